Context: an optimization exercise on an open-source flow, tuned for small area, a short achievable clock period and few clock cycles. The choices shown serve that exercise and are no tape-out recipe.
In this exercise RTL edits were held to simulation tests only and were not proved equivalent to the original.
The runs stand in the order in which they began. Some may have run side by side, so a run need not build on the results above it, and the first need not be the original design.
The series may have gaps, and a smaller design here may also do less where the tests do not look.

`design.v`:
```
package pxe_pkg;
  localparam int WORD_W = 32;
  typedef logic [WORD_W-1:0] word_t;
  localparam logic [1:0] KIND_NUMBER   = 2'd0;
  localparam logic [1:0] KIND_OPERATOR = 2'd1;
  localparam logic [1:0] OP_ADD = 2'd0;
  localparam logic [1:0] OP_SUB = 2'd1;
  localparam logic [1:0] OP_MUL = 2'd2;
  localparam logic [1:0] OP_DIV = 2'd3;
  localparam logic [2:0] ST_OK            = 3'd0;
  localparam logic [2:0] ST_FEW_OPERANDS  = 3'd1;
  localparam logic [2:0] ST_DIV_ZERO      = 3'd2;
  localparam logic [2:0] ST_UNEXPECTED    = 3'd3;
  localparam logic [2:0] ST_FEW_OPERATORS = 3'd4;
  localparam logic [2:0] ST_OVERFLOW      = 3'd5;
  typedef struct packed {
    logic [1:0]         token_kind;
    logic signed [31:0] number_value;
    logic [1:0]         op_code;
    logic               last_token;
  } tok_req_t;
  typedef struct packed {
    logic signed [31:0] result_value;
    logic [2:0]         status;
  } res_req_t;
  typedef struct packed {
    logic push;
    logic pop;
  } cell_ctl_t;
endpackage
module pxe_cell (
  input  logic              clk,
  input  pxe_pkg::cell_ctl_t ctl,
  input  pxe_pkg::word_t    prev,
  input  pxe_pkg::word_t    next,
  output pxe_pkg::word_t    q
);
  always_ff @(posedge clk) begin
    if (ctl.push) begin
      q <= prev;
    end else if (ctl.pop) begin
      q <= next;
    end
  end
endmodule
module pxe_div (
  input  logic           clk,
  input  logic           rst,
  input  logic           start,
  input  pxe_pkg::word_t dividend,
  input  pxe_pkg::word_t divisor,
  output logic           done,
  output pxe_pkg::word_t quotient
);
  localparam int STEPS = pxe_pkg::WORD_W;
  localparam int CNT_W = $clog2(STEPS);
  logic                      busy;
  logic [CNT_W-1:0]          cnt;
  pxe_pkg::word_t            rem;
  pxe_pkg::word_t            quo;
  pxe_pkg::word_t            dvs;
  logic                      neg;
  logic [pxe_pkg::WORD_W:0]  rem_sh;
  logic [pxe_pkg::WORD_W:0]  diff;
  pxe_pkg::word_t            mag_a;
  pxe_pkg::word_t            mag_b;
  assign mag_a  = dividend[pxe_pkg::WORD_W-1] ? -dividend : dividend;
  assign mag_b  = divisor[pxe_pkg::WORD_W-1] ? -divisor : divisor;
  assign rem_sh = {rem, quo[pxe_pkg::WORD_W-1]};
  assign diff   = rem_sh - {1'b0, dvs};
  assign quotient = neg ? -quo : quo;
  always_ff @(posedge clk) begin
    if (rst) begin
      busy <= 1'b0;
      done <= 1'b0;
    end else begin
      done <= 1'b0;
      if (start) begin
        busy <= 1'b1;
        cnt  <= '0;
        rem  <= '0;
        quo  <= mag_a;
        dvs  <= mag_b;
        neg  <= dividend[pxe_pkg::WORD_W-1] ^ divisor[pxe_pkg::WORD_W-1];
      end else if (busy) begin
        if (!diff[pxe_pkg::WORD_W]) begin
          rem <= diff[pxe_pkg::WORD_W-1:0];
          quo <= {quo[pxe_pkg::WORD_W-2:0], 1'b1};
        end else begin
          rem <= rem_sh[pxe_pkg::WORD_W-1:0];
          quo <= {quo[pxe_pkg::WORD_W-2:0], 1'b0};
        end
        cnt <= cnt + 1'b1;
        if (cnt == STEPS - 1) begin
          busy <= 1'b0;
          done <= 1'b1;
        end
      end
    end
  end
endmodule
module postfix_expression_evaluator_unit #(
  parameter int STACK_DEPTH = 64
) (
  input  logic              clk,
  input  logic              rst,
  input  logic              tok_valid,
  output logic              tok_stall,
  input  pxe_pkg::tok_req_t tok,
  output logic              res_valid,
  input  logic              res_stall,
  output pxe_pkg::res_req_t res,
  input  logic              cfg_valid,
  output logic              cfg_ready,
  input  logic              cfg_data
);
  localparam int CNT_W = $clog2(STACK_DEPTH + 1);
  typedef enum logic [1:0] {S_IDLE, S_DIV, S_WB, S_FIN} state_t;
  state_t                state;
  logic [CNT_W-1:0]      count;
  logic [2:0]            err;
  logic                  skip;
  logic                  last_q;
  pxe_pkg::word_t        alu_res;
  pxe_pkg::word_t        cell_q [STACK_DEPTH];
  pxe_pkg::word_t        top_in;
  logic                  accept;
  logic                  is_num;
  logic                  is_op;
  logic                  full;
  logic                  few;
  logic                  do_push;
  logic                  do_wb;
  logic                  do_alu;
  logic                  div_zero;
  logic                  div_start;
  logic                  div_done;
  pxe_pkg::word_t        div_quo;
  logic                  fin_fire;
  state_t                tok_next;
  pxe_pkg::res_req_t     res_next;
  assign cfg_ready = 1'b1;
  assign tok_stall = (state != S_IDLE);
  assign accept    = tok_valid && !tok_stall;
  assign is_num    = (tok.token_kind == pxe_pkg::KIND_NUMBER);
  assign is_op     = (tok.token_kind == pxe_pkg::KIND_OPERATOR);
  assign full      = (count >= STACK_DEPTH);
  assign few       = (count < 2);
  assign do_push   = accept && (err == pxe_pkg::ST_OK) && is_num && !full;
  assign do_wb     = (state == S_WB);
  assign div_zero  = (cell_q[0] == '0);
  assign do_alu    = accept && (err == pxe_pkg::ST_OK) && is_op && !few &&
                     (tok.op_code != pxe_pkg::OP_DIV);
  assign div_start = accept && (err == pxe_pkg::ST_OK) && is_op && !few &&
                     (tok.op_code == pxe_pkg::OP_DIV) && !div_zero;
  assign fin_fire  = (state == S_FIN) && (!res_valid || !res_stall);
  assign tok_next  = tok.last_token ? S_FIN : S_IDLE;
  assign top_in    = do_wb ? alu_res : pxe_pkg::word_t'(tok.number_value);
  always_comb begin
    res_next.result_value = '0;
    res_next.status       = err;
    if (err == pxe_pkg::ST_OK) begin
      if (count == '0) begin
        res_next.status = pxe_pkg::ST_FEW_OPERANDS;
      end else if (count > 1) begin
        res_next.status = pxe_pkg::ST_FEW_OPERATORS;
      end else begin
        res_next.result_value = signed'(cell_q[0]);
      end
    end
  end
  genvar i;
  generate
    for (i = 0; i < STACK_DEPTH; i++) begin : g_cell
      pxe_pkg::word_t prev_d;
      pxe_pkg::word_t next_d;
      pxe_pkg::cell_ctl_t ctl_d;
      if (i == 0) begin : g_top
        assign prev_d    = top_in;
        assign ctl_d     = {do_push || do_wb, 1'b0};
      end else begin : g_body
        assign prev_d    = cell_q[i-1];
        assign ctl_d     = {do_push, do_wb};
      end
      if (i == STACK_DEPTH - 1) begin : g_end
        assign next_d = '0;
      end else begin : g_mid
        assign next_d = cell_q[i+1];
      end
      pxe_cell u_cell (
        .clk  (clk),
        .ctl  (ctl_d),
        .prev (prev_d),
        .next (next_d),
        .q    (cell_q[i])
      );
    end
  endgenerate
  pxe_div u_div (
    .clk      (clk),
    .rst      (rst),
    .start    (div_start),
    .dividend (cell_q[1]),
    .divisor  (cell_q[0]),
    .done     (div_done),
    .quotient (div_quo)
  );
  always_ff @(posedge clk) begin
    if (rst) begin
      state     <= S_IDLE;
      count     <= '0;
      err       <= pxe_pkg::ST_OK;
      skip      <= 1'b0;
      res_valid <= 1'b0;
    end else begin
      if (cfg_valid && cfg_ready) begin
        skip <= cfg_data;
      end
      if (fin_fire) begin
        res_valid <= 1'b1;
      end else if (res_valid && !res_stall) begin
        res_valid <= 1'b0;
      end
      unique case (state)
        S_IDLE: begin
          if (accept) begin
            last_q <= tok.last_token;
            if (div_start) begin
              state <= S_DIV;
            end else if (do_alu) begin
              state <= S_WB;
            end else begin
              state <= tok_next;
            end
            if (err == pxe_pkg::ST_OK) begin
              priority if (is_num) begin
                if (full) begin
                  err <= pxe_pkg::ST_OVERFLOW;
                end else begin
                  count <= count + 1'b1;
                end
              end else if (is_op) begin
                if (few) begin
                  err <= pxe_pkg::ST_FEW_OPERANDS;
                end else begin
                  unique case (tok.op_code)
                    pxe_pkg::OP_ADD: begin
                      alu_res <= cell_q[1] + cell_q[0];
                    end
                    pxe_pkg::OP_SUB: begin
                      alu_res <= cell_q[1] - cell_q[0];
                    end
                    pxe_pkg::OP_MUL: begin
                      alu_res <= cell_q[1] * cell_q[0];
                    end
                    pxe_pkg::OP_DIV: begin
                      if (div_zero) begin
                        err <= pxe_pkg::ST_DIV_ZERO;
                      end
                    end
                  endcase
                end
              end else begin
                if (!skip) begin
                  err <= pxe_pkg::ST_UNEXPECTED;
                end
              end
            end
          end
        end
        S_DIV: begin
          if (div_done) begin
            alu_res <= div_quo;
            state   <= S_WB;
          end
        end
        S_WB: begin
          count <= count - 1'b1;
          state <= last_q ? S_FIN : S_IDLE;
        end
        S_FIN: begin
          if (fin_fire) begin
            res       <= res_next;
            count     <= '0;
            err       <= pxe_pkg::ST_OK;
            state     <= S_IDLE;
          end
        end
      endcase
    end
  end
endmodule
module postfix_eval_top (
  input  logic        clk,
  input  logic        rst,
  input  logic        tok_valid,
  output logic        tok_stall,
  input  logic [1:0]  tok_kind,
  input  logic [31:0] tok_value,
  input  logic [1:0]  tok_op,
  input  logic        tok_last,
  output logic        res_valid,
  input  logic        res_stall,
  output logic [31:0] res_value,
  output logic [2:0]  res_status,
  input  logic        cfg_valid,
  output logic        cfg_ready,
  input  logic        cfg_data
);
  pxe_pkg::tok_req_t tok;
  pxe_pkg::res_req_t res;
  assign tok.token_kind   = tok_kind;
  assign tok.number_value = tok_value;
  assign tok.op_code      = tok_op;
  assign tok.last_token   = tok_last;
  assign res_value        = res.result_value;
  assign res_status       = res.status;
  postfix_expression_evaluator_unit #(
    .STACK_DEPTH(64)
  ) u_pxe (
    .clk       (clk),
    .rst       (rst),
    .tok_valid (tok_valid),
    .tok_stall (tok_stall),
    .tok       (tok),
    .res_valid (res_valid),
    .res_stall (res_stall),
    .res       (res),
    .cfg_valid (cfg_valid),
    .cfg_ready (cfg_ready),
    .cfg_data  (cfg_data)
  );
endmodule
```
`run.sh`:
```
#!/bin/bash
# synth_recipe.tcl (not shown) runs the flow's synth.tcl, then flattens the netlist and writes it again
# the make line also repeats each setting of config.mk as NAME=value (left out here)
make -C /OpenROAD-flow-scripts/flow DESIGN_CONFIG=/design/flow/config.mk WORK_HOME=/design/flow/orfs CLKGATE_MAP_FILE= SYNTH_SCRIPT=/design/flow/synth_recipe.tcl finish
```
`config.mk`:
```
export PLATFORM = sky130hd
export DESIGN_NAME = postfix_eval_top
export DESIGN_NICKNAME = postfix_eval_top
export VERILOG_FILES = /design/flow/design.v
export SDC_FILE = /design/flow/constraint.sdc
export NUM_CORES = 4
export LEC_CHECK = 0
export CAP_MARGIN = 20
export CORE_MARGIN = 2
export CORE_UTILIZATION = 40
export SLEW_MARGIN = 20
```
`constraint.sdc`:
```
create_clock -name core_clock -period 10.0 [get_ports {clk}]
set_input_delay 2.0000 -clock core_clock [delete_from_list [all_inputs] [get_ports {clk}]]
set_output_delay 2.0000 -clock core_clock [all_outputs]
set_load 0.01 [all_outputs]
```
==> run_results.csv, run 1 <==
group,metric,value,unit
timing,slew_headroom,8.848,%
cts,cts.path.max_buffers,4,
cts,cts_hold_buf,0,
global_route,grtUsageMet3,2.672,%
timing,tightest_slew,1367,ps
cts,clock_sinks,2234,
layout,drive_above_1_share,4.593,%
global_route,antenna_found_initial,8,
routing,first_pass_iters,6,
timing,holdWs,441.4,ps
floorplan,coreArea,287400,um^2
logic_synthesis,syn_area_per_cell,9.834,um^2
logic_synthesis,synth_area,115200,um^2
setup_path,timing.critical_path.mode_cell,"fa_1",
hold_path,hold_class,"register to register",
setup_path,slowest_delay,710,ps
global_route,gr-total-overflow,0,
place,io_buffers,79,
routing,vias_per_cell,5.013,
logic_synthesis,yosys.area.top_type,"edfxtp_1",
layout,seq_area,66920,um^2
logic_synthesis,synth_flop_cell,"edfxtp_1",
setup_path,worstSetupPathType,"register to register",
routing,drt_iter0_drc,6772,
global_route,grt_usage,16.78,%
layout,nets,12189,
timing,hold_viol_final,0,
logic_synthesis,synth.net_count,12374,
setup_path,worstPathMaxFanout,14,
logic_synthesis,synth_edf_count,2218,
timing,setup-violations-final,0,
place,pre_cts_ws,2032,ps
routing,antenna_left,0,
floorplan,initial_core_util,40.10,%
global_route,grt_pass1_wl,406100,um
logic_synthesis,ys_ff_latch,2234,
timing,rsz0062_at_grt,"false",
routing,dr_total_vias,77791,
timing,finalCriticalPeriod,8037,ps
logic_synthesis,syn-instance-count,11718,
cts,cts-buffers-inserted,241,
routing,drc,0,
cts,htree_levels,4,
routing,totalWireLength,249000,um
floorplan,die_h,540.8,um
cts,postCtsSetupRepairBufs,0,
global_route,grt_busiest_layer,"met2",
timing,fmax,124.4,MHz
logic_synthesis,synth_cell_types,77,
logic_synthesis,synthTopCellsByArea,"edfxtp_1 (58%), nand2_1 (21%), fa_1 (7.1%)",
routing,wl_per_cell,16.04,um
global_route,use_met1,23.62,%
layout,syn_to_final_growth,10.61,%
floorplan,io-pin-count,81,
place,dp.cells,15068,
place,gp_congestion,0.9414,
logic_synthesis,async_flop_share,0,%
global_route,grt_max_degree,264,
logic_synthesis,ys_warn_count,4,
setup_path,crit_path_cell_trace,"buf_4 -> and2_1 -> fa_1 -> inv_1 -> fa_1 -> fa_1 -> fa_1 -> inv_1 -> fa_1 -> ha_1 -> fa_1 -> fa_1 -> ha_1 -> a21oi_1 -> nand2_1 -> a2111o_1 -> a31o_2 -> a221o_1 -> a211oi_1 -> nor2_1 -> mux2i_1 -> a2111oi_0 -> a221oi_1",
cts,clock-root-buffer,"clkbuf_16",
setup_path,cp.arrival,8630,ps
floorplan,dieArea,292400,um^2
cts,ctsResizeCount,0,
setup_path,end_kind,"register",
layout,finalNonFillerCells,15519,
setup_path,start_kind,"register",
timing,finalClockSkew,72.10,ps
logic_synthesis,synth_top_cell_area_share,57.80,%
global_route,grt_pass1_vias,76206,
logic_synthesis,ys_seq_area_share,58.07,%
job,maxCapViolations,0,
setup_path,critPathRequiredTime,10600,ps
cts,cts_tree,"done",
layout,multi_input_area,44360,um^2
floorplan,die_x,540.8,um
cts,clk_pin_slew,60,ps
run_status,status,"timing/DRC/antenna clean",
timing,setup_ws,1963,ps
cts,clk_latency,920,ps
timing,slew_viol_final,0,
layout,fillers,27119,
timing,tns,0,ps
global_route,globalRouteMet2Util,26.32,%
place,place_hpwl,154900,um
setup_path,cp_slowest_cell,"edfxtp_1",
timing,finalCritPeriodShare,80.37,%
floorplan,std_cell_rows,197,
[Yosys cell counts, drive strengths merged (19+ instances only)]
cell type	number
nand2	6337
edfxtp	2218
clkbuf	618
inv	434
fa	410
and2	373
ha	203
xnor2	165
nor2	152
a21oi	128
o21ai	123
xor2	90
a21o	51
a211oi	38
mux2	33
nand3	27
o31ai	24
nor3	22
or4	22
buf	21
nand2b	19
[path summary, 6_finish.rpt]
check	end	cells after the start	slack (ps)	start
max	u_pxe.alu_res[30]	23	1960	u_pxe.g_cell[1].u_cell.q[13]
min	u_pxe.u_div.done	2	440	u_pxe.u_div.busy
max reg2reg	u_pxe.alu_res[30]	23	1960	u_pxe.g_cell[1].u_cell.q[13]
min reg2reg	u_pxe.u_div.done	2	440	u_pxe.u_div.busy
[logic make-up (layout without fill, tap and decap cells)]
kind of cell / Yosys count / count (layout) / share of synthesized area, %
AO/OA/AOI/OAI: 462 / 462 / 2.543
XOR/XNOR: 255 / 255 / 1.938
adder cells (fa/ha/maj): 613 / 613 / 9.326
buffers and inverters: 1074 / 1092 / 3.513
flip-flops: 2234 / 2234 / 58.07
multiplexers: 45 / 45 / 0.4267
other: 1 / 3 / 0.003254
AND/OR/NAND/NOR: 7034 / 7034 / 24.18
[through the flow]
| stage | utilization (%) | instance area (um^2) |
|---|---|---|
| 2_1_floorplan | - | 115300 |
| 3_3_place_gp | 41.66 | 119700 |
| 3_5_place_dp | 41.67 | 119800 |
| 4_1_cts | 44.32 | 127400 |
| 5_1_grt | 44.35 | 127500 |
| 6_report | 44.35 | 127500 |
[registers in the layout (all words and copies together) (netlist names)]
| register | count |
|---|---|
| u_pxe.alu_res | 32 |
| u_pxe.count | 7 |
| u_pxe.err | 3 |
| u_pxe.g_cell.u_cell.q | 2048 |
| u_pxe.last_q | 1 |
| u_pxe.res | 35 |
| u_pxe.res_valid | 1 |
| u_pxe.skip | 1 |
| u_pxe.state | 2 |
| u_pxe.u_div.busy | 1 |
| u_pxe.u_div.cnt | 5 |
| u_pxe.u_div.done | 1 |
| u_pxe.u_div.dvs | 32 |
| u_pxe.u_div.neg | 1 |
| u_pxe.u_div.quo | 32 |
| u_pxe.u_div.rem | 32 |
[layout by cell type (no fill, tap or decap), drive strengths merged, types with 8 or more instances in the layout]
cell           synthesis  routed
a211o                  8       8
a211oi                38      38
a21o                  51      51
a21oi                128     128
a31oi                  8       8
and2                 373     373
and3                  11      11
buf                   21     132
bufinv                 0      18
clkbuf               618     293
clkdlybuf4s50          0      79
clkinv                 1     115
clkinvlp               0      11
dfxtp                 16      16
edfxtp              2218    2218
fa                   410     410
ha                   203     203
inv                  434     444
mux2                  33      33
mux2i                 12      12
nand2               6337    6337
nand2b                19      19
nand3                 27      27
nand4                 11      11
nor2                 152     152
nor2b                 11      11
nor3                  22      22
nor4                  18      18
o211ai                10      10
o21a                  12      12
o21ai                123     123
o21bai                 8       8
o31ai                 24      24
o41ai                 10      10
or3                   11      11
or4                   22      22
xnor2                165     165
xor2                  90      90
[critical path: cells and delay by family (launching register included)]
kind / cells / cell delay, ps
flops: 1 / 710
compound gates: 7 / 2050
mux: 1 / 120
simple gates: 3 / 390
fa+ha+maj: 9 / 3990
buf+inv: 3 / 480
[area by class of cell]
class                           instances  share of cell area [%]
Clock buffer                          293                   4.932
Multi-Input combinational cell       8410                   34.80
Antenna cell                            2                0.003926
Tap cell                             3781                   3.711
Clock inverter                        153                   1.051
Timing Repair Buffer                  211                   1.716
Sequential cell                      2234                   52.50
Inverter                              435                   1.281
[routing by layer]
metal,vias up,part of all wire (%),wire (um)
met1,38063,46,114100
li1,37400,-,-
met5,-,0.0052,13
met2,1824,45,112500
met3,502,5.4,13540
met4,2,3.6,8868
Testbench counts, summed over its fixed seeds: cycles 100,855.
Power of run 1 is not shown: default switching activity piles up to over one toggle a cycle in this logic, so the estimate is an artifact.
==> run 2, diff against run 1 <==
==> design.v (replaced) <==
package pxe_pkg;
  localparam int WORD_W = 32;
  typedef logic [WORD_W-1:0] word_t;
  localparam logic [1:0] KIND_NUMBER   = 2'd0;
  localparam logic [1:0] KIND_OPERATOR = 2'd1;
  localparam logic [1:0] OP_ADD = 2'd0;
  localparam logic [1:0] OP_SUB = 2'd1;
  localparam logic [1:0] OP_MUL = 2'd2;
  localparam logic [1:0] OP_DIV = 2'd3;
  localparam logic [2:0] ST_OK            = 3'd0;
  localparam logic [2:0] ST_FEW_OPERANDS  = 3'd1;
  localparam logic [2:0] ST_DIV_ZERO      = 3'd2;
  localparam logic [2:0] ST_UNEXPECTED    = 3'd3;
  localparam logic [2:0] ST_FEW_OPERATORS = 3'd4;
  localparam logic [2:0] ST_OVERFLOW      = 3'd5;
  typedef struct packed {
    logic [1:0]         token_kind;
    logic signed [31:0] number_value;
    logic [1:0]         op_code;
    logic               last_token;
  } tok_req_t;
  typedef struct packed {
    logic signed [31:0] result_value;
    logic [2:0]         status;
  } res_req_t;
  typedef struct packed {
    logic push;
    logic pop;
  } cell_ctl_t;
endpackage
module pxe_cell (
  input  pxe_pkg::word_t a,
  input  pxe_pkg::word_t b,
  output pxe_pkg::word_t r0,
  output pxe_pkg::word_t r1,
  output pxe_pkg::word_t r2,
  output pxe_pkg::word_t r3
);
  logic [31:0] r [17];
  function automatic logic [31:0] fs(logic [31:0] x, logic [31:0] y, logic [31:0] z);
    fs = x ^ y ^ z;
  endfunction
  function automatic logic [31:0] fc(logic [31:0] x, logic [31:0] y, logic [31:0] z);
    logic [31:0] m;
    m = (x & y) | (x & z) | (y & z);
    fc = {m[30:0], 1'b0};
  endfunction
  always_comb begin
    logic [32:0] bx;
    logic [31:0] negrow;
    bx = {b, 1'b0};
    negrow = '0;
    for (int i = 0; i < 16; i++) begin
      logic neg, one, two;
      logic [31:0] mag;
      neg = bx[2*i+2];
      one = bx[2*i+1] ^ bx[2*i];
      two = (bx[2*i+2] & ~bx[2*i+1] & ~bx[2*i]) | (~bx[2*i+2] & bx[2*i+1] & bx[2*i]);
      mag = ({32{one}} & a) | ({32{two}} & {a[30:0], 1'b0});
      r[i] = ({32{neg}} ^ mag) << (2 * i);
      negrow[2*i] = neg;
    end
    r[16] = negrow;
  end
  logic [31:0] l1 [12];
  logic [31:0] l2 [8];
  logic [31:0] l3 [6];
  always_comb begin
    for (int i = 0; i < 5; i++) begin
      l1[2*i]   = fs(r[3*i], r[3*i+1], r[3*i+2]);
      l1[2*i+1] = fc(r[3*i], r[3*i+1], r[3*i+2]);
    end
    l1[10] = r[15];
    l1[11] = r[16];
    for (int i = 0; i < 4; i++) begin
      l2[2*i]   = fs(l1[3*i], l1[3*i+1], l1[3*i+2]);
      l2[2*i+1] = fc(l1[3*i], l1[3*i+1], l1[3*i+2]);
    end
    for (int i = 0; i < 2; i++) begin
      l3[2*i]   = fs(l2[3*i], l2[3*i+1], l2[3*i+2]);
      l3[2*i+1] = fc(l2[3*i], l2[3*i+1], l2[3*i+2]);
    end
    l3[4] = l2[6];
    l3[5] = l2[7];
  end
  assign r0 = fs(l3[0], l3[1], l3[2]);
  assign r1 = fc(l3[0], l3[1], l3[2]);
  assign r2 = fs(l3[3], l3[4], l3[5]);
  assign r3 = fc(l3[3], l3[4], l3[5]);
endmodule
module pxe_csa42 (
  input  pxe_pkg::word_t a,
  input  pxe_pkg::word_t b,
  input  pxe_pkg::word_t c,
  input  pxe_pkg::word_t d,
  output pxe_pkg::word_t s,
  output pxe_pkg::word_t t
);
  logic [31:0] x, y, m1, m2;
  assign x  = a ^ b ^ c;
  assign m1 = (a & b) | (a & c) | (b & c);
  assign y  = {m1[30:0], 1'b0};
  assign s  = x ^ y ^ d;
  assign m2 = (x & y) | (x & d) | (y & d);
  assign t  = {m2[30:0], 1'b0};
endmodule
module pxe_div (
  input  logic           clk,
  input  logic           start,
  input  logic           align,
  input  logic           step,
  input  pxe_pkg::word_t dividend,
  input  pxe_pkg::word_t divisor,
  output logic           zero_q,     
  output logic           last_step,  
  output pxe_pkg::word_t result
);
  logic [31:0] rem;
  logic [31:0] dvs;
  logic [31:0] quo;
  logic [3:0]  left;    
  logic        neg;
  logic [5:0]  lza, lzb;
  logic        zq;
  function automatic logic [5:0] clz32(logic [31:0] x);
    logic [5:0] n;
    n = 6'd32;
    for (int i = 0; i < 32; i++) begin
      if (x[i]) n = 6'(31 - i);
    end
    clz32 = n;
  endfunction
  logic [31:0] mag_a, mag_b;
  logic [5:0]  lz_a, lz_b;
  logic [6:0]  nbits;      
  logic [3:0]  nsteps;     
  assign mag_a     = dividend[31] ? -dividend : dividend;
  assign mag_b     = divisor[31] ? -divisor : divisor;
  assign lz_a      = clz32(mag_a);
  assign lz_b      = clz32(mag_b);
  assign zero_q    = zq;
  assign nbits     = 7'(lzb) - 7'(lza);
  assign nsteps    = nbits[4:1];
  assign last_step = (left == '0);
  logic [33:0] d1, d2;
  logic [34:0] d3, s3, c3;
  logic [1:0]  q;
  logic [31:0] r_n;
  assign d1 = {2'b0, rem} - {2'b0, dvs};
  assign d2 = {2'b0, rem} - {1'b0, dvs, 1'b0};
  logic [34:0] x0, x1, x2, mj;
  assign x0 = {3'b0, rem};
  assign x1 = ~{3'b0, dvs};
  assign x2 = ~{2'b0, dvs, 1'b0};
  assign s3 = x0 ^ x1 ^ x2;
  assign mj = (x0 & x1) | (x0 & x2) | (x1 & x2);
  assign c3 = {mj[33:0], 1'b1};
  assign d3 = s3 + c3 + 35'd1;
  always_comb begin
    if (!d3[34]) begin
      q = 2'd3; r_n = d3[31:0];
    end else if (!d2[33]) begin
      q = 2'd2; r_n = d2[31:0];
    end else if (!d1[33]) begin
      q = 2'd1; r_n = d1[31:0];
    end else begin
      q = 2'd0; r_n = rem;
    end
  end
  assign result = neg ? -quo : quo;
  always_ff @(posedge clk) begin
    if (start) begin
      rem <= mag_a;
      dvs <= mag_b;
      neg <= dividend[31] ^ divisor[31];
      lza <= lz_a;
      lzb <= lz_b;
      zq  <= (lz_a > lz_b);
      quo <= '0;
    end else if (align) begin
      dvs  <= dvs << {nsteps, 1'b0};
      left <= nsteps;
    end else if (step) begin
      rem  <= r_n;
      dvs  <= dvs >> 2;
      quo  <= {quo[29:0], q};
      left <= left - 1'b1;
    end
  end
endmodule
module postfix_expression_evaluator_unit #(
  parameter int STACK_DEPTH = 64
) (
  input  logic              clk,
  input  logic              rst,
  input  logic              tok_valid,
  output logic              tok_stall,
  input  pxe_pkg::tok_req_t tok,
  output logic              res_valid,
  input  logic              res_stall,
  output pxe_pkg::res_req_t res,
  input  logic              cfg_valid,
  output logic              cfg_ready,
  input  logic              cfg_data
);
  localparam int MEM_N = STACK_DEPTH - 2;
  typedef enum logic [2:0] {S_IDLE, S_MULB, S_DALN, S_DIT, S_DFIN, S_RFIN} state_t;
  state_t         state;
  logic [6:0]     cnt;
  logic [2:0]     err;
  logic           skip;
  logic           last_q;
  pxe_pkg::word_t tos;
  pxe_pkg::word_t nos;
  pxe_pkg::word_t m2, m3;
  pxe_pkg::word_t cell_q [MEM_N];
  logic              cv;
  pxe_pkg::tok_req_t ct;
  logic              cskip;
  assign cfg_ready = 1'b1;
  assign tok_stall = cv && (state != S_IDLE);
  always_ff @(posedge clk) begin
    if (!tok_stall) begin
      ct    <= tok;
      cskip <= skip;
    end
  end
  logic exec, is_num, is_op, ok, full, few, dz;
  logic t_push, t_as, t_mul, t_div;
  logic [2:0] t_err;
  assign exec   = cv && (state == S_IDLE);
  assign is_num = (ct.token_kind == pxe_pkg::KIND_NUMBER);
  assign is_op  = (ct.token_kind == pxe_pkg::KIND_OPERATOR);
  assign ok     = (err == pxe_pkg::ST_OK);
  assign full   = cnt[6];
  assign few    = (cnt[6:1] == '0);
  assign dz     = (tos == '0);
  assign t_push = exec && ok && is_num && !full;
  assign t_as   = exec && ok && is_op && !few && !ct.op_code[1];
  assign t_mul  = exec && ok && is_op && !few && (ct.op_code == pxe_pkg::OP_MUL);
  assign t_div  = exec && ok && is_op && !few && (ct.op_code == pxe_pkg::OP_DIV) && !dz;
  always_comb begin
    t_err = err;
    if (ok) begin
      if (is_num) begin
        if (full) t_err = pxe_pkg::ST_OVERFLOW;
      end else if (is_op) begin
        if (few) t_err = pxe_pkg::ST_FEW_OPERANDS;
        else if (ct.op_code == pxe_pkg::OP_DIV && dz) t_err = pxe_pkg::ST_DIV_ZERO;
      end else if (!cskip) begin
        t_err = pxe_pkg::ST_UNEXPECTED;
      end
    end
  end
  pxe_pkg::word_t mr0, mr1, mr2, mr3, ms, mt, add_a, add_b, sum, div_r;
  logic div_zero_q, div_last, sub, mulb;
  pxe_cell u_mul (
    .a  (nos),
    .b  (tos),
    .r0 (mr0),
    .r1 (mr1),
    .r2 (mr2),
    .r3 (mr3)
  );
  pxe_csa42 u_csa (
    .a (tos),
    .b (nos),
    .c (m2),
    .d (m3),
    .s (ms),
    .t (mt)
  );
  assign mulb  = (state == S_MULB);
  assign sub   = !mulb && ct.op_code[0];
  assign add_a = mulb ? ms : nos;
  assign add_b = mulb ? mt : (tos ^ {32{sub}});
  assign sum   = add_a + add_b + {31'd0, sub};
  pxe_div u_div (
    .clk       (clk),
    .start     (t_div),
    .align     (state == S_DALN),
    .step      (state == S_DIT),
    .dividend  (nos),
    .divisor   (tos),
    .zero_q    (div_zero_q),
    .last_step (div_last),
    .result    (div_r)
  );
  logic           pop;
  pxe_pkg::word_t pop_val;
  assign pop     = t_as || mulb ||
                   (state == S_DALN && div_zero_q) || (state == S_DFIN);
  assign pop_val = (state == S_DALN) ? '0 :
                   (state == S_DFIN) ? div_r : sum;
  logic           ev;
  pxe_pkg::word_t n_tos;
  logic [6:0]     n_cnt;
  logic [2:0]     n_err;
  always_comb begin
    n_tos = tos;
    n_cnt = cnt;
    n_err = err;
    ev    = 1'b0;
    if (exec) begin
      n_err = t_err;
      ev    = ct.last_token && !t_mul && !t_div;
      if (t_push) begin
        n_tos = ct.number_value;
        n_cnt = cnt + 7'd1;
      end
    end
    if (pop) begin
      n_tos = pop_val;
      n_cnt = cnt - 7'd1;
      ev    = exec ? ct.last_token : last_q;
    end
    if (state == S_RFIN) ev = 1'b1;
  end
  logic out_free;
  pxe_pkg::res_req_t r_next;
  assign out_free = !res_valid || !res_stall;
  always_comb begin
    r_next.result_value = '0;
    r_next.status       = n_err;
    if (n_err == pxe_pkg::ST_OK) begin
      if (n_cnt == '0) begin
        r_next.status = pxe_pkg::ST_FEW_OPERANDS;
      end else if (n_cnt != 7'd1) begin
        r_next.status = pxe_pkg::ST_FEW_OPERATORS;
      end else begin
        r_next.result_value = n_tos;
      end
    end
  end
  always_ff @(posedge clk) begin
    if (t_push) begin
      tos <= ct.number_value;
      nos <= tos;
    end else if (t_mul) begin
      tos <= mr0;
      nos <= mr1;
    end else if (pop) begin
      tos <= pop_val;
      nos <= cell_q[0];
    end
  end
  always_ff @(posedge clk) begin
    m2 <= mr2;
    m3 <= mr3;
  end
  logic c_hold;
  assign c_hold = !(t_push || pop);
  genvar g;
  generate
    for (g = 0; g < MEM_N; g++) begin : g_cell
      pxe_pkg::word_t prev_d, next_d;
      if (g == 0) begin : g_top
        assign prev_d = nos;
      end else begin : g_body
        assign prev_d = cell_q[g-1];
      end
      if (g == MEM_N - 1) begin : g_end
        assign next_d = '0;
      end else begin : g_mid
        assign next_d = cell_q[g+1];
      end
      always_ff @(posedge clk) begin
        cell_q[g] <= ({32{c_hold}} & cell_q[g]) | ({32{t_push}} & prev_d) | ({32{pop}} & next_d);
      end
    end
  endgenerate
  always_ff @(posedge clk) begin
    if (exec) last_q <= ct.last_token;
  end
  always_ff @(posedge clk) begin
    if (rst) begin
      cv        <= 1'b0;
      state     <= S_IDLE;
      cnt       <= '0;
      err       <= pxe_pkg::ST_OK;
      skip      <= 1'b0;
      res_valid <= 1'b0;
    end else begin
      if (!tok_stall) cv <= tok_valid;
      if (cfg_valid) skip <= cfg_data;
      if (res_valid && !res_stall) res_valid <= 1'b0;
      cnt <= n_cnt;
      err <= n_err;
      unique case (state)
        S_IDLE: begin
          if (t_mul)      state <= S_MULB;
          else if (t_div) state <= S_DALN;
        end
        S_MULB:  state <= S_IDLE;
        S_DALN:  state <= div_zero_q ? S_IDLE : S_DIT;
        S_DIT:   if (div_last) state <= S_DFIN;
        S_DFIN:  state <= S_IDLE;
        S_RFIN:  ;
        default: state <= S_IDLE;
      endcase
      if (ev) begin
        if (out_free) begin
          res_valid <= 1'b1;
          res       <= r_next;
          cnt       <= '0;
          err       <= pxe_pkg::ST_OK;
          state     <= S_IDLE;
        end else begin
          state     <= S_RFIN;
        end
      end
    end
  end
endmodule
module postfix_eval_top (
  input  logic        clk,
  input  logic        rst,
  input  logic        tok_valid,
  output logic        tok_stall,
  input  logic [1:0]  tok_kind,
  input  logic [31:0] tok_value,
  input  logic [1:0]  tok_op,
  input  logic        tok_last,
  output logic        res_valid,
  input  logic        res_stall,
  output logic [31:0] res_value,
  output logic [2:0]  res_status,
  input  logic        cfg_valid,
  output logic        cfg_ready,
  input  logic        cfg_data
);
  pxe_pkg::tok_req_t tok;
  pxe_pkg::res_req_t res;
  assign tok.token_kind   = tok_kind;
  assign tok.number_value = tok_value;
  assign tok.op_code      = tok_op;
  assign tok.last_token   = tok_last;
  assign res_value        = res.result_value;
  assign res_status       = res.status;
  postfix_expression_evaluator_unit #(
    .STACK_DEPTH(64)
  ) u_pxe (
    .clk       (clk),
    .rst       (rst),
    .tok_valid (tok_valid),
    .tok_stall (tok_stall),
    .tok       (tok),
    .res_valid (res_valid),
    .res_stall (res_stall),
    .res       (res),
    .cfg_valid (cfg_valid),
    .cfg_ready (cfg_ready),
    .cfg_data  (cfg_data)
  );
endmodule
--- a/config.mk
+++ b/config.mk
@@ -6,6 +6,8 @@
 export NUM_CORES = 4
 export LEC_CHECK = 0
+export ABC_CLOCK_PERIOD_IN_PS = 3500
 export CAP_MARGIN = 20
 export CORE_MARGIN = 2
 export CORE_UTILIZATION = 40
+export SETUP_SLACK_MARGIN = 5
 export SLEW_MARGIN = 20
==> run 2 against run 1 <==
- global-route usage increased by 2.7 points
- design area down 4.8%
- critical path type unchanged
- critical path depth decreased by 3
- fmax is 60% higher
- synthesized cell count up 11%
- non-clock buffer count is 106 higher
- synthesized area decreased by 5.5%
==> run_results.csv, run 2 <==
group,metric,value,unit
timing,finalCriticalPeriod,5030,ps
logic_synthesis,synth_top_cell_area_share,37.93,%
layout,top_regs,"u_pxe.cell_q x1984, u_pxe.ct x37, u_pxe.res x35",
global_route,gr-total-overflow,0,
setup_path,worstPathMaxFanout,25,
layout,fillers,26318,
timing,rsz0062_at_grt,"true",
global_route,grt_pass1_wl,453000,um
global_route,grt_pass1_vias,81544,
routing,dr_total_vias,89250,
floorplan,initial_core_util,40.23,%
cts,cts_hold_buf,0,
routing,drc,0,
timing,hold_viol_final,0,
routing,totalWireLength,285300,um
floorplan,die_h,525.9,um
hold_path,min_from,"u_pxe.skip",
routing,wl_per_cell,17.49,um
cts,htree_levels,4,
timing,finalClockSkew,85.68,ps
logic_synthesis,ys_seq_area_share,43.91,%
timing,slew_viol_final,0,
layout,seq_area,47840,um^2
setup_path,worstSetupPathType,"register to register",
layout,syn_to_final_growth,11.44,%
timing,setup_ws,4970,ps
routing,vias_per_cell,5.472,
layout,final_cell_mix,"nand2_1 (4425), a22oi_1 (2196), dfxtp_1 (2064)",
cts,clk_pin_slew,70,ps
cts,cts-buffers-inserted,240,
timing,finalCritPeriodShare,50.30,%
place,pre_cts_ws,3475,ps
logic_synthesis,syn-instance-count,12983,
global_route,grt_max_degree,237,
setup_path,reg2reg_from,"u_pxe.tos[7]",
global_route,grt_usage,19.52,%
floorplan,dieArea,276500,um^2
layout,largest_register,"u_pxe.cell_q",
routing,first_pass_iters,9,
cts,cts.path.max_buffers,3,
layout,drive_above_1_share,5.973,%
timing,slew_headroom,16.63,%
layout,final_common_cell,"nand2_1",
layout,largest_reg_flops,1984,
logic_synthesis,syn_area_per_cell,8.391,um^2
timing,tns,0,ps
logic_synthesis,synth_flop_cell,"dfxtp_1",
routing,drt_iter0_drc,9073,
logic_synthesis,ys_ff_latch,2281,
place,io_buffers,79,
cts,cts_tree,"done",
place,gp_congestion,0.9771,
logic_synthesis,synthTopCellsByArea,"dfxtp_1 (38%), nand2_1 (15%), a22oi_1 (15%)",
logic_synthesis,synth_cell_types,98,
floorplan,std_cell_rows,191,
setup_path,start_kind,"register",
place,place_hpwl,181000,um
cts,clk_latency,900,ps
run_status,status,"timing/DRC/antenna clean",
logic_synthesis,yosys.area.top_type,"dfxtp_1",
timing,holdWs,440.4,ps
logic_synthesis,synth_area,108900,um^2
setup_path,cp.arrival,5620,ps
layout,stdcell_area,121400,um^2
layout,multi_input_area,56820,um^2
place,place_area,111800,um^2
global_route,antenna_found_initial,7,
setup_path,crit_path_start,"u_pxe.tos[7]",
cts,clock_sinks,2281,
floorplan,io-pin-count,81,
timing,tightest_slew,1250,ps
setup_path,critPathRequiredTime,10590,ps
layout,nets,13061,
cts,clock-root-buffer,"clkbuf_16",
hold_path,hold_class,"register to register",
logic_synthesis,synth.net_count,13499,
timing,fmax,198.8,MHz
logic_synthesis,async_flop_share,0,%
logic_synthesis,ys_warn_count,8,
logic_synthesis,synth_edf_count,217,
logic_synthesis,synth_most_common_cell,"nand2_1",
logic_synthesis,synthTopCellsByCount,"nand2_1 (4428), a22oi_1 (2197), dfxtp_1 (2064)",
routing,antenna_left,0,
job,maxCapViolations,0,
setup_path,end_kind,"register",
floorplan,die_x,525.9,um
timing,setup-violations-final,0,
floorplan,coreArea,270800,um^2
==> run 2: changes by cell type after synthesis, sizes merged, moves of 190 or more <==
cell    delta
a22oi   +2196
dfxtp   +2048
edfxtp  -2001
nand2   -1909
and2     -354
xnor2    +250
clkbuf   +209
a21oi    +190
==> run 2: layer usage <==
| layer | track usage [%] | wire length [um] | vias up |
|---|---|---|---|
| li1 | - | - | 44228 |
| met1 | 26.68 | 128200 | 42019 |
| met2 | 30.31 | 126000 | 2373 |
| met3 | 3.259 | 18130 | 622 |
| met4 | 8.349 | 12880 | 8 |
| met5 | 0 | 48 | - |
==> run 2: timing repair <==
| action | CTS | global route |
|---|---|---|
| gates resized for setup | 58 | 95 |
| endpoints found under the hold margin | 0 | 0 |
| gates cloned | 2 | 4 |
| setup buffers | 12 | 68 |
| pin swaps | 5 | 17 |
| endpoints found under the setup margin | 518 | 474 |
==> run 2: metrics by stage <==
| step | util (%) | cells |
|---|---|---|
| after detailed placement | 41.30 | 15786 |
| after global routing | 44.83 | 16311 |
| after CTS | 44.46 | 16237 |
| after global placement | 41.30 | 15786 |
| after floorplan | - | 12983 |
| final | 44.83 | 16311 |
==> run 2: path summary, 6_finish.rpt <==
kind,endpoint,slack [ps],depth (start not counted)
setup / recovery,u_pxe.tos[31],4970,20
hold / removal,u_pxe.cskip,440,0
setup reg to reg,u_pxe.tos[31],4970,20
hold reg to reg,u_pxe.cskip,440,0
==> run 2: cell families (layout without fill, tap and decap cells) <==
kind of cell	count (synthesis)	in the layout	share of synthesized area, %
AO/OA/AOI/OAI	3284	3285	21.45
XOR/XNOR	516	516	4.156
adder cells (fa/ha/maj)	473	473	7.080
buffers and inverters	1265	1020	4.439
flip-flops	2281	2281	43.91
multiplexers	58	58	0.5364
other	1	2	0.003442
AND/OR/NAND/NOR	5105	5106	18.42
==> run 2: layout make-up <==
class                      instances  share of cell area, %
antenna                            1               0.002061
clock buffer                     355                  5.793
timing repair buffer             317                  2.520
multi-input combinational       9439                  46.81
sequential                      2281                  39.41
inverter                         266                 0.8658
clock inverter                    82                 0.9245
tap                             3570                  3.680
==> run 2: worst max-delay path: stages (launching register included) <==
cell      delay, ps
edfxtp_1        410
buf_4           350
nand2_1         120
o22ai_1         230
buf_6           280
a22oi_1         130
xnor2_1         210
fa_1            500
fa_1            550
inv_1            50
fa_1            370
xnor2_1         180
xnor2_1         160
xnor2_1         160
xnor2_1         160
xnor2_1         150
xor2_1          220
xnor2_1         180
xnor2_1         110
mux2i_1         130
o21ai_1          70
Testbench counts for the RTL of run 2, summed over its fixed seeds: cycles 42,309.
Power of run 2 is not shown: the default activity estimate is doubtful for this run.
==> run 3, diff against run 2 <==
--- a/design.v
+++ b/design.v
@@ -205,6 +205,11 @@
 );
   localparam int MEM_N = STACK_DEPTH - 2;
-  typedef enum logic [2:0] {S_IDLE, S_MULB, S_DALN, S_DIT, S_DFIN, S_RFIN} state_t;
+  typedef enum logic [1:0] {S_IDLE, S_MULB, S_DWAIT, S_RFIN} state_t;
+  typedef enum logic [1:0] {D_OFF, D_ALN, D_IT, D_FIN} dstate_t;
   state_t         state;
+  dstate_t        dst;
+  logic           dbg;       
+  logic           mbg;       
+  logic           bg_one;    
   logic [6:0]     cnt;
   logic [2:0]     err;
@@ -218,6 +223,7 @@
   pxe_pkg::tok_req_t ct;
   logic              cskip;
+  logic              exec;
   assign cfg_ready = 1'b1;
-  assign tok_stall = cv && (state != S_IDLE);
+  assign tok_stall = cv && !exec;
   always_ff @(posedge clk) begin
     if (!tok_stall) begin
@@ -226,18 +232,21 @@
     end
   end
-  logic exec, is_num, is_op, ok, full, few, dz;
+  logic is_num, is_op, is_div, ok, full, few, dz, div_busy;
   logic t_push, t_as, t_mul, t_div;
   logic [2:0] t_err;
-  assign exec   = cv && (state == S_IDLE);
-  assign is_num = (ct.token_kind == pxe_pkg::KIND_NUMBER);
-  assign is_op  = (ct.token_kind == pxe_pkg::KIND_OPERATOR);
-  assign ok     = (err == pxe_pkg::ST_OK);
-  assign full   = cnt[6];
-  assign few    = (cnt[6:1] == '0);
-  assign dz     = (tos == '0);
-  assign t_push = exec && ok && is_num && !full;
-  assign t_as   = exec && ok && is_op && !few && !ct.op_code[1];
-  assign t_mul  = exec && ok && is_op && !few && (ct.op_code == pxe_pkg::OP_MUL);
-  assign t_div  = exec && ok && is_op && !few && (ct.op_code == pxe_pkg::OP_DIV) && !dz;
+  assign div_busy = (dst != D_OFF);
+  assign is_num   = (ct.token_kind == pxe_pkg::KIND_NUMBER);
+  assign is_op    = (ct.token_kind == pxe_pkg::KIND_OPERATOR);
+  assign is_div   = is_op && (ct.op_code == pxe_pkg::OP_DIV);
+  assign exec     = cv && ((state == S_IDLE) ? !(div_busy && (is_div || ct.last_token)) :
+                             (state == S_MULB) ? (mbg && !ct.last_token && !res_valid) : 1'b0);
+  assign ok       = (err == pxe_pkg::ST_OK);
+  assign full     = cnt[6];
+  assign few      = (cnt[6:1] == '0);
+  assign dz       = (tos == '0);
+  assign t_push   = exec && ok && is_num && !full;
+  assign t_as     = exec && ok && is_op && !few && !ct.op_code[1];
+  assign t_mul    = exec && ok && is_op && !few && (ct.op_code == pxe_pkg::OP_MUL);
+  assign t_div    = exec && ok && is_div && !few && !dz;
   always_comb begin
     t_err = err;
@@ -247,5 +256,5 @@
       end else if (is_op) begin
         if (few) t_err = pxe_pkg::ST_FEW_OPERANDS;
-        else if (ct.op_code == pxe_pkg::OP_DIV && dz) t_err = pxe_pkg::ST_DIV_ZERO;
+        else if (is_div && dz) t_err = pxe_pkg::ST_DIV_ZERO;
       end else if (!cskip) begin
         t_err = pxe_pkg::ST_UNEXPECTED;
@@ -253,6 +262,6 @@
     end
   end
-  pxe_pkg::word_t mr0, mr1, mr2, mr3, ms, mt, add_a, add_b, sum, div_r;
-  logic div_zero_q, div_last, sub, mulb;
+  pxe_pkg::word_t mr0, mr1, mr2, mr3, ms, mt, add_a, add_b, sum, div_r, div_v;
+  logic div_zero_q, div_last, div_done, sub, mulb;
   pxe_cell u_mul (
     .a  (nos),
@@ -279,6 +288,6 @@
     .clk       (clk),
     .start     (t_div),
-    .align     (state == S_DALN),
-    .step      (state == S_DIT),
+    .align     (dst == D_ALN),
+    .step      (dst == D_IT),
     .dividend  (nos),
     .divisor   (tos),
@@ -287,10 +296,10 @@
     .result    (div_r)
   );
+  assign div_done = (dst == D_ALN && div_zero_q) || (dst == D_FIN);
+  assign div_v    = (dst == D_ALN) ? '0 : div_r;
   logic           pop;
   pxe_pkg::word_t pop_val;
-  assign pop     = t_as || mulb ||
-                   (state == S_DALN && div_zero_q) || (state == S_DFIN);
-  assign pop_val = (state == S_DALN) ? '0 :
-                   (state == S_DFIN) ? div_r : sum;
+  assign pop     = t_as || (mulb && !mbg) || (div_done && !dbg);
+  assign pop_val = (state == S_DWAIT) ? div_v : sum;
   logic           ev;
   pxe_pkg::word_t n_tos;
@@ -313,15 +322,20 @@
       n_tos = pop_val;
       n_cnt = cnt - 7'd1;
-      ev    = exec ? ct.last_token : last_q;
+      ev    = exec ? ct.last_token : (mulb && last_q);
     end
     if (state == S_RFIN) ev = 1'b1;
   end
-  logic out_free;
+  logic out_free, bg_ev;
   pxe_pkg::res_req_t r_next;
   assign out_free = !res_valid || !res_stall;
+  assign bg_ev    = (div_done && dbg) || (mulb && mbg);
   always_comb begin
     r_next.result_value = '0;
     r_next.status       = n_err;
-    if (n_err == pxe_pkg::ST_OK) begin
+    if (bg_ev) begin
+      r_next.status = pxe_pkg::ST_OK;
+      if (bg_one) r_next.result_value = (mulb && mbg) ? sum : div_v;
+      else        r_next.status       = pxe_pkg::ST_FEW_OPERATORS;
+    end else if (n_err == pxe_pkg::ST_OK) begin
       if (n_cnt == '0) begin
         r_next.status = pxe_pkg::ST_FEW_OPERANDS;
@@ -346,6 +360,8 @@
   end
   always_ff @(posedge clk) begin
-    m2 <= mr2;
-    m3 <= mr3;
+    if (t_mul) begin
+      m2 <= mr2;
+      m3 <= mr3;
+    end
   end
   logic c_hold;
@@ -372,4 +388,7 @@
   always_ff @(posedge clk) begin
     if (exec) last_q <= ct.last_token;
+    if (t_div) dbg <= ct.last_token;
+    if (t_mul) mbg <= ct.last_token;
+    if ((t_div || t_mul) && ct.last_token) bg_one <= (cnt == 7'd2);
   end
   always_ff @(posedge clk) begin
@@ -377,4 +396,5 @@
       cv        <= 1'b0;
       state     <= S_IDLE;
+      dst       <= D_OFF;
       cnt       <= '0;
       err       <= pxe_pkg::ST_OK;
@@ -389,15 +409,30 @@
       unique case (state)
         S_IDLE: begin
-          if (t_mul)      state <= S_MULB;
-          else if (t_div) state <= S_DALN;
+          if (t_mul)                           state <= S_MULB;
+          else if (t_div && !ct.last_token)    state <= S_DWAIT;
         end
-        S_MULB:  state <= S_IDLE;
-        S_DALN:  state <= div_zero_q ? S_IDLE : S_DIT;
-        S_DIT:   if (div_last) state <= S_DFIN;
-        S_DFIN:  state <= S_IDLE;
+        S_MULB:  if (!mbg || out_free) state <= S_IDLE;
+        S_DWAIT: if (div_done) state <= S_IDLE;
         S_RFIN:  ;
         default: state <= S_IDLE;
       endcase
-      if (ev) begin
+      unique case (dst)
+        D_OFF:   if (t_div) dst <= D_ALN;
+        D_ALN:   if (!div_zero_q) dst <= D_IT;
+                 else if (!dbg || out_free) dst <= D_OFF;
+        D_IT:    if (div_last) dst <= D_FIN;
+        D_FIN:   if (!dbg || out_free) dst <= D_OFF;
+        default: dst <= D_OFF;
+      endcase
+      if ((t_div || t_mul) && ct.last_token) begin
+        cnt <= '0;
+        err <= pxe_pkg::ST_OK;
+      end
+      if (bg_ev) begin
+        if (out_free) begin
+          res_valid <= 1'b1;
+          res       <= r_next;
+        end
+      end else if (ev) begin
         if (out_free) begin
           res_valid <= 1'b1;
==> run 3 against run 2 <==
- critical path depth unchanged
- still clean
- first-iteration DRC count up 6.9%
- utilization up 0.25 points
- highest routed layer unchanged
==> run_results.csv, run 3 <==
group,metric,value,unit
run_status,status,"timing/DRC/antenna clean",
logic_synthesis,ys_warn_count,8,
cts,clk_latency,850,ps
logic_synthesis,synth_flop_cell,"dfxtp_1",
routing,drt_iter0_drc,9701,
logic_synthesis,synth_fa_ha_area_share,7.066,%
routing,antenna_left,0,
timing,slew_viol_final,0,
layout,fillers,26604,
logic_synthesis,synth_simple_gate_area_share,18.16,%
timing,tns,0,ps
hold_path,hold_class,"register to register",
layout,final_cell_mix,"nand2_1 (4398), a22oi_1 (2190), dfxtp_1 (2031)",
logic_synthesis,ys_seq_area_share,43.80,%
place,place_hpwl,181600,um
timing,rsz0062_at_grt,"true",
floorplan,initial_core_util,40.24,%
floorplan,die_x,528.9,um
timing,finalCriticalPeriod,4906,ps
global_route,grt_pass1_vias,83266,
floorplan,io-pin-count,81,
global_route,grt_usage,19.95,%
logic_synthesis,synth_most_common_cell,"nand2_1",
logic_synthesis,ys_ff_latch,2285,
timing,hold_viol_final,0,
timing,slew_headroom,19.57,%
global_route,grt_max_degree,238,
routing,wl_per_cell,17.89,um
timing,finalCritPeriodShare,49.06,%
logic_synthesis,synth_cell_types,92,
floorplan,die_h,528.9,um
layout,largest_reg_flops,1984,
logic_synthesis,synthTopCellsByCount,"nand2_1 (4403), a22oi_1 (2191), dfxtp_1 (2033)",
timing,fmax,203.8,MHz
timing,setup_ws,5094,ps
logic_synthesis,async_flop_share,0,%
layout,seq_area,48270,um^2
place,io_buffers,79,
logic_synthesis,synth_area,110200,um^2
logic_synthesis,synth_edf_count,252,
layout,largest_register,"u_pxe.cell_q",
layout,final_common_cell,"nand2_1",
logic_synthesis,syn-instance-count,13104,
routing,totalWireLength,294900,um
logic_synthesis,syn_area_per_cell,8.410,um^2
setup_path,worstSetupPathType,"register to register",
logic_synthesis,yosys.area.top_type,"dfxtp_1",
global_route,antenna_found_initial,7,
setup_path,worstPathMaxFanout,28,
cts,cts.path.max_buffers,4,
timing,setup-violations-final,0,
routing,drc,0,
global_route,gr-total-overflow,0,
routing,vias_per_cell,5.545,
job,maxCapViolations,0,
layout,top_regs,"u_pxe.cell_q x1984, u_pxe.ct x37, u_pxe.res x35",
timing,holdWs,449.4,ps
setup_path,cp.arrival,5440,ps
layout,syn_to_final_growth,12.03,%
logic_synthesis,synth_comb_area_leader,"compound AO/OA/AOI/OAI gates",
routing,first_pass_iters,9,
cts,clk_pin_slew,60,ps
logic_synthesis,synthTopCellsByArea,"dfxtp_1 (37%), nand2_1 (15%), a22oi_1 (15%)",
place,pre_cts_ws,3900,ps
setup_path,end_kind,"register",
layout,multi_input_area,57650,um^2
hold_path,min_from,"u_pxe.cell_q[50][15]",
logic_synthesis,synth_compound_area_share,21.24,%
cts,clock-root-buffer,"clkbuf_16",
cts,clock_sinks,2285,
place,gp_congestion,0.9396,
global_route,grt_pass1_wl,464300,um
cts,cts_hold_buf,0,
logic_synthesis,synth.net_count,13626,
layout,nets,13221,
logic_synthesis,synth_top_cell_area_share,36.93,%
setup_path,crit_path_start,"u_pxe.nos[1]",
cts,htree_levels,5,
floorplan,coreArea,273900,um^2
floorplan,std_cell_rows,192,
cts,cts-buffers-inserted,268,
setup_path,reg2reg_from,"u_pxe.nos[1]",
logic_synthesis,yosys.area_share.xor_xnor,4.125,%
cts,cts_tree,"done",
timing,tightest_slew,1206,ps
routing,dr_total_vias,91415,
timing,finalClockSkew,64.74,ps
setup_path,critPathRequiredTime,10530,ps
setup_path,start_kind,"register",
layout,drive_above_1_share,6.283,%
logic_synthesis,muxShareOfSynthArea,1.152,%
floorplan,dieArea,279700,um^2
-- run 3: cell count changes after synthesis, sizes merged, moves of 28 or more --
cell    change
o22ai      +34
dfxtp      -31
buf        -65
a31oi      -30
nand3      -28
mux2i      +64
edfxtp     +35
clkbuf     +78
o21ai      +32
-- run 3: routing by layer --
metal	routed length, um	global-route usage [%]
met3	22920	3.634
met4	13700	8.780
met1	132300	27.88
met2	126000	29.91
met5	29	0
-- run 3: final timing paths --
| kind | to | slack, ps | depth (start not counted) |
|---|---|---|---|
| hold / removal | u_pxe.cell_q[49][15] | 450 | 2 |
| hold reg to reg | u_pxe.cell_q[49][15] | 450 | 2 |
| setup reg to reg | u_pxe.u_div.zq | 5090 | 20 |
| setup / recovery | u_pxe.u_div.zq | 5090 | 20 |
-- run 3: stage by stage --
step / cells / util, % / area [um^2]
final: 16485 / 45.08 / 123500
after global routing: 16484 / 45.08 / 123500
after CTS: 16398 / 44.64 / 122300
after detailed placement: 15912 / 41.30 / 113100
after global placement: 15912 / 41.30 / 113100
after floorplan: 13104 / - / 110200
-- run 3: critical path, cell delays in order (launching register included) --
cell and delay, ps:
edfxtp_1 360, buf_6 300, clkinvlp_4 280, ha_2 290, nand2b_1 170, xnor2_1 200
o311a_1 340, o21ai_0 280, a21oi_1 120, o21ai_0 220, nand2_1 100, a311o_1 350
a311oi_2 380, ha_1 300, nor2b_1 130, o21a_1 160, o21a_1 150, o21ai_0 140
nand2b_1 70, a21oi_1 160, a31oi_1 60
-- run 3: cell type report --
| cell class | count | area share (%) |
|---|---|---|
| Multi-Input combinational cell | 9524 | 46.69 |
| Sequential cell | 2285 | 39.10 |
| Inverter | 287 | 0.9010 |
| Clock inverter | 79 | 0.6405 |
| Timing Repair Buffer | 333 | 2.678 |
| Tap cell | 3589 | 3.637 |
| Clock buffer | 384 | 6.345 |
| Antenna cell | 4 | 0.008108 |
-- run 3: logic make-up after synthesis --
kind of cell / count (synthesis)
AO/OA/AOI/OAI: 3306
XOR/XNOR: 519
adder cells (fa/ha/maj): 479
buffers and inverters: 1299
flip-flops: 2285
multiplexers: 126
other: 1
AND/OR/NAND/NOR: 5089
-- run 3: what timing repair did --
item / CTS / global route
resized for setup: 80 / 127
setup buffers: 21 / 73
hold endpoints to repair: 0 / 0
endpoints found under the setup margin: 1029 / 1496
pin swaps: 4 / 18
gates cloned: 2 / 10
Testbench counts for the RTL of run 3, summed over its fixed seeds: cycles 40,790.
Power of run 3 is not shown: the default activity estimate is doubtful for this run.
==> run 4, diff against run 3 <==
--- a/design.v
+++ b/design.v
@@ -122,5 +122,4 @@
   logic        neg;
   logic [5:0]  lza, lzb;
-  logic        zq;
   function automatic logic [5:0] clz32(logic [31:0] x);
     logic [5:0] n;
@@ -132,29 +131,27 @@
   endfunction
   logic [31:0] mag_a, mag_b;
-  logic [5:0]  lz_a, lz_b;
   logic [6:0]  nbits;      
   logic [3:0]  nsteps;     
   assign mag_a     = dividend[31] ? -dividend : dividend;
   assign mag_b     = divisor[31] ? -divisor : divisor;
-  assign lz_a      = clz32(mag_a);
-  assign lz_b      = clz32(mag_b);
-  assign zero_q    = zq;
+  assign zero_q    = (lza > lzb);
   assign nbits     = 7'(lzb) - 7'(lza);
   assign nsteps    = nbits[4:1];
   assign last_step = (left == '0);
   logic [33:0] d1, d2;
-  logic [34:0] d3, s3, c3;
+  logic [34:0] d3;
   logic [1:0]  q;
   logic [31:0] r_n;
   assign d1 = {2'b0, rem} - {2'b0, dvs};
   assign d2 = {2'b0, rem} - {1'b0, dvs, 1'b0};
-  logic [34:0] x0, x1, x2, mj;
-  assign x0 = {3'b0, rem};
-  assign x1 = ~{3'b0, dvs};
-  assign x2 = ~{2'b0, dvs, 1'b0};
-  assign s3 = x0 ^ x1 ^ x2;
-  assign mj = (x0 & x1) | (x0 & x2) | (x1 & x2);
-  assign c3 = {mj[33:0], 1'b1};
-  assign d3 = s3 + c3 + 35'd1;
+  logic [34:0] x0, x1, x2, s3, mj;
+  logic [35:0] d3w;
+  assign x0  = {3'b0, rem};
+  assign x1  = ~{3'b0, dvs};
+  assign x2  = ~{2'b0, dvs, 1'b0};
+  assign s3  = x0 ^ x1 ^ x2;
+  assign mj  = (x0 & x1) | (x0 & x2) | (x1 & x2);
+  assign d3w = {s3, 1'b1} + {mj[33:0], 1'b1, 1'b1};
+  assign d3  = d3w[35:1];
   always_comb begin
     if (!d3[34]) begin
@@ -173,10 +170,9 @@
       rem <= mag_a;
       dvs <= mag_b;
+      lza <= clz32(mag_a);
+      lzb <= clz32(mag_b);
       neg <= dividend[31] ^ divisor[31];
-      lza <= lz_a;
-      lzb <= lz_b;
-      zq  <= (lz_a > lz_b);
       quo <= '0;
-    end else if (align) begin
+    end else if (align && !zero_q) begin
       dvs  <= dvs << {nsteps, 1'b0};
       left <= nsteps;
@@ -233,5 +229,5 @@
   end
   logic is_num, is_op, is_div, ok, full, few, dz, div_busy;
-  logic t_push, t_as, t_mul, t_div;
+  logic t_push, t_as, t_mul, t_div, t_pop;
   logic [2:0] t_err;
   assign div_busy = (dst != D_OFF);
@@ -249,4 +245,5 @@
   assign t_mul    = exec && ok && is_op && !few && (ct.op_code == pxe_pkg::OP_MUL);
   assign t_div    = exec && ok && is_div && !few && !dz;
+  assign t_pop    = exec && ok && is_op && !few && (ct.op_code != pxe_pkg::OP_MUL);
   always_comb begin
     t_err = err;
@@ -296,10 +293,9 @@
     .result    (div_r)
   );
-  assign div_done = (dst == D_ALN && div_zero_q) || (dst == D_FIN);
-  assign div_v    = (dst == D_ALN) ? '0 : div_r;
-  logic           pop;
-  pxe_pkg::word_t pop_val;
-  assign pop     = t_as || (mulb && !mbg) || (div_done && !dbg);
-  assign pop_val = (state == S_DWAIT) ? div_v : sum;
+  assign div_done = (dst == D_FIN);
+  assign div_v    = div_r;
+  logic           pop, div_wb;
+  assign pop    = t_pop || (mulb && !mbg);
+  assign div_wb = div_done && !dbg;
   logic           ev;
   pxe_pkg::word_t n_tos;
@@ -320,7 +316,10 @@
     end
     if (pop) begin
-      n_tos = pop_val;
+      n_tos = sum;
       n_cnt = cnt - 7'd1;
-      ev    = exec ? ct.last_token : (mulb && last_q);
+      ev    = exec ? (ct.last_token && !t_div) : (mulb && last_q);
+    end
+    if (div_wb) begin
+      n_tos = div_v;
     end
     if (state == S_RFIN) ev = 1'b1;
@@ -355,7 +354,8 @@
       nos <= mr1;
     end else if (pop) begin
-      tos <= pop_val;
+      tos <= sum;
       nos <= cell_q[0];
     end
+    if (div_wb) tos <= div_v;
   end
   always_ff @(posedge clk) begin
@@ -419,6 +419,5 @@
       unique case (dst)
         D_OFF:   if (t_div) dst <= D_ALN;
-        D_ALN:   if (!div_zero_q) dst <= D_IT;
-                 else if (!dbg || out_free) dst <= D_OFF;
+        D_ALN:   dst <= div_zero_q ? D_FIN : D_IT;
         D_IT:    if (div_last) dst <= D_FIN;
         D_FIN:   if (!dbg || out_free) dst <= D_OFF;
==> flow/run.sh (new file) <==
#!/bin/bash
# The standard layout (standard.sh: ORFS synthesis to the final
# layout, unchanged) with the timing repair asked to aim for 6 ns of setup
# slack at the design's 10 ns clock, i.e. for paths of 4 ns.
set -o pipefail
bash standard.sh SETUP_SLACK_MARGIN=6.0 finish > standard_flow.log 2>&1
==> standard.sh (new file) <==
#!/bin/bash
# synth_recipe.tcl (not shown) runs the flow's synth.tcl, then flattens the netlist and writes it again
# the make line also repeats each setting of config.mk as NAME=value (left out here)
make -C /OpenROAD-flow-scripts/flow DESIGN_CONFIG=/design/flow/config.mk WORK_HOME=/design/flow/orfs CLKGATE_MAP_FILE= SYNTH_SCRIPT=/design/flow/synth_recipe.tcl "${@:-finish}"
--- a/config.mk
+++ b/config.mk
@@ -6,8 +6,8 @@
 export NUM_CORES = 4
 export LEC_CHECK = 0
-export ABC_CLOCK_PERIOD_IN_PS = 3500
+export ABC_CLOCK_PERIOD_IN_PS = 3000
 export CAP_MARGIN = 20
 export CORE_MARGIN = 2
-export CORE_UTILIZATION = 40
+export CORE_UTILIZATION = 50
 export SETUP_SLACK_MARGIN = 5
 export SLEW_MARGIN = 20
removed: run.sh
==> run 4 against run 3 <==
- first-iteration DRC count is 2.0% higher
- clock-buffer cell count is 34 lower
- die area is 20% lower
- utilization is 13 points higher
- non-clock buffer count is 247 higher
- fmax is 0.71% lower
- hold slack better by 2.4 ps
- critical path depth is 3 lower
- wire length is 12% higher
==> run_results.csv, run 4 <==
group,metric,value,unit
cts,clk_pin_slew,60,ps
cts,cts_tree,"done",
logic_synthesis,ys_seq_area_share,44.00,%
logic_synthesis,synth_top_cell_area_share,37.07,%
setup_path,critPathRequiredTime,10660,ps
timing,fmax,202.4,MHz
setup_path,cp.arrival,5600,ps
floorplan,std_cell_rows,172,
floorplan,dieArea,223300,um^2
layout,top_regs,"u_pxe.cell_q x1984, u_pxe.ct x37, u_pxe.res x35",
global_route,grt_usage,28.28,%
setup_path,worstPathMaxFanout,24,
timing,tightest_slew,1262,ps
setup_path,end_kind,"register",
logic_synthesis,syn_area_per_cell,8.445,um^2
logic_synthesis,synth_flop_cell,"dfxtp_1",
logic_synthesis,synthTopCellsByCount,"nand2_1 (4434), a22oi_1 (2204), dfxtp_1 (2033)",
timing,rsz0062_at_grt,"true",
global_route,antenna_found_initial,17,
place,io_buffers,79,
timing,holdWs,451.9,ps
layout,largest_reg_flops,1984,
cts,htree_levels,4,
layout,syn_to_final_growth,16.04,%
routing,vias_per_cell,5.925,
logic_synthesis,ys_ff_latch,2286,
routing,first_pass_iters,7,
logic_synthesis,async_flop_share,0,%
cts,clock-root-buffer,"clkbuf_16",
global_route,gr-total-overflow,0,
timing,finalCritPeriodShare,49.41,%
floorplan,die_h,472.6,um
logic_synthesis,ys_warn_count,8,
global_route,grt_pass1_wl,506300,um
logic_synthesis,yosys.area.top_type,"dfxtp_1",
global_route,grt_max_degree,240,
logic_synthesis,synth_area,109800,um^2
routing,wl_per_cell,20.79,um
place,pre_cts_ws,4174,ps
timing,tns,0,ps
timing,setup-violations-final,0,
hold_path,hold_class,"register to register",
cts,clock_sinks,2286,
routing,antenna_left,0,
place,gp_congestion,0.9798,
cts,clk_latency,880,ps
setup_path,start_kind,"register",
timing,finalClockSkew,64.64,ps
floorplan,die_x,472.6,um
cts,cts.path.max_buffers,3,
job,maxCapViolations,0,
logic_synthesis,syn-instance-count,12999,
timing,setup_ws,5059,ps
floorplan,initial_core_util,50.16,%
layout,drive_above_1_share,11.76,%
timing,finalCriticalPeriod,4941,ps
layout,final_cell_mix,"nand2_1 (4385), a22oi_1 (2111), dfxtp_1 (2030)",
run_status,status,"timing/DRC/antenna clean",
logic_synthesis,synthTopCellsByArea,"dfxtp_1 (37%), nand2_1 (15%), a22oi_1 (15%)",
logic_synthesis,synth.net_count,13520,
layout,nets,13352,
routing,drt_iter0_drc,9892,
setup_path,worstSetupPathType,"register to register",
layout,fillers,18957,
layout,final_common_cell,"nand2_1",
global_route,grt_pass1_vias,86744,
floorplan,coreArea,218900,um^2
place,dp.cells,15106,
routing,dr_total_vias,94195,
timing,slew_headroom,15.89,%
logic_synthesis,synth_most_common_cell,"nand2_1",
floorplan,io-pin-count,81,
timing,hold_viol_final,0,
logic_synthesis,synth_edf_count,253,
logic_synthesis,synth_cell_types,92,
cts,cts-buffers-inserted,232,
routing,totalWireLength,330500,um
timing,slew_viol_final,0,
layout,largest_register,"u_pxe.cell_q",
layout,finalNonFillerCells,15899,
routing,drc,0,
place,place_hpwl,201600,um
## run 4: repair_timing
item,CTS,global route
setup endpoints to repair,2298,977
setup buffers,244,76
gates cloned,33,9
hold buffers,0,0
pin swaps,251,185
resized for setup,591,311
## run 4: area by class of cell
| class | instances | area (um^2) | area share, % |
|---|---|---|---|
| antenna | 6 | 15.01 | 0.01179 |
| clock buffer | 350 | 7012 | 5.505 |
| clock inverter | 75 | 849.6 | 0.6670 |
| inverter | 285 | 1257 | 0.9872 |
| multi-input combinational | 9443 | 59920 | 47.04 |
| sequential | 2286 | 48300 | 37.92 |
| tap | 2871 | 3592 | 2.820 |
| timing repair buffer | 580 | 6397 | 5.022 |
| timing repair inverter | 3 | 33.78 | 0.02652 |
## run 4: worst max-delay path: stages (launching register included)
cell and delay [ps]:
edfxtp_1 490, buf_4 490, a22oi_1 220, xnor2_1 230
fa_1 470, fa_1 510, inv_2 50, fa_2 390
xnor2_2 140, xnor2_1 180, xnor2_1 170, xnor2_1 170
xnor2_1 160, xor2_1 240, xnor3_1 330, a21oi_1 160
o21ai_1 110, a31oi_1 200
## run 4: cell families after synthesis
group	Yosys count	share of synthesized area, %
simple gates	5075	18.12
compound gates	3259	21.25
flops	2286	44.00
buf+inv	1280	4.419
xor+xnor	528	4.232
fa+ha+maj	478	7.083
mux	92	0.8947
other cells	1	0.003416
## run 4: path summary, 6_finish.rpt
| path | start | to | slack (ps) | depth (start not counted) |
|---|---|---|---|---|
| max | u_pxe.nos[16] | u_pxe.tos[31] | 5060 | 17 |
| min | u_pxe.cell_q[61][28] | u_pxe.cell_q[61][28] | 450 | 2 |
| min reg2reg | u_pxe.cell_q[61][28] | u_pxe.cell_q[61][28] | 450 | 2 |
| max reg2reg | u_pxe.nos[16] | u_pxe.tos[31] | 5060 | 17 |
## run 4: per-stage QoR
stage                     instance area [um^2]  utilization, %
final                                   127400           58.20
after global routing                    127400           58.20
after CTS                               125200           57.20
after detailed placement                112400           51.36
after global placement                  112400           51.36
after floorplan                         111000               -
## run 4: routing by layer
metal / GRT usage [%] / wire, um / part of all wire, % / vias up
li1: - / - / - / 44905
met1: 37.20 / 139000 / 42 / 45129
met2: 44.28 / 148500 / 45 / 3232
met3: 5.767 / 25150 / 7.6 / 915
met4: 13.88 / 17820 / 5.4 / 14
met5: 0 / 70 / 0.021 / -
Testbench counts for the RTL of run 4, summed over its fixed seeds: cycles 41,436.
Power of run 4 is not shown: the default activity estimate is doubtful for this run.
==> run 5, diff against run 4 <==
--- a/design.v
+++ b/design.v
@@ -35,5 +35,7 @@
   output pxe_pkg::word_t r1,
   output pxe_pkg::word_t r2,
-  output pxe_pkg::word_t r3
+  output pxe_pkg::word_t r3,
+  output pxe_pkg::word_t r4,
+  output pxe_pkg::word_t r5
 );
   logic [31:0] r [17];
@@ -65,5 +67,4 @@
   logic [31:0] l1 [12];
   logic [31:0] l2 [8];
-  logic [31:0] l3 [6];
   always_comb begin
     for (int i = 0; i < 5; i++) begin
@@ -77,31 +78,35 @@
       l2[2*i+1] = fc(l1[3*i], l1[3*i+1], l1[3*i+2]);
     end
-    for (int i = 0; i < 2; i++) begin
-      l3[2*i]   = fs(l2[3*i], l2[3*i+1], l2[3*i+2]);
-      l3[2*i+1] = fc(l2[3*i], l2[3*i+1], l2[3*i+2]);
-    end
-    l3[4] = l2[6];
-    l3[5] = l2[7];
   end
-  assign r0 = fs(l3[0], l3[1], l3[2]);
-  assign r1 = fc(l3[0], l3[1], l3[2]);
-  assign r2 = fs(l3[3], l3[4], l3[5]);
-  assign r3 = fc(l3[3], l3[4], l3[5]);
+  assign r0 = fs(l2[0], l2[1], l2[2]);
+  assign r1 = fc(l2[0], l2[1], l2[2]);
+  assign r2 = fs(l2[3], l2[4], l2[5]);
+  assign r3 = fc(l2[3], l2[4], l2[5]);
+  assign r4 = l2[6];
+  assign r5 = l2[7];
 endmodule
-module pxe_csa42 (
+module pxe_csa62 (
   input  pxe_pkg::word_t a,
   input  pxe_pkg::word_t b,
   input  pxe_pkg::word_t c,
   input  pxe_pkg::word_t d,
+  input  pxe_pkg::word_t e,
+  input  pxe_pkg::word_t f,
   output pxe_pkg::word_t s,
   output pxe_pkg::word_t t
 );
-  logic [31:0] x, y, m1, m2;
-  assign x  = a ^ b ^ c;
-  assign m1 = (a & b) | (a & c) | (b & c);
-  assign y  = {m1[30:0], 1'b0};
-  assign s  = x ^ y ^ d;
-  assign m2 = (x & y) | (x & d) | (y & d);
-  assign t  = {m2[30:0], 1'b0};
+  logic [31:0] x0, y0, x1, y1, x2, y2, m0, m1, m2, m3;
+  assign x0 = a ^ b ^ c;
+  assign m0 = (a & b) | (a & c) | (b & c);
+  assign y0 = {m0[30:0], 1'b0};
+  assign x1 = d ^ e ^ f;
+  assign m1 = (d & e) | (d & f) | (e & f);
+  assign y1 = {m1[30:0], 1'b0};
+  assign x2 = x0 ^ y0 ^ x1;
+  assign m2 = (x0 & y0) | (x0 & x1) | (y0 & x1);
+  assign y2 = {m2[30:0], 1'b0};
+  assign s  = x2 ^ y2 ^ y1;
+  assign m3 = (x2 & y2) | (x2 & y1) | (y2 & y1);
+  assign t  = {m3[30:0], 1'b0};
 endmodule
 module pxe_div (
@@ -214,5 +219,5 @@
   pxe_pkg::word_t tos;
   pxe_pkg::word_t nos;
-  pxe_pkg::word_t m2, m3;
+  pxe_pkg::word_t m2, m3, m4, m5;
   pxe_pkg::word_t cell_q [MEM_N];
   logic              cv;
@@ -259,5 +264,5 @@
     end
   end
-  pxe_pkg::word_t mr0, mr1, mr2, mr3, ms, mt, add_a, add_b, sum, div_r, div_v;
+  pxe_pkg::word_t mr0, mr1, mr2, mr3, mr4, mr5, ms, mt, add_a, add_b, sum, div_r, div_v;
   logic div_zero_q, div_last, div_done, sub, mulb;
   pxe_cell u_mul (
@@ -267,11 +272,15 @@
     .r1 (mr1),
     .r2 (mr2),
-    .r3 (mr3)
+    .r3 (mr3),
+    .r4 (mr4),
+    .r5 (mr5)
   );
-  pxe_csa42 u_csa (
+  pxe_csa62 u_csa (
     .a (tos),
     .b (nos),
     .c (m2),
     .d (m3),
+    .e (m4),
+    .f (m5),
     .s (ms),
     .t (mt)
@@ -363,4 +372,6 @@
       m2 <= mr2;
       m3 <= mr3;
+      m4 <= mr4;
+      m5 <= mr5;
     end
   end
==> run.sh (new file) <==
#!/bin/bash
# synth_recipe.tcl (not shown) runs the flow's synth.tcl, then flattens the netlist and writes it again
# the make line also repeats each setting of config.mk as NAME=value (left out here)
make -C /OpenROAD-flow-scripts/flow DESIGN_CONFIG=/design/flow/config.mk WORK_HOME=/design/flow/orfs CLKGATE_MAP_FILE= SYNTH_SCRIPT=/design/flow/synth_recipe.tcl finish
--- a/config.mk
+++ b/config.mk
@@ -6,8 +6,8 @@
 export NUM_CORES = 4
 export LEC_CHECK = 0
-export ABC_CLOCK_PERIOD_IN_PS = 3000
+export ABC_CLOCK_PERIOD_IN_PS = 3500
 export CAP_MARGIN = 20
 export CORE_MARGIN = 2
-export CORE_UTILIZATION = 50
+export CORE_UTILIZATION = 45
 export SETUP_SLACK_MARGIN = 5
 export SLEW_MARGIN = 20
removed: flow/run.sh
removed: standard.sh
==> run 5 against run 4 <==
- still clean
- cell count rose by 1.9%
- sequential share of layout area grew 1.9 points
- wire length shrank 6.1%
- synthesized area grew 1.4%
- first-iteration DRC count down 3.9%
- clock-buffer cell count increased by 2
- via count fell by 1.3%
- die area up 13%
- sequential cell count is 22 higher
- worst setup slack better by 1.3 ps
- critical path type unchanged
- critical endpoint is now u_pxe.tos[19]
- highest routed layer unchanged
==> run_results.csv, run 5 <==
group,metric,value,unit
run_status,status,"timing/DRC/antenna clean",
routing,antenna_left,0,
timing,hold_viol_final,0,
logic_synthesis,ys_seq_area_share,44.00,%
logic_synthesis,synth.net_count,13783,
layout,final_common_cell,"nand2_1",
layout,top_regs,"u_pxe.cell_q x1984, u_pxe.ct x37, u_pxe.res x35",
logic_synthesis,synth_top_cell_area_share,36.58,%
global_route,grt_pass1_wl,483400,um
global_route,gr-total-overflow,0,
floorplan,coreArea,245900,um^2
floorplan,io-pin-count,81,
timing,fmax,202.4,MHz
floorplan,die_h,501.2,um
cts,clk_pin_slew,60,ps
logic_synthesis,synth_area,111300,um^2
cts,clk_latency,900,ps
timing,rsz0062_at_grt,"true",
routing,totalWireLength,310300,um
global_route,grt_pass1_vias,85137,
global_route,grt_usage,23.60,%
routing,dr_total_vias,92950,
timing,finalClockSkew,84.44,ps
place,place_hpwl,201800,um
setup_path,critPathRequiredTime,10590,ps
cts,cts.path.max_buffers,3,
timing,tightest_slew,1193,ps
logic_synthesis,synth_most_common_cell,"nand2_1",
logic_synthesis,synthTopCellsByArea,"dfxtp_1 (37%), nand2_1 (15%), a22oi_1 (15%)",
layout,fillers,22491,
global_route,antenna_found_initial,10,
setup_path,slowest_delay,680,ps
logic_synthesis,synth_edf_count,275,
setup_path,cp_slowest_cell,"ha_2",
setup_path,start_kind,"register",
layout,largest_reg_flops,1984,
layout,largest_register,"u_pxe.cell_q",
place,dp.cells,15714,
floorplan,std_cell_rows,182,
layout,finalNonFillerCells,16201,
logic_synthesis,syn-instance-count,13258,
place,gp_congestion,0.9607,
layout,drive_above_1_share,5.380,%
setup_path,end_kind,"register",
logic_synthesis,synth_cell_types,86,
cts,htree_levels,4,
setup_path,worstPathMaxFanout,20,
setup_path,crit_path_cell_trace,"buf_6 -> inv_2 -> ha_2 -> a22oi_1 -> xnor2_1 -> fa_1 -> fa_1 -> inv_1 -> fa_1 -> nand2_1 -> nand2_1 -> a21oi_1 -> o22ai_1",
cts,clock-root-buffer,"clkbuf_16",
logic_synthesis,synth_flop_cell,"dfxtp_1",
hold_path,hold_class,"register to register",
cts,clock_sinks,2308,
routing,route.met3.wl,19540,um
routing,first_pass_iters,6,
routing,wl_per_cell,19.16,um
floorplan,die_x,501.2,um
timing,slew_viol_final,0,
logic_synthesis,ys_warn_count,7,
floorplan,initial_core_util,45.24,%
timing,tns,0,ps
layout,final_cell_mix,"nand2_1 (4443), a22oi_1 (2205), dfxtp_1 (2031)",
setup_path,worstSetupPathType,"register to register",
layout,nets,13295,
logic_synthesis,synthTopCellsByCount,"nand2_1 (4446), a22oi_1 (2205), dfxtp_1 (2033)",
cts,cts_tree,"done",
cts,cts-buffers-inserted,241,
layout,syn_to_final_growth,10.64,%
global_route,grt_max_degree,244,
setup_path,timing.critical_path.mode_cell,"fa_1",
timing,slew_headroom,19.90,%
routing,wl_met2,134800,um
setup_path,cp.arrival,5530,ps
routing,vias_per_cell,5.737,
logic_synthesis,async_flop_share,0,%
routing,wl_met1,141500,um
logic_synthesis,yosys.area.top_type,"dfxtp_1",
routing,drc,0,
layout,seq_area,48960,um^2
timing,setup-violations-final,0,
place,io_buffers,79,
floorplan,dieArea,251200,um^2
layout,finish.utilization,50.05,%
layout,multi_input_area,57600,um^2
logic_synthesis,ys_ff_latch,2308,
cts,cts_hold_buf,0,
job,maxCapViolations,0,
timing,finalCritPeriodShare,49.40,%
logic_synthesis,syn_area_per_cell,8.392,um^2
routing,drt_iter0_drc,9503,
routing,highest_layer,"met5",
timing,finalCriticalPeriod,4940,ps
==> run 5: cell type report <==
| cell class | instances | area share, % |
|---|---|---|
| Clock inverter | 95 | 1.029 |
| Tap cell | 3220 | 3.273 |
| Sequential cell | 2308 | 39.77 |
| Inverter | 381 | 1.177 |
| Clock buffer | 352 | 5.794 |
| Timing Repair Buffer | 263 | 2.152 |
| Antenna cell | 7 | 0.01423 |
| Multi-Input combinational cell | 9575 | 46.79 |
==> run 5: kinds of logic after synthesis <==
family                     count (synthesis)  share of synthesized area [%]
and+or+nand+nor                         5186                          18.32
AOI/OAI and AO/OA                       3306                          21.18
muxes                                     87                         0.8085
adders and majority gates                482                          7.026
DFF                                     2308                          44.00
buffers and inverters                   1379                          4.656
other                                      1                       0.003370
xor gates and xnor gates                 509                          4.007
==> run 5: final timing paths <==
kind                       from            end  slack, ps  cells past startpoint
setup / recovery  u_pxe.tos[11]  u_pxe.tos[19]       5060                     13
hold / removal       u_pxe.skip    u_pxe.cskip        450                      0
setup reg to reg  u_pxe.tos[11]  u_pxe.tos[19]       5060                     13
hold reg to reg      u_pxe.skip    u_pxe.cskip        450                      0
==> run 5: repair_timing <==
item,in CTS,in global routing
gates cloned,2,5
gates resized for setup,64,66
pin swaps,4,7
endpoints found under the setup margin,859,963
setup buffers,8,18
==> run 5: through the flow <==
step                hold slack [ps]  area, um^2  setup WS [ps]
floorplan                     407.6      111300           5105
global placement              425.1      113800           3921
detailed placement            422.0      113800           4150
CTS                           432.2      122600           4783
global route                  450.1      123100           4976
finish                        445.5      123100           5060
==> run 5: critical path, delay by kind of cell, from the launching register on <==
kind | cells | cell delay [ps]
adder cells (fa/ha/maj) | 4 | 2280
AND/OR/NAND/NOR | 2 | 260
AO/OA/AOI/OAI | 3 | 620
XOR/XNOR | 1 | 230
flip-flops | 1 | 380
buffers and inverters | 3 | 790
==> run 5: metal layers <==
| layer | up-vias | global-route usage (%) |
|---|---|---|
| li1 | 45074 | - |
| met1 | 44643 | 33.09 |
| met2 | 2600 | 35.81 |
| met3 | 629 | 3.923 |
| met4 | 4 | 10.03 |
| met5 | - | 0 |
Testbench counts for the RTL of run 5, summed over its fixed seeds: cycles 41,436.
Power of run 5 is not shown: the default activity estimate is doubtful for this run.
==> run 6, diff against run 5 <==
==> flow/run.sh (new file) <==
#!/bin/bash
# The standard layout (standard.sh: ORFS synthesis to the final
# layout, unchanged) with the timing repair asked to aim for 5.5 ns of setup
# slack at the design's 10 ns clock, i.e. for paths of 4.5 ns.
set -o pipefail
bash standard.sh SETUP_SLACK_MARGIN=5.5 finish > standard_flow.log 2>&1
==> standard.sh (new file) <==
#!/bin/bash
# synth_recipe.tcl (not shown) runs the flow's synth.tcl, then flattens the netlist and writes it again
# the make line also repeats each setting of config.mk as NAME=value (left out here)
make -C /OpenROAD-flow-scripts/flow DESIGN_CONFIG=/design/flow/config.mk WORK_HOME=/design/flow/orfs CLKGATE_MAP_FILE= SYNTH_SCRIPT=/design/flow/synth_recipe.tcl "${@:-finish}"
removed: run.sh
==> run 6 against run 5 <==
- die area unchanged
- wire length increased by 2.7%
- synthesized area unchanged
- utilization increased by 0.76 points
- critical path type unchanged
- clock skew increased by 25 ps
- register-to-register slack improved by 400 ps
- first-iteration DRC count increased by 2.4%
- design area increased by 1.5%
- via count increased by 0.94%
- critical endpoint is now u_pxe.res[34]
- non-clock buffer count increased by 83
- sequential cell count unchanged
- clock-buffer cell count decreased by 18
==> run_results.csv, run 6 <==
group,metric,value,unit
layout,final_cell_mix,"nand2_1 (4440), a22oi_1 (2203), dfxtp_1 (2029)",
routing,drt_iter0_drc,9727,
run_status,status,"timing/DRC/antenna clean",
job,maxCapViolations,0,
timing,rsz0062_at_grt,"true",
routing,dr_total_vias,93827,
layout,syn_to_final_growth,12.33,%
logic_synthesis,syn_area_per_cell,8.392,um^2
layout,top_regs,"u_pxe.cell_q x1984, u_pxe.ct x37, u_pxe.res x35",
layout,final_common_cell,"nand2_1",
global_route,grt_pass1_wl,492600,um
setup_path,worstSetupPathType,"register to register",
routing,vias_per_cell,5.763,
cts,clk_latency,900,ps
cts,htree_levels,4,
place,io_buffers,79,
routing,drc,0,
logic_synthesis,synthTopCellsByCount,"nand2_1 (4446), a22oi_1 (2205), dfxtp_1 (2033)",
layout,largest_register,"u_pxe.cell_q",
global_route,gr-total-overflow,0,
setup_path,end_kind,"register",
logic_synthesis,synth_area,111300,um^2
hold_path,hold_class,"register to register",
timing,hold_viol_final,0,
routing,first_pass_iters,9,
cts,cts-buffers-inserted,238,
logic_synthesis,ys_seq_area_share,44.00,%
layout,finalNonFillerCells,16282,
routing,totalWireLength,318700,um
logic_synthesis,yosys.area.top_type,"dfxtp_1",
logic_synthesis,ys_warn_count,7,
timing,slew_headroom,25.61,%
global_route,grt_max_degree,257,
logic_synthesis,syn-instance-count,13258,
timing,finalClockSkew,109.1,ps
place,pre_cts_ws,4294,ps
logic_synthesis,synth_flop_cell,"dfxtp_1",
setup_path,reg2reg_from,"u_pxe.m2[14]",
floorplan,die_x,501.2,um
cts,clock_sinks,2308,
hold_path,hold_end,"u_pxe.cell_q[11][9]",
cts,clk_pin_slew,60,ps
setup_path,cp.arrival,5130,ps
setup_path,r2r_slack,5460,ps
global_route,grt_pass1_vias,85847,
logic_synthesis,synth_cell_types,86,
logic_synthesis,synth_top_cell_area_share,36.58,%
place,gp_congestion,0.9763,
logic_synthesis,synth.net_count,13783,
hold_path,whs_path_depth,2,
layout,nets,13375,
floorplan,io-pin-count,81,
setup_path,worstPathMaxFanout,4,
place,place_hpwl,203900,um
setup_path,reg2reg_to,"u_pxe.res[34]",
logic_synthesis,synthTopCellsByArea,"dfxtp_1 (37%), nand2_1 (15%), a22oi_1 (15%)",
hold_path,min_from,"u_pxe.cell_q[12][9]",
layout,finish.utilization,50.82,%
global_route,antenna_found_initial,23,
layout,drive_above_1_share,6.687,%
setup_path,start_kind,"register",
floorplan,coreArea,245900,um^2
layout,largest_reg_flops,1984,
floorplan,dieArea,251200,um^2
cts,clock-root-buffer,"clkbuf_16",
routing,wl_per_cell,19.57,um
setup_path,rr_worst_depth,17,
logic_synthesis,synth_edf_count,275,
cts,cts_tree,"done",
floorplan,die_h,501.2,um
timing,tightest_slew,1116,ps
timing,setup-violations-final,0,
place,dp.cells,15710,
timing,tns,0,ps
floorplan,std_cell_rows,182,
timing,setup_ws,5462,ps
floorplan,initial_core_util,45.24,%
global_route,grt_usage,24.07,%
timing,finalCritPeriodShare,45.38,%
setup_path,critPathRequiredTime,10590,ps
timing,slew_viol_final,0,
cts,cts.path.max_buffers,3,
logic_synthesis,ys_ff_latch,2308,
timing,fmax,220.4,MHz
routing,antenna_left,0,
logic_synthesis,synth_most_common_cell,"nand2_1",
timing,finalCriticalPeriod,4538,ps
logic_synthesis,async_flop_share,0,%
==> run 6: area by class of cell <==
cell class / instances / area, um^2
clock buffer: 334 / 6984
clock inverter: 111 / 1431
sequential: 2308 / 48960
inverter: 381 / 1529
tap: 3220 / 4029
multi-input combinational: 9574 / 58150
timing repair inverter: 1 / 5.005
antenna: 7 / 17.52
fill: 22581 / 121000
timing repair buffer: 346 / 3867
==> run 6: timing repair <==
action,4_1_cts,5_1_grt
cloned,9,10
gates resized for setup,143,187
setup buffers,49,51
endpoints found under the setup margin,1584,1515
hold buffers,0,0
pin swaps,19,53
==> run 6: through the flow <==
step                hold WS, ps  instance area (um^2)
floorplan                 407.6                111300
global placement          435.3                113800
detailed placement        429.0                113900
global route              455.7                125000
CTS                       424.5                123600
finish                    433.0                125000
==> run 6: cell families after synthesis <==
group	share of synthesized area, %
simple gates	18.32
compound gates	21.18
fa+ha+maj	7.026
buf+inv	4.656
xor+xnor	4.007
mux	0.8085
flops	44.00
other cells	0.003370
==> run 6: layer usage <==
metal / vias up / global-route usage [%] / wire length, um
met5: - / 0 / 102
met4: 16 / 9.961 / 14950
met3: 759 / 4.299 / 22210
met2: 2869 / 36.95 / 139200
met1: 44892 / 33.31 / 142200
li1: 45291 / - / -
==> run 6: worst max-delay path, stage by stage (launching register included) <==
cell and delay, ps:
edfxtp_1 410, fa_1 610, fa_1 450, ha_1 290, nand2_1 70, nand2_2 70
ha_4 290, nand4_1 130, a211oi_2 250, o21ai_2 100, a21oi_1 150, buf_4 160
a31oi_4 120, o31a_1 320, o311ai_2 300, xnor2_1 140, o21a_1 120, a221o_1 260
==> run 6: how the worst max path moves through the flow <==
stage,startpoint,to,slack (ps),depth (start not counted)
floorplan,u_pxe.tos[11],u_pxe.tos[27],5510,17
global placement,u_pxe.tos[3],u_pxe.tos[30],4410,19
detailed placement,u_pxe.ct[1],u_pxe.res[10],4290,13
CTS,u_pxe.cv,u_pxe.res[34],5400,12
global route,u_pxe.m2[14],u_pxe.res[34],5330,17
finish,u_pxe.m2[14],u_pxe.res[34],5460,17
Power of run 6 is not shown: the default activity estimate is doubtful for this run.
==> run 7, diff against run 6 <==
--- a/design.v
+++ b/design.v
@@ -224,4 +224,5 @@
   pxe_pkg::tok_req_t ct;
   logic              cskip;
+  logic              cwait;     
   logic              exec;
   assign cfg_ready = 1'b1;
@@ -231,4 +232,6 @@
       ct    <= tok;
       cskip <= skip;
+      cwait <= tok.last_token ||
+               (tok.token_kind == pxe_pkg::KIND_OPERATOR && tok.op_code == pxe_pkg::OP_DIV);
     end
   end
@@ -240,5 +243,5 @@
   assign is_op    = (ct.token_kind == pxe_pkg::KIND_OPERATOR);
   assign is_div   = is_op && (ct.op_code == pxe_pkg::OP_DIV);
-  assign exec     = cv && ((state == S_IDLE) ? !(div_busy && (is_div || ct.last_token)) :
+  assign exec     = cv && ((state == S_IDLE) ? !(div_busy && cwait) :
                              (state == S_MULB) ? (mbg && !ct.last_token && !res_valid) : 1'b0);
   assign ok       = (err == pxe_pkg::ST_OK);
--- a/config.mk
+++ b/config.mk
@@ -9,5 +9,5 @@
 export CAP_MARGIN = 20
 export CORE_MARGIN = 2
-export CORE_UTILIZATION = 45
+export CORE_UTILIZATION = 50
 export SETUP_SLACK_MARGIN = 5
 export SLEW_MARGIN = 20
==> run 7 against run 6 <==
- register-to-register slack worse by 100 ps
- clock skew is 48 ps lower
- worst setup slack worse by 100 ps
- clock-buffer cell count is 10 higher
- wire length is 2.4% higher
- synthesized cell count is 0.84% lower
- via count is 0.76% higher
- sequential cell count is 1 higher
- global-route usage is 3.4 points higher
- first-iteration DRC count is 4.1% higher
- cell count is 2.0% lower
- critical path type unchanged
- highest routed layer unchanged
==> run_results.csv, run 7 <==
group,metric,value,unit
run_status,status,"timing/DRC/antenna clean",
routing,drt_iter0_drc,10124,
logic_synthesis,synth_top_cell_area_share,36.64,%
logic_synthesis,synth_cell_types,85,
routing,wl_per_cell,20.44,um
layout,fillers,19592,
layout,largest_reg_flops,1984,
setup_path,critPathRequiredTime,10610,ps
setup_path,timing.critical_path.mode_cell,"fa_1",
logic_synthesis,syn-instance-count,13147,
logic_synthesis,ys_seq_area_share,44.10,%
layout,top_regs,"u_pxe.cell_q x1984, u_pxe.ct x37, u_pxe.res x35",
timing,tightest_slew,1118,ps
layout,final_cell_mix,"nand2_1 (4385), a22oi_1 (2201), dfxtp_1 (2029)",
cts,cts_tree,"done",
routing,first_pass_iters,7,
logic_synthesis,syn_area_per_cell,8.449,um^2
global_route,grt_pass1_vias,85833,
cts,cts.path.max_buffers,3,
layout,largest_register,"u_pxe.cell_q",
routing,vias_per_cell,5.923,
setup_path,start_kind,"register",
floorplan,coreArea,221400,um^2
floorplan,die_x,475.3,um
logic_synthesis,ys_warn_count,7,
timing,finalClockSkew,61.29,ps
timing,rsz0062_at_grt,"true",
place,place_hpwl,203900,um
timing,setup-violations-final,0,
timing,slew_viol_final,0,
layout,syn_to_final_growth,12.29,%
global_route,antenna_found_initial,9,
layout,drive_above_1_share,6.910,%
floorplan,std_cell_rows,173,
timing,fmax,215.5,MHz
setup_path,worstSetupPathType,"register to register",
cts,clock_sinks,2309,
logic_synthesis,yosys.area.top_type,"dfxtp_1",
logic_synthesis,synth_edf_count,276,
floorplan,io-pin-count,81,
setup_path,cp.arrival,5250,ps
setup_path,worstPathMaxFanout,13,
cts,clk_latency,880,ps
setup_path,crit_path_cell_trace,"fa_1 -> fa_1 -> inv_1 -> fa_1 -> o21ai_0 -> ha_1 -> nand2_1 -> nor3_1 -> a21oi_2 -> o31ai_4 -> o41ai_2 -> xor2_1 -> o21bai_1 -> o221ai_1",
place,io_buffers,79,
global_route,gr-total-overflow,0,
place,gp_congestion,0.9416,
job,maxCapViolations,0,
logic_synthesis,ys_ff_latch,2309,
logic_synthesis,synthTopCellsByCount,"nand2_1 (4396), a22oi_1 (2204), dfxtp_1 (2033)",
logic_synthesis,synth_flop_cell,"dfxtp_1",
setup_path,cp_slowest_cell,"edfxtp_1",
cts,cts-buffers-inserted,235,
routing,antenna_left,0,
floorplan,dieArea,225900,um^2
place,pre_cts_ws,4222,ps
setup_path,slowest_delay,730,ps
layout,final_common_cell,"nand2_1",
logic_synthesis,synth_area,111100,um^2
logic_synthesis,synth_most_common_cell,"nand2_1",
global_route,grt_max_degree,248,
global_route,grt_usage,27.46,%
setup_path,end_kind,"register",
timing,slew_headroom,25.50,%
timing,finalCriticalPeriod,4640,ps
routing,drc,0,
timing,hold_viol_final,0,
timing,finalCritPeriodShare,46.40,%
layout,nets,13295,
logic_synthesis,synthTopCellsByArea,"dfxtp_1 (37%), a22oi_1 (15%), nand2_1 (15%)",
cts,htree_levels,4,
cts,clock-root-buffer,"clkbuf_16",
logic_synthesis,async_flop_share,0,%
timing,setup_ws,5360,ps
floorplan,die_h,475.3,um
routing,dr_total_vias,94538,
routing,totalWireLength,326300,um
cts,clk_pin_slew,60,ps
logic_synthesis,synth.net_count,13672,
hold_path,hold_class,"register to register",
global_route,grt_pass1_wl,499800,um
timing,tns,0,ps
floorplan,initial_core_util,50.16,%
-- run 7: cell types whose count changed in the layout (fill, tap and decap cells not counted), moves of 10 or more --
cell	delta
a211oi_1	+24
a21oi_1	-11
a31oi_1	-18
buf_4	+26
clkbuf_1	+12
clkbuf_16	-10
clkinvlp_4	-15
mux2i_1	+21
nand2_1	-55
nand3_1	+16
nor2_1	-62
xnor2_1	+19
-- run 7: per-layer routing --
metal	wire (um)	vias up	global-route usage (%)
met1	139400	45584	36.88
met3	23080	665	4.691
met5	9	-	0
met4	12870	2	9.915
met2	150900	3279	44.40
li1	-	45008	-
-- run 7: critical path: cells and delay by family, from the launching register on --
kind	cells	cell delay, ps
adder cells (fa/ha/maj)	4	2050
AO/OA/AOI/OAI	6	980
XOR/XNOR	1	280
AND/OR/NAND/NOR	2	280
flip-flops	1	730
buffers and inverters	1	60
-- run 7: kinds of logic after synthesis --
logic type	count (synthesis)	share of synthesized area (%)
compound gates	3279	21.06
xor+xnor	526	4.148
fa+ha+maj	482	7.038
buf+inv	1369	4.643
flops	2309	44.10
mux	112	1.060
other cells	1	0.003376
simple gates	5069	17.94
-- run 7: worst paths after layout --
check	start	to	slack [ps]	depth (start not counted)
max	u_pxe.tos[26]	u_pxe.res[33]	5360	14
max reg2reg	u_pxe.tos[26]	u_pxe.res[33]	5360	14
min	u_pxe.cell_q[61][17]	u_pxe.cell_q[61][17]	450	2
min reg2reg	u_pxe.cell_q[61][17]	u_pxe.cell_q[61][17]	450	2
-- run 7: metrics by stage --
step                      util (%)  std cells  instance area (um^2)  hold slack, ps
after floorplan                  -      13147                111100           407.6
after global placement       51.22      15369                113400           436.1
after detailed placement     51.22      15369                113400           444.1
after CTS                    55.73      15884                123400           434.4
after global routing         56.32      15959                124700           467.6
final                        56.33      15962                124700           447.2
-- run 7: cell type report --
type | count | area [um^2] | share of cell area (%)
diodes | 6 | 15.01 | 0.01204
clock buffers | 344 | 6912 | 5.541
clock inverters | 104 | 1386 | 1.112
inverters | 373 | 1465 | 1.175
multi-input cells | 9471 | 57970 | 46.48
flip-flops and latches | 2309 | 48990 | 39.28
well taps | 2975 | 3722 | 2.984
repair buffers | 380 | 4259 | 3.415
-- run 7: what timing repair did --
item | 4_1_cts | 5_1_grt
pin swaps | 36 | 45
gates cloned | 13 | 7
hold buffers | 0 | 0
setup buffers | 54 | 63
resized for setup | 196 | 147
setup endpoints to repair | 1835 | 1400
Testbench counts for the RTL of run 7, summed over its fixed seeds: cycles 41,436.
Power of run 7 is not shown: the default activity estimate is doubtful for this run.
==> run 8, diff against run 7 <==
==> flow/run.sh (replaced) <==
#!/bin/bash
# The standard layout (standard.sh: ORFS synthesis to the final
# layout, unchanged) with the timing repair asked to aim for 5.8 ns of setup
# slack at the design's 10 ns clock, i.e. for paths of 4.2 ns.
set -o pipefail
bash standard.sh SETUP_SLACK_MARGIN=5.8 finish > standard_flow.log 2>&1
==> run 8 against run 7 <==
- wire length grew 3.6%
- via count grew 1.1%
- highest routed layer unchanged
- critical endpoint is now u_pxe.res[30]
- clock-buffer cell count grew 4
- register-to-register slack gained 70 ps
- hold slack gained 2.1 ps
- worst setup slack gained 66 ps
- non-clock buffer count grew 99
==> run_results.csv, run 8 <==
group,metric,value,unit
cts,clk_latency,890,ps
logic_synthesis,ys_warn_count,7,
layout,drive_above_1_share,8.539,%
floorplan,die_x,475.3,um
floorplan,die_h,475.3,um
routing,wl_per_cell,21.05,um
logic_synthesis,synth.net_count,13672,
setup_path,cp.arrival,5200,ps
cts,clock_sinks,2309,
logic_synthesis,synth_flop_cell,"dfxtp_1",
setup_path,critPathRequiredTime,10620,ps
cts,cts.path.max_buffers,3,
layout,nets,13403,
routing,drt_iter0_drc,10436,
routing,first_pass_iters,7,
timing,finalCriticalPeriod,4574,ps
cts,cts-buffers-inserted,239,
routing,drc,0,
setup_path,worstPathMaxFanout,5,
logic_synthesis,async_flop_share,0,%
routing,antenna_left,0,
place,io_buffers,79,
timing,hold_viol_final,0,
setup_path,end_kind,"register",
logic_synthesis,synthTopCellsByArea,"dfxtp_1 (37%), a22oi_1 (15%), nand2_1 (15%)",
logic_synthesis,synth_area,111100,um^2
global_route,gr-total-overflow,0,
logic_synthesis,synth_top_cell_area_share,36.64,%
global_route,grt_pass1_wl,515100,um
routing,dr_total_vias,95535,
logic_synthesis,synth_cell_types,85,
layout,largest_reg_flops,1984,
floorplan,std_cell_rows,173,
timing,tightest_slew,1270,ps
logic_synthesis,synth_most_common_cell,"nand2_1",
cts,clk_pin_slew,60,ps
layout,finish.utilization,57.25,%
timing,tns,0,ps
place,gp_congestion,0.9501,
floorplan,io-pin-count,81,
layout,final_cell_mix,"nand2_1 (4374), a22oi_1 (2194), dfxtp_1 (2028)",
layout,final_common_cell,"nand2_1",
layout,syn_to_final_growth,14.13,%
logic_synthesis,synthTopCellsByCount,"nand2_1 (4396), a22oi_1 (2204), dfxtp_1 (2033)",
timing,setup-violations-final,0,
global_route,grt_usage,28.58,%
routing,totalWireLength,338100,um
layout,largest_register,"u_pxe.cell_q",
global_route,grt_max_degree,250,
timing,rsz0062_at_grt,"true",
job,maxCapViolations,0,
place,place_hpwl,206900,um
setup_path,start_kind,"register",
logic_synthesis,yosys.area.top_type,"dfxtp_1",
layout,fillers,19589,
logic_synthesis,syn-instance-count,13147,
timing,finalCritPeriodShare,45.74,%
layout,top_regs,"u_pxe.cell_q x1984, u_pxe.ct x37, u_pxe.res x35",
timing,finalClockSkew,63.88,ps
hold_path,hold_class,"register to register",
floorplan,initial_core_util,50.16,%
logic_synthesis,synth_edf_count,276,
floorplan,coreArea,221400,um^2
timing,fmax,218.6,MHz
run_status,status,"timing/DRC/antenna clean",
setup_path,worstSetupPathType,"register to register",
routing,vias_per_cell,5.948,
global_route,grt_pass1_vias,87462,
timing,slew_viol_final,0,
cts,clock-root-buffer,"clkbuf_16",
logic_synthesis,syn_area_per_cell,8.449,um^2
timing,slew_headroom,15.36,%
logic_synthesis,ys_ff_latch,2309,
cts,cts_tree,"done",
floorplan,dieArea,225900,um^2
global_route,antenna_found_initial,8,
logic_synthesis,ys_seq_area_share,44.10,%
cts,htree_levels,4,
run 8: cell counts after synthesis:
Identical to the previous run, type by type.
run 8: worst paths after layout:
path	start	endpoint	slack [ps]	depth (start not counted)
max	u_pxe.tos[18]	u_pxe.res[30]	5430	16
min	u_pxe.cell_q[44][4]	u_pxe.cell_q[44][4]	450	2
max reg2reg	u_pxe.tos[18]	u_pxe.res[30]	5430	16
min reg2reg	u_pxe.cell_q[44][4]	u_pxe.cell_q[44][4]	450	2
run 8: metal layers:
layer / GRT usage [%] / wire [um] / vias to the layer above
li1: - / - / 45226
met1: 38.07 / 143100 / 46141
met2: 45.23 / 152900 / 3309
met3: 5.211 / 24800 / 853
met4: 12.70 / 17180 / 6
met5: 0 / 60 / -
run 8: logic make-up after synthesis:
kind of cell	after synthesis	share of synthesized area, %
buffers and inverters	1369	4.643
XOR/XNOR	526	4.148
other	1	0.003376
adder cells (fa/ha/maj)	482	7.038
AO/OA/AOI/OAI	3279	21.06
AND/OR/NAND/NOR	5069	17.94
multiplexers	112	1.060
flip-flops	2309	44.10
run 8: area by class of cell:
type                       instances  area, um^2  share of cell area (%)
tap                             2975        3722                   2.936
clock buffer                     348        7027                   5.543
clock inverter                    96        1207                  0.9524
inverter                         373        1504                   1.186
timing repair buffer             479        5507                   4.344
antenna                            6       15.01                 0.01184
sequential                      2309       49000                   38.65
multi-input combinational       9476       58790                   46.38
run 8: per-stage QoR:
| step | worst slack, ps | instances | cell area (um^2) | hold WS (ps) |
|---|---|---|---|---|
| 2_1_floorplan | 5645 | 13147 | 111200 | 407.6 |
| 3_3_place_gp | 4129 | 15374 | 113500 | 435.1 |
| 3_5_place_dp | 4061 | 15374 | 113500 | 446.3 |
| 4_1_cts | 5536 | 15950 | 124700 | 434.7 |
| 5_1_grt | 5345 | 16057 | 126800 | 465.8 |
| 6_report | 5426 | 16062 | 126800 | 449.2 |
run 8: what timing repair did:
action	CTS	global route
setup buffers	105	94
endpoints found under the setup margin	2054	1147
pin swaps	76	114
hold buffers	0	0
resized for setup	340	249
cloned	27	10
run 8: critical path: stages (launching register included):
cell and delay, ps:
edfxtp_1 550, fa_1 610, fa_1 460, ha_4 290, nand2_2 40, nand2_2 70, ha_4 220, a21o_1 160
a21o_1 170, a21o_1 230, a221oi_4 290, o31a_1 170, o31a_1 290, buf_4 180, xor2_2 170, nor2_1 60
or3_1 360
Power of run 8 is not shown: the default activity estimate is doubtful for this run.

-- afterwards: timing with drivers on the ports --
Ports are ideal in the flow. The routed layouts listed here were re-timed in OpenROAD.
Step 1 sets driving cells, clkbuf_16 on the clock port and buf_2 on the other inputs (assumed; they add their load-dependent delay and slew).
Step 2 adds t to the input delays and takes it off the output delays; t is the mean of the earliest and latest rising clock arrival at the registers after step 1. Input paths then give back, and output paths get back, about the clock's delay inside the block.
Slacks: no drivers / after step 1 / after step 2; pairs: no drivers / after step 1.
| run | t (ns) | setup WS [ns] | worst data-port slew with drivers (ns) | cell pins on the clock port's net |
|---|---|---|---|---|
| run 1 | 0.982 | 1.963 / 1.963 / 1.963 | 0.07 | 1 |
| run 2 | 0.949 | 4.970 / 4.970 / 4.970 | 0.05 | 1 |
| run 3 | 0.900 | 5.094 / 5.094 / 5.094 | 0.07 | 1 |
| run 4 | 0.932 | 5.059 / 5.059 / 5.059 | 0.26 | 1 |
| run 5 | 0.935 | 5.060 / 5.053 / 5.060 | 0.22 | 1 |
| run 6 | 0.928 | 5.462 / 5.462 / 5.462 | 0.22 | 1 |
| run 7 | 0.954 | 5.360 / 5.360 / 5.360 | 0.15 | 1 |
| run 8 | 0.961 | 5.426 / 5.426 / 5.426 | 0.13 | 1 |
After both steps every run listed still meets setup and hold.
